Context: an optimization exercise on an open-source flow, tuned for small area. The choices shown serve that exercise and are no tape-out recipe. Only simulation tests tie the RTL to the original design; equivalence was not proved. Order is by start time. A run may have started before the one above it ended, and the first run may already hold edits. Not every run is shown, and edits may drop behaviour that the tests do not exercise. Power and IR drop assume default switching activity.

`run.sh`:
```
#!/bin/bash
# synth_recipe.tcl (not shown) runs the flow's synth.tcl, then flattens the netlist and writes it again
# the make line also repeats each setting of config.mk as NAME=value (left out here)
make -C /OpenROAD-flow-scripts/flow DESIGN_CONFIG=/design/flow/config.mk WORK_HOME=/design/flow/orfs CLKGATE_MAP_FILE= SYNTH_SCRIPT=/design/flow/synth_recipe.tcl finish
```
`config.mk`:
```
export PLATFORM = sky130hd
export DESIGN_NAME = decodeExecute
export DESIGN_NICKNAME = decodeExecute
export VERILOG_FILES = /design/flow/design.v
export SDC_FILE = /design/flow/constraint.sdc
export NUM_CORES = 4
export LEC_CHECK = 0
export CAP_MARGIN = 20
export CORE_MARGIN = 2
export CORE_UTILIZATION = 40
export SLEW_MARGIN = 20
```
`constraint.sdc`:
```
create_clock -name core_clock -period 10.0 [get_ports {CLK}]
set_input_delay 2.0000 -clock core_clock [delete_from_list [all_inputs] [get_ports {CLK}]]
set_output_delay 2.0000 -clock core_clock [all_outputs]
set_load 0.01 [all_outputs]
```
`design.v`:
```
package cpuTypesPkg;
  localparam int WORD_W = 32;
  localparam int REG_W  = 5;
  typedef logic [WORD_W-1:0] word_t;      
  typedef logic [REG_W-1:0]  regAddr_t;   
  typedef logic [5:0]        opcode_t;    
  typedef logic [5:0]        funct_t;     
  typedef logic [4:0]        shamt_t;     
  typedef logic [3:0]        aluOp_t;     
  localparam regAddr_t REG_RA = 5'd31;    
  localparam aluOp_t ALU_ADD  = 4'd0;
  localparam aluOp_t ALU_SUB  = 4'd1;
  localparam aluOp_t ALU_AND  = 4'd2;
  localparam aluOp_t ALU_OR   = 4'd3;
  localparam aluOp_t ALU_XOR  = 4'd4;
  localparam aluOp_t ALU_NOR  = 4'd5;
  localparam aluOp_t ALU_SLT  = 4'd6;
  localparam aluOp_t ALU_SLTU = 4'd7;
  localparam aluOp_t ALU_SLL  = 4'd8;
  localparam aluOp_t ALU_SRL  = 4'd9;
  localparam aluOp_t ALU_LUI  = 4'd10;
  localparam opcode_t OP_RTYPE = 6'h00;
  localparam opcode_t OP_J     = 6'h02;
  localparam opcode_t OP_JAL   = 6'h03;
  localparam opcode_t OP_BEQ   = 6'h04;
  localparam opcode_t OP_BNE   = 6'h05;
  localparam opcode_t OP_ADDIU = 6'h09;
  localparam opcode_t OP_SLTI  = 6'h0A;
  localparam opcode_t OP_ANDI  = 6'h0C;
  localparam opcode_t OP_ORI   = 6'h0D;
  localparam opcode_t OP_XORI  = 6'h0E;
  localparam opcode_t OP_LUI   = 6'h0F;
  localparam opcode_t OP_LW    = 6'h23;
  localparam opcode_t OP_SW    = 6'h2B;
  localparam funct_t FN_SLL  = 6'h00;
  localparam funct_t FN_SRL  = 6'h02;
  localparam funct_t FN_JR   = 6'h08;
  localparam funct_t FN_ADD  = 6'h20;
  localparam funct_t FN_ADDU = 6'h21;
  localparam funct_t FN_SUB  = 6'h22;
  localparam funct_t FN_SUBU = 6'h23;
  localparam funct_t FN_AND  = 6'h24;
  localparam funct_t FN_OR   = 6'h25;
  localparam funct_t FN_XOR  = 6'h26;
  localparam funct_t FN_NOR  = 6'h27;
  localparam funct_t FN_SLT  = 6'h2A;
  localparam funct_t FN_SLTU = 6'h2B;
  typedef struct packed {
    logic   regDst;     
    logic   regWen;
    logic   aluSrc;     
    logic   zeroExt;
    logic   shiftSel;   
    logic   memToReg;
    logic   dRen;
    logic   dWen;
    logic   branch;
    logic   bne;
    logic   jmp;
    logic   jl;
    logic   jmpReg;
    aluOp_t aluOp;
  } ctrl_t;
  typedef struct packed {
    ctrl_t ctrl;
    word_t instr;
    word_t pc;
    word_t incPc;
    word_t rdat1;
    word_t rdat2;
    word_t extendOut;
  } idEx_t;
endpackage
`timescale 1ns/1ns
module controlDecoder
(
  input  cpuTypesPkg::word_t instr,
  output logic               usePc
);
  cpuTypesPkg::opcode_t op;
  assign op    = instr[31:26];
  assign usePc = !op[5] && !op[4] && !op[3] && (op[2] ^ op[1]);
endmodule
`timescale 1ns/1ns
module registerFile
(
  input  logic     CLK,
  input  logic     nRST,
  input  logic     wbWen,
  input  cpuTypesPkg::regAddr_t wbReg,
  input  cpuTypesPkg::word_t    wbData,
  input  cpuTypesPkg::regAddr_t rs,
  input  cpuTypesPkg::regAddr_t rt,
  output cpuTypesPkg::word_t    rdat1,
  output cpuTypesPkg::word_t    rdat2
);
  logic [31:1][31:0] regs;
  logic [31:1]       we;
  logic [31:1]       valid;
  logic [31:1]       live;       
  logic [31:1]       selA;
  logic [31:1]       selB;
  logic              hitA;
  logic              hitB;
  genvar i;
  for (i = 1; i < 32; i++)
  begin : g_row
    assign we[i] = wbWen && (wbReg == i);
    always_ff @(posedge CLK)
    begin
      if (we[i])
        regs[i] <= wbData;
    end
    always_ff @(posedge CLK or negedge nRST)
    begin
      if (!nRST)
        valid[i] <= 1'b0;
      else if (we[i])
        valid[i] <= 1'b1;
    end
    assign live[i] = valid[i] && !we[i];
    assign selA[i] = live[i] && (rs == i);
    assign selB[i] = live[i] && (rt == i);
  end
  assign hitA = wbWen && (wbReg != '0) && (wbReg == rs);
  assign hitB = wbWen && (wbReg != '0) && (wbReg == rt);
  always_comb
  begin
    rdat1 = {32{hitA}} & wbData;
    rdat2 = {32{hitB}} & wbData;
    for (int k = 1; k < 32; k++)
    begin
      rdat1 = rdat1 | ({32{selA[k]}} & regs[k]);
      rdat2 = rdat2 | ({32{selB[k]}} & regs[k]);
    end
  end
endmodule
`timescale 1ns/1ns
module pipeRegIdEx
(
  input  logic        CLK,
  input  logic        nRST,
  input  logic        enable,
  input  logic        flush,
  input  logic [5:0]  opIn,
  input  logic [25:0] fieldsIn,
  input  logic        eqIn,
  input  cpuTypesPkg::word_t pIn,
  input  cpuTypesPkg::word_t qIn,
  output logic        valid,
  output logic [5:0]  op,
  output logic [25:0] fields,
  output logic        eq,
  output cpuTypesPkg::word_t p,
  output cpuTypesPkg::word_t q
);
  always_ff @(posedge CLK or negedge nRST)
  begin
    if (!nRST)
      valid <= 1'b0;                     
    else if (flush)
      valid <= 1'b0;                     
    else if (enable)
      valid <= 1'b1;
  end
  always_ff @(posedge CLK)
  begin
    if (enable)
    begin
      op     <= opIn;
      fields <= fieldsIn;
      eq     <= eqIn;
      p      <= pIn;
      q      <= qIn;
    end
  end
endmodule
`timescale 1ns/1ns
module executeStage
(
  input  logic        valid,
  input  logic [5:0]  op,
  input  logic [25:0] fields,
  input  logic        eq,
  input  cpuTypesPkg::word_t p,
  input  cpuTypesPkg::word_t q,
  output cpuTypesPkg::word_t    exResult,
  output cpuTypesPkg::word_t    storeData,
  output cpuTypesPkg::word_t    branchTarget,
  output cpuTypesPkg::regAddr_t destReg,
  output logic     regWen,
  output logic     memToReg,
  output logic     dRen,
  output logic     dWen,
  output logic     branchTaken
);
  logic [5:0]  fn;
  logic [15:0] imm;
  logic [4:0]  shamt;
  logic        isR;
  logic        rWen;
  logic        iWen;
  assign fn    = fields[5:0];
  assign imm   = fields[15:0];
  assign shamt = fields[10:6];
  assign isR   = (op == 6'h00);
  always_comb
  begin
    case (fn)
      6'h00, 6'h02, 6'h20, 6'h21, 6'h22, 6'h23,
      6'h24, 6'h25, 6'h26, 6'h27, 6'h2A, 6'h2B: rWen = 1'b1;
      default:                                  rWen = 1'b0;
    endcase
    case (op)
      6'h03, 6'h09, 6'h0A, 6'h0C, 6'h0D, 6'h0E, 6'h0F, 6'h23: iWen = 1'b1;
      default:                                                iWen = 1'b0;
    endcase
  end
  assign regWen      = valid && (isR ? rWen : iWen);
  assign dRen        = valid && (op == 6'h23);
  assign memToReg    = dRen;
  assign dWen        = valid && (op == 6'h2B);
  assign branchTaken = valid && ((isR && fn == 6'h08) || op == 6'h02 || op == 6'h03
                              || (op == 6'h04 && eq) || (op == 6'h05 && !eq));
  assign destReg = isR ? fields[15:11] :
                   (!op[5] && !op[3]) ? 5'd31 : fields[20:16];
  assign storeData = q;
  logic ySelQ, ySext, yZext, yLui, yBr, sub, four, sltSigned;
  cpuTypesPkg::word_t y;
  cpuTypesPkg::word_t yInv;
  assign ySelQ = isR && fn[5];                               
  assign ySext = !isR && (op[5] || (op[3] && !op[2]));        
  assign yZext = !op[5] && op[3] && op[2] && !(op[1] && op[0]);   
  assign yLui  = !op[5] && op[3] && op[2] && op[1] && op[0];
  assign yBr   = !op[5] && !op[3] && op[2];                  
  assign sub   = isR ? fn[1] : (op[3] && op[1] && !op[0]);    
  assign four  = !isR && !op[5] && !op[3];                    
  assign sltSigned = !(isR && fn[0]);
  assign y[1:0]   = ({2{ySelQ}} & q[1:0])   | ({2{ySext | yZext}} & imm[1:0]);
  assign y[15:2]  = ({14{ySelQ}} & q[15:2]) | ({14{ySext | yZext}} & imm[15:2])
                  | ({14{yBr}} & imm[13:0]);
  assign y[17:16] = ({2{ySelQ}} & q[17:16]) | ({2{ySext}} & {2{imm[15]}})
                  | ({2{yLui}} & imm[1:0]) | ({2{yBr}} & imm[15:14]);
  assign y[31:18] = ({14{ySelQ}} & q[31:18]) | ({14{ySext | yBr}} & {14{imm[15]}})
                  | ({14{yLui}} & imm[15:2]);
  assign yInv = y ^ {32{sub}};
  logic [34:0] sumX;
  logic [34:0] sumY;
  logic [34:0] sumS;
  cpuTypesPkg::word_t sum;
  logic lt;
  assign sumX = {sltSigned & p[31], p[31:2], 1'b1, p[1:0], 1'b1};
  assign sumY = {(sltSigned & y[31]) ^ sub, yInv[31:2], four, yInv[1:0], sub};
  assign sumS = sumX + sumY;
  assign sum  = {sumS[33:4], sumS[2:1]};
  assign lt   = sumS[34];
  logic [1:0] lsel;
  cpuTypesPkg::word_t logicOut;
  assign lsel = isR ? fn[1:0] : op[1:0];
  always_comb
  begin
    case (lsel)
      2'd0:    logicOut = p & y;
      2'd1:    logicOut = p | y;
      2'd2:    logicOut = p ^ y;
      default: logicOut = isR ? ~(p | y) : y;
    endcase
  end
  logic left;
  cpuTypesPkg::word_t shIn;
  cpuTypesPkg::word_t shR;
  cpuTypesPkg::word_t shOut;
  assign left = !fn[1];
  always_comb
  begin
    for (int k = 0; k < 32; k++)
      shIn[k] = left ? q[31-k] : q[k];
  end
  assign shR = shIn >> shamt;
  always_comb
  begin
    for (int k = 0; k < 32; k++)
      shOut[k] = left ? shR[31-k] : shR[k];
  end
  logic rShift, rLogic, rSlt, rSum;
  assign rShift = isR && !fn[5];
  assign rLogic = isR ? (fn[5] && fn[2]) : (op[3] && op[2]);
  assign rSlt   = isR ? (fn[5] && fn[3]) : (!op[5] && op[3] && !op[2] && op[1]);
  assign rSum   = !(rShift || rLogic || rSlt);
  assign exResult = ({32{rSum}}   & sum)
                  | ({32{rLogic}} & logicOut)
                  | ({32{rShift}} & shOut)
                  | {31'b0, rSlt & lt};
  logic jSel;
  assign jSel = !isR && !op[2];
  assign branchTarget = jSel ? {sum[31:28], fields[25:0], 2'b00} : sum;
endmodule
`timescale 1ns/1ns
module decodeExecute
(
  input  logic     CLK,
  input  logic     nRST,
  input  cpuTypesPkg::word_t    instr,
  input  cpuTypesPkg::word_t    pc,
  input  logic     enable,
  input  logic     flush,
  input  logic     wbWen,
  input  cpuTypesPkg::regAddr_t wbReg,
  input  cpuTypesPkg::word_t    wbData,
  output cpuTypesPkg::word_t    exResult,
  output cpuTypesPkg::regAddr_t destReg,
  output logic     regWen,
  output logic     memToReg,
  output logic     dRen,
  output logic     dWen,
  output cpuTypesPkg::word_t    storeData,
  output logic     branchTaken,
  output cpuTypesPkg::word_t    branchTarget
);
  cpuTypesPkg::word_t rdat1;
  cpuTypesPkg::word_t rdat2;
  logic               usePc;
  logic               exValid;
  logic [5:0]         exOp;
  logic [25:0]        exFields;
  logic               exEq;
  cpuTypesPkg::word_t exP;
  cpuTypesPkg::word_t exQ;
  controlDecoder i_controlDecoder (
    .instr (instr),
    .usePc (usePc)
  );
  registerFile i_registerFile (
    .CLK    (CLK),
    .nRST   (nRST),
    .wbWen  (wbWen),
    .wbReg  (wbReg),
    .wbData (wbData),
    .rs     (instr[25:21]),
    .rt     (instr[20:16]),
    .rdat1  (rdat1),
    .rdat2  (rdat2)
  );
  pipeRegIdEx i_pipeRegIdEx (
    .CLK      (CLK),
    .nRST     (nRST),
    .enable   (enable),
    .flush    (flush),
    .opIn     (instr[31:26]),
    .fieldsIn (instr[25:0]),
    .eqIn     (rdat1 == rdat2),
    .pIn      (usePc ? pc : rdat1),
    .qIn      (rdat2),
    .valid    (exValid),
    .op       (exOp),
    .fields   (exFields),
    .eq       (exEq),
    .p        (exP),
    .q        (exQ)
  );
  executeStage i_executeStage (
    .valid        (exValid),
    .op           (exOp),
    .fields       (exFields),
    .eq           (exEq),
    .p            (exP),
    .q            (exQ),
    .exResult     (exResult),
    .storeData    (storeData),
    .branchTarget (branchTarget),
    .destReg      (destReg),
    .regWen       (regWen),
    .memToReg     (memToReg),
    .dRen         (dRen),
    .dWen         (dWen),
    .branchTaken  (branchTaken)
  );
endmodule
```
==> metrics.md, run 1 <==
| Metric | Value |
|---|---|
| Outcome | no timing/DRC/antenna violations |
| Initial antenna violation count | 22 |
| Depth of the most critical reg-to-reg path | 11 |
| Horizontal die dimension | 379 um |
| Tightest Hold Check Type | reg -> reg |
| Total CTS buffers | 115 |
| Clock transition at the register clock pins on the worst setup and hold paths after CTS | 70 ps |
| Top Ports | 212 |
| Final cell count without fillers | 6781 |
| Sequential Power Share | 44.4% |
| Vias in the first global route | 47009 |
| Switching power share of the total | 28.9% |
| Final Util | 47.6% |
| Final critical-path required period | 9150 ps |
| Top cell type by total area after synthesis | sky130_fd_sc_hd__edfxtp_1 |
| Clock latency at the later pin of the worst-skew pair | 810 ps |
| Net Sw Power | 3.52 mW |
| Final routed DRC violation total | 0 |
| Most common flop cell mapped by yosys | sky130_fd_sc_hd__edfxtp_1 |
| Max_slew headroom | 13.6% |
| Setup Fix Bufs, Post-CTS | 0 |
| Crit path arrival time | 7150 ps |
| First element of the critical path | i_pipeRegIdEx.op[1] |
| Cells after Synth | 4521 |
| Global route overflow | 0 |
| Biggest area contributors in the synthesized netlist | sky130_fd_sc_hd__edfxtp_1 58%, sky130_fd_sc_hd__a22oi_1 5.0%, sky130_fd_sc_hd__a221oi_1 3.3% |
| Class of the most critical setup path | reg -> out |
| Fin. max-slew vios | 0 |
| TritonCTS clock tree | done |
| Internal power of the cells | 8.68 mW |
| Largest fanout on the critical path | 19 |
| Startpoint kind of the worst setup timing path | flip-flop |
| Final Net Count | 4981 |
| Cts-stage hold buffer count | 0 |
| Max-capacitance violation count | 0 |
| Number of placed instances with taps included | 6537 |
| Clock skew after layout | 67.2 ps |
| Actual slew at the worst max-slew pin | 1290 ps |
| Per-instance average area after synthesis | 12.5 sq um |
| Sequential cell area fraction in the yosys report | 59.4% |
| Synthesized area | 56400 sq um |
| TritonRoute pass-1 iters | 10 |
| Initial DRC count | 11232 |
| Cells traversed along the worst timing path | nor4_1 -> and3_1 -> buf_4 -> nand2_1 -> nand2_1 -> xnor2_1 -> ha_1 -> a21o_1 -> a21o_1 -> a21o_1 -> a221oi_1 -> o21ai_0 -> buf_4 -> a211oi_1 -> o21ai_0 -> xnor2_1 -> o21ai_0 -> clkdlybuf4s50_1 |
| Biggest cell delay along the critical path | 810 ps |
| Count of H-tree levels built during CTS | 3 |
| Setup tns final | 0 ps |
| Nets in the synthesized netlist | 4723 |
| Ys Warns | 3 |
| Pin count of the biggest net entering global routing | 76 |
| Fraction of layout cells with a size suffix above 1 | 14.1% |
| Required time at the endpoint of the critical path | 8000 ps |
| Flip-flop and latch count after synthesis | 1121 |
| Highest-delay cell along the critical path | sky130_fd_sc_hd__nor4_1 |
| Via total after detailed routing | 51072 |
| Finish-stage setup viols | 0 |
| Maximum count of clock buffers along a single path | 3 |
| Post-detailed-routing wire length | 301000 um |
| Global-route wire length before repair | 398000 um |
| Layout Area Growth over Synthesis | 18.0% |
| Peak VDD IR | 0.151 mV |
| Share of total power in the clock network | 37.9% |
| DR vias/cell | 7.53 |
| Unrepaired setup endpoints after global routing | no |
| Core region area | 140000 sq um |
| Number of placement rows | 137 |
| Starting Density | 40.4% |
| Combinational Power Share | 17.8% |
| Number of buffers inserted by port buffering | 211 |
| FF-to-FF Start | i_registerFile.valid[14] |
| Antenna Violating Nets Remaining | 0 |
| LEAKAGE | 22.0 nW |
| Crit path to | exResult[0] |
| Final critical-path share of the clock period | 91.5% |
| Area share of the leading cell type in the synthesized netlist | 58.0% |
| Hold Vio Cnt, Final | 0 |
| Clock sinks | 1121 |
| Destination of the worst register-to-register timing path | i_pipeRegIdEx.eq |
| Number of flops mapped to enable cells by yosys | 1089 |
| Worst R2R Setup Slack | 4730 ps |
| P per Cell Area | 184 nW/um^2 |
| Resized cells post-CTS | 0 |
| Clock tree root buffer cell | sky130_fd_sc_hd__clkbuf_16 |
| Die footprint | 144000 sq um |
| Type of destination of the critical path | output pin |
| Fmax | 109 MHz |
| Last weighted congestion value of the routability-driven placer | 1.06 |
| Wire length per cell after detailed routing | 44.3 um |
| Distinct cell type count after synthesis | 84 |
| Number of filler instances in the final layout | 12339 |
| Sum of net half-perimeters after detailed placement | 188000 um |
| Fraction of registers with async set or reset after synthesis | 2.85% |
| Global-route total usage across every layer | 40.8% |
| Y dimension of the die | 379 um |
==> cells in the mapped netlist (17+ instances only) <==
| library cell | count |
|---|---|
| sky130_fd_sc_hd__clkbuf_1 | 210 |
| sky130_fd_sc_hd__mux2i_1 | 38 |
| sky130_fd_sc_hd__nand3_1 | 335 |
| sky130_fd_sc_hd__a22oi_1 | 377 |
| sky130_fd_sc_hd__a221oi_1 | 213 |
| sky130_fd_sc_hd__buf_2 | 70 |
| sky130_fd_sc_hd__xnor2_1 | 72 |
| sky130_fd_sc_hd__or4_1 | 17 |
| sky130_fd_sc_hd__a2111oi_2 | 38 |
| sky130_fd_sc_hd__and3_1 | 31 |
| sky130_fd_sc_hd__nor3_1 | 42 |
| sky130_fd_sc_hd__a221o_1 | 17 |
| sky130_fd_sc_hd__nand4_1 | 185 |
| sky130_fd_sc_hd__a2111oi_0 | 23 |
| sky130_fd_sc_hd__nand2b_1 | 18 |
| sky130_fd_sc_hd__a31oi_1 | 48 |
| sky130_fd_sc_hd__a22o_1 | 180 |
| sky130_fd_sc_hd__o21ai_0 | 100 |
| sky130_fd_sc_hd__buf_1 | 50 |
| sky130_fd_sc_hd__xor2_1 | 39 |
| sky130_fd_sc_hd__nand2_1 | 259 |
| sky130_fd_sc_hd__mux4_2 | 31 |
| sky130_fd_sc_hd__mux2_2 | 54 |
| sky130_fd_sc_hd__dfrtp_1 | 32 |
| sky130_fd_sc_hd__a222oi_1 | 29 |
| sky130_fd_sc_hd__ha_1 | 96 |
| sky130_fd_sc_hd__a211oi_1 | 93 |
| sky130_fd_sc_hd__edfxtp_1 | 1089 |
| sky130_fd_sc_hd__nor2_1 | 213 |
| sky130_fd_sc_hd__inv_1 | 114 |
| sky130_fd_sc_hd__a21oi_1 | 113 |
| sky130_fd_sc_hd__a21o_1 | 27 |
==> state kept, by name (all words and copies together), names as in the netlist <==
register,flops
i_pipeRegIdEx.eq,1
i_pipeRegIdEx.fields,26
i_pipeRegIdEx.op,6
i_pipeRegIdEx.p,32
i_pipeRegIdEx.q,32
i_pipeRegIdEx.valid,1
i_registerFile.regs,992
i_registerFile.valid,31
==> critical path: cells and delay by family, from the launching register on <==
kind	cells	cell delay, ps
flip-flops	1	700
buffers and inverters	3	1180
XOR/XNOR	2	300
adder cells (fa/ha/maj)	1	410
AND/OR/NAND/NOR	4	1690
AO/OA/AOI/OAI	8	2090
==> power by group through the flow <==
stage / Combinational, mW / Sequential (mW) / Clock [mW]
after floorplan: 1.06 / 5.42 / 0
final: 2.17 / 5.42 / 4.62
after global routing: 2.24 / 5.42 / 4.78
after global placement: 2.07 / 5.51 / 0
after detailed placement: 2.06 / 5.51 / 0
after CTS: 2.07 / 5.41 / 4.60
==> stage by stage <==
step | power (mW) | cell area, sq um | setup WS, ps | hold slack (ps)
after floorplan | 6.48 | 56400 | 3210 | 436
after global placement | 7.57 | 62400 | 1760 | 532
after detailed placement | 7.57 | 62400 | 1730 | 535
after CTS | 12.1 | 66400 | 926 | 554
after global routing | 12.4 | 66400 | 414 | 615
final | 12.2 | 66500 | 851 | 551
==> final cells by class <==
type                            count  area, sq um  area share (%)
Antenna cell                       25         62.6          0.0941
Clock buffer                      136         3000            4.51
Clock inverter                     82         1020            1.53
Inverter                          116          438           0.659
Multi-Input combinational cell   2947        22000            33.1
Sequential cell                  1121        33500            50.4
Tap cell                         1876         2350            3.53
Timing Repair Buffer              478         4130            6.22
==> logic make-up (layout without fill, tap and decap cells) <==
group,Yosys count,in the layout,synth area share (%)
AOI/OAI and AO/OA,1404,1404,19.7
and+or+nand+nor,1213,1213,10.8
DFF,1121,1121,59.4
adders and majority gates,96,96,2.13
xor gates and xnor gates,111,111,1.72
buffers and inverters,453,812,3.23
muxes,123,123,2.99
other,0,25,0
==> layer usage <==
metal	GRT usage [%]	vias up	part of all wire [%]
li1	-	19134	-
met2	57.6	5583	41
met1	47.4	24754	32
met4	31.2	18	9.8
met3	19.8	1583	17
met5	0.480	-	0.058
==> layout by cell type, fill, tap and decap left out, types with 117 or more instances in the layout <==
cell type and count:
sky130_fd_sc_hd__a22oi_1 376, sky130_fd_sc_hd__a221oi_1 213, sky130_fd_sc_hd__nor2_1 191, sky130_fd_sc_hd__buf_4 266, sky130_fd_sc_hd__a22o_1 180, sky130_fd_sc_hd__nand2_1 259
sky130_fd_sc_hd__nand3_1 335, sky130_fd_sc_hd__edfxtp_1 1089, sky130_fd_sc_hd__clkbuf_16 117, sky130_fd_sc_hd__clkdlybuf4s50_1 209, sky130_fd_sc_hd__nand4_1 185
==> worst min path at each step <==
stage | startpoint | end | slack [ps] | cells after the start
5_1_grt | i_registerFile.valid[28] | i_registerFile.valid[28] | 620 | 2
2_1_floorplan | i_registerFile.valid[28] | i_registerFile.valid[28] | 440 | 2
6_report | i_registerFile.valid[28] | i_registerFile.valid[28] | 550 | 2
3_3_place_gp | i_registerFile.valid[28] | i_registerFile.valid[28] | 530 | 2
4_1_cts | i_registerFile.valid[28] | i_registerFile.valid[28] | 550 | 2
3_5_place_dp | i_registerFile.valid[28] | i_registerFile.valid[28] | 530 | 2
==> inputs of run 2 (changes only) <==
--- a/design.v
+++ b/design.v
@@ -124,16 +124,57 @@
   end
   assign hitA = wbWen && (wbReg != '0) && (wbReg == rs);
   assign hitB = wbWen && (wbReg != '0) && (wbReg == rt);
-  always_comb
-  begin
-    rdat1 = {32{hitA}} & wbData;
-    rdat2 = {32{hitB}} & wbData;
-    for (int k = 1; k < 32; k++)
-    begin
-      rdat1 = rdat1 | ({32{selA[k]}} & regs[k]);
-      rdat2 = rdat2 | ({32{selB[k]}} & regs[k]);
-    end
+  readPort i_readA (.regs (regs), .sel (selA), .hit (hitA), .wbData (wbData), .rdat (rdat1));
+  readPort i_readB (.regs (regs), .sel (selB), .hit (hitB), .wbData (wbData), .rdat (rdat2));
+endmodule
+module readPort
+(
+  input  logic [31:1][31:0] regs,
+  input  logic [31:1]       sel,
+  input  logic              hit,
+  input  cpuTypesPkg::word_t wbData,
+  output cpuTypesPkg::word_t rdat
+);
+  logic [10:0][31:0] grpN;        
+  genvar g;
+  for (g = 0; g < 10; g++)
+  begin : g_grp
+    aoi222 i_aoi (
+      .a0 (regs[3*g+1]), .s0 (sel[3*g+1]),
+      .a1 (regs[3*g+2]), .s1 (sel[3*g+2]),
+      .a2 (regs[3*g+3]), .s2 (sel[3*g+3]),
+      .y  (grpN[g])
+    );
   end
+  aoi22 i_aoiLast (
+    .a0 (regs[31]), .s0 (sel[31]),
+    .a1 (wbData),   .s1 (hit),
+    .y  (grpN[10])
+  );
+  assign rdat = ~(grpN[0] & grpN[1] & grpN[2] & grpN[3] & grpN[4] & grpN[5]
+                & grpN[6] & grpN[7] & grpN[8] & grpN[9] & grpN[10]);
+endmodule
+module aoi222
+(
+  input  cpuTypesPkg::word_t a0,
+  input  logic               s0,
+  input  cpuTypesPkg::word_t a1,
+  input  logic               s1,
+  input  cpuTypesPkg::word_t a2,
+  input  logic               s2,
+  output cpuTypesPkg::word_t y
+);
+  assign y = ~(({32{s0}} & a0) | ({32{s1}} & a1) | ({32{s2}} & a2));
+endmodule
+module aoi22
+(
+  input  cpuTypesPkg::word_t a0,
+  input  logic               s0,
+  input  cpuTypesPkg::word_t a1,
+  input  logic               s1,
+  output cpuTypesPkg::word_t y
+);
+  assign y = ~(({32{s0}} & a0) | ({32{s1}} & a1));
 endmodule
 `timescale 1ns/1ns
 module pipeRegIdEx
@@ -196,14 +237,12 @@
 );
   logic [5:0]  fn;
   logic [15:0] imm;
-  logic [4:0]  shamt;
   logic        isR;
   logic        rWen;
   logic        iWen;
-  assign fn    = fields[5:0];
-  assign imm   = fields[15:0];
-  assign shamt = fields[10:6];
-  assign isR   = (op == 6'h00);
+  assign fn  = fields[5:0];
+  assign imm = fields[15:0];
+  assign isR = (op == 6'h00);
   always_comb
   begin
     case (fn)
@@ -226,16 +265,27 @@
                    (!op[5] && !op[3]) ? 5'd31 : fields[20:16];
   assign storeData = q;
   logic ySelQ, ySext, yZext, yLui, yBr, sub, four, sltSigned;
-  cpuTypesPkg::word_t y;
-  cpuTypesPkg::word_t yInv;
-  assign ySelQ = isR && fn[5];                               
+  logic rShR, rShL, rSum, rSlt, rLui, mNor, mPr, mG;
+  assign ySelQ = isR && fn[5];                                
   assign ySext = !isR && (op[5] || (op[3] && !op[2]));        
   assign yZext = !op[5] && op[3] && op[2] && !(op[1] && op[0]);   
   assign yLui  = !op[5] && op[3] && op[2] && op[1] && op[0];
-  assign yBr   = !op[5] && !op[3] && op[2];                  
-  assign sub   = isR ? fn[1] : (op[3] && op[1] && !op[0]);    
+  assign yBr   = !op[5] && !op[3] && op[2];                   
+  assign sub   = isR ? (fn[1] && !fn[2]) : (!op[5] && op[3] && !op[2] && op[1]);   
   assign four  = !isR && !op[5] && !op[3];                    
   assign sltSigned = !(isR && fn[0]);
+  logic lgR, lgI;
+  assign lgR  = isR && fn[5] && fn[2];                        
+  assign lgI  = !op[5] && op[3] && op[2];                     
+  assign rShR = isR && !fn[5] && fn[1];
+  assign rShL = isR && !fn[5] && !fn[1];
+  assign rSlt = isR ? (fn[5] && fn[3]) : (!op[5] && op[3] && !op[2] && op[1]);
+  assign rSum = !(rShR || rShL || lgR || lgI || rSlt);
+  assign rLui = lgI && op[1] && op[0];
+  assign mG   = (lgR && !fn[1]) || (lgI && !op[1]);           
+  assign mPr  = (lgR && (fn[1] ^ fn[0])) || (lgI && (op[1] ^ op[0]));   
+  assign mNor = lgR && fn[1] && fn[0];
+  cpuTypesPkg::word_t y;
   assign y[1:0]   = ({2{ySelQ}} & q[1:0])   | ({2{ySext | yZext}} & imm[1:0]);
   assign y[15:2]  = ({14{ySelQ}} & q[15:2]) | ({14{ySext | yZext}} & imm[15:2])
                   | ({14{yBr}} & imm[13:0]);
@@ -243,57 +293,96 @@
                   | ({2{yLui}} & imm[1:0]) | ({2{yBr}} & imm[15:14]);
   assign y[31:18] = ({14{ySelQ}} & q[31:18]) | ({14{ySext | yBr}} & {14{imm[15]}})
                   | ({14{yLui}} & imm[15:2]);
-  assign yInv = y ^ {32{sub}};
-  logic [34:0] sumX;
-  logic [34:0] sumY;
-  logic [34:0] sumS;
+  logic [34:0] ax;
+  logic [34:0] ay;
+  logic [34:0] pr;
+  logic [34:0] g;
+  logic [34:0] c;                   
+  logic [34:0] s;
+  assign ax = {sltSigned & p[31], p[31:2], 1'b1, p[1:0], 1'b1};
+  assign ay = {(sltSigned & y[31]) ^ sub, y[31:2] ^ {30{sub}}, four, y[1:0] ^ {2{sub}}, sub};
+  assign pr = ax ^ ay;
+  assign g  = ax & ay;
+  prefixCarry i_prefixCarry (
+    .g  (g),
+    .pr (pr),
+    .c  (c)
+  );
+  assign s = pr ^ {c[33:0], 1'b0};
   cpuTypesPkg::word_t sum;
-  logic lt;
-  assign sumX = {sltSigned & p[31], p[31:2], 1'b1, p[1:0], 1'b1};
-  assign sumY = {(sltSigned & y[31]) ^ sub, yInv[31:2], four, yInv[1:0], sub};
-  assign sumS = sumX + sumY;
-  assign sum  = {sumS[33:4], sumS[2:1]};
-  assign lt   = sumS[34];
-  logic [1:0] lsel;
-  cpuTypesPkg::word_t logicOut;
-  assign lsel = isR ? fn[1:0] : op[1:0];
-  always_comb
-  begin
-    case (lsel)
-      2'd0:    logicOut = p & y;
-      2'd1:    logicOut = p | y;
-      2'd2:    logicOut = p ^ y;
-      default: logicOut = isR ? ~(p | y) : y;
-    endcase
-  end
-  logic left;
-  cpuTypesPkg::word_t shIn;
+  cpuTypesPkg::word_t lpr;
+  cpuTypesPkg::word_t lg;
+  assign sum = {s[33:4], s[2:1]};
+  assign lpr = {pr[33:4], pr[2:1]};
+  assign lg  = {g[33:4], g[2:1]};
   cpuTypesPkg::word_t shR;
-  cpuTypesPkg::word_t shOut;
-  assign left = !fn[1];
+  cpuTypesPkg::word_t shRev;
+  shifter i_shifter (
+    .q      (q),
+    .right  (fn[1]),
+    .amount (fields[10:6]),
+    .shR    (shR),
+    .shRev  (shRev)
+  );
+  assign exResult = ({32{rSum}} & sum)
+                  | ({32{mG}}   & lg)
+                  | ({32{mPr}}  & lpr)
+                  | ({32{mNor}} & ~(lpr | lg))
+                  | ({32{rLui}} & {y[31:16], 16'h0000})
+                  | ({32{rShR}} & shR)
+                  | ({32{rShL}} & shRev)
+                  | {31'b0, rSlt & s[34]};
+  logic jSel;
+  assign jSel = !isR && !op[2];
+  assign branchTarget = jSel ? {sum[31:28], fields[25:0], 2'b00} : sum;
+endmodule
+module prefixCarry
+(
+  input  logic [34:0] g,
+  input  logic [34:0] pr,
+  output logic [34:0] c
+);
+  logic [34:0] gg;
+  logic [34:0] pp;
   always_comb
   begin
-    for (int k = 0; k < 32; k++)
-      shIn[k] = left ? q[31-k] : q[k];
+    gg = g;
+    pp = pr;
+    for (int d = 1; d < 35; d = d * 2)
+      for (int i = 2 * d - 1; i < 35; i = i + 2 * d)
+      begin
+        gg[i] = gg[i] | (pp[i] & gg[i-d]);
+        pp[i] = pp[i] & pp[i-d];
+      end
+    for (int d = 16; d >= 1; d = d / 2)
+      for (int i = 3 * d - 1; i < 35; i = i + 2 * d)
+      begin
+        gg[i] = gg[i] | (pp[i] & gg[i-d]);
+        pp[i] = pp[i] & pp[i-d];
+      end
+    c = gg;
   end
-  assign shR = shIn >> shamt;
+endmodule
+module shifter
+(
+  input  cpuTypesPkg::word_t q,
+  input  logic               right,
+  input  logic [4:0]         amount,
+  output cpuTypesPkg::word_t shR,
+  output cpuTypesPkg::word_t shRev
+);
+  cpuTypesPkg::word_t qRev;
+  cpuTypesPkg::word_t shIn;
   always_comb
   begin
     for (int k = 0; k < 32; k++)
-      shOut[k] = left ? shR[31-k] : shR[k];
+    begin
+      qRev[k]  = q[31-k];
+      shRev[k] = shR[31-k];
+    end
   end
-  logic rShift, rLogic, rSlt, rSum;
-  assign rShift = isR && !fn[5];
-  assign rLogic = isR ? (fn[5] && fn[2]) : (op[3] && op[2]);
-  assign rSlt   = isR ? (fn[5] && fn[3]) : (!op[5] && op[3] && !op[2] && op[1]);
-  assign rSum   = !(rShift || rLogic || rSlt);
-  assign exResult = ({32{rSum}}   & sum)
-                  | ({32{rLogic}} & logicOut)
-                  | ({32{rShift}} & shOut)
-                  | {31'b0, rSlt & lt};
-  logic jSel;
-  assign jSel = !isR && !op[2];
-  assign branchTarget = jSel ? {sum[31:28], fields[25:0], 2'b00} : sum;
+  assign shIn = right ? q : qRev;
+  assign shR  = shIn >> amount;
 endmodule
 `timescale 1ns/1ns
 module decodeExecute
--- a/config.mk
+++ b/config.mk
@@ -7,5 +7,10 @@
 export LEC_CHECK = 0
 export CAP_MARGIN = 20
 export CORE_MARGIN = 2
-export CORE_UTILIZATION = 40
+export CORE_UTILIZATION = 55
+export CTS_BUF_LIST = sky130_fd_sc_hd__clkbuf_16
+export CTS_CLUSTER_DIAMETER = 80
+export CTS_CLUSTER_SIZE = 25
 export SLEW_MARGIN = 20
+export SYNTH_HIERARCHICAL = 1
+export SYNTH_MINIMUM_KEEP_SIZE = 0
==> run 2 against run 1 <==
  * Register-to-register slack gained 870 ps
  * Sequential power is essentially flat
  * Largest cell class unchanged
  * Worst hold slack lost 79 ps
  * Via count shrank 20%
  * Wire length shrank 29%
  * Clock-buffer cell count shrank 78
==> metrics.md, run 2 <==
| Metric | Value |
|---|---|
| P per Cell Area | 172 nW/um^2 |
| TritonRoute pass-1 iters | 11 |
| DR vias/cell | 8.05 |
| Fmax | 105 MHz |
| Global-route wire length before repair | 293000 um |
| Top reg by flops | i_registerFile.regs |
| Number of placement rows | 114 |
| Clock skew after layout | 97.8 ps |
| Clock tree root buffer cell | sky130_fd_sc_hd__clkbuf_16 |
| Largest register FFs | 992 |
| Post-detailed-routing wire length | 215000 um |
| Number of buffers inserted by port buffering | 211 |
| Max_slew headroom | 23.7% |
| Cells after Synth | 3678 |
| Class of the most critical setup path | reg -> out |
| Max-capacitance violation count | 0 |
| Die footprint | 100000 sq um |
| Crit path arrival time | 7560 ps |
| Fin. max-slew vios | 0 |
| Last weighted congestion value of the routability-driven placer | 0.998 |
| Tightest Hold Check Type | reg -> reg |
| Clock latency at the later pin of the worst-skew pair | 770 ps |
| Total CTS buffers | 58 |
| Final Net Count | 3931 |
| Post-layout worst setup margin | 439 ps |
| Fraction of layout cells with a size suffix above 1 | 13.0% |
| Highest-count cells in the layout ignoring fill and taps | 1089 x sky130_fd_sc_hd__edfxtp_1, 645 x sky130_fd_sc_hd__a222oi_1, 207 x sky130_fd_sc_hd__clkdlybuf4s50_1 |
| Worst slack, placed | 1360 ps |
| Startpoint kind of the worst setup timing path | flip-flop |
| Initial DRC count | 9745 |
| Required time at the endpoint of the critical path | 8000 ps |
| Type of destination of the critical path | output pin |
| LEAKAGE | 19.3 nW |
| Clock sinks | 1121 |
| Largest fanout on the critical path | 30 |
| Peak VDD IR | 0.159 mV |
| Ys Warns | 11 |
| Core region area | 96900 sq um |
| Registers with the highest flip-flop counts | i_registerFile.regs: 992 flops, i_pipeRegIdEx.p: 32 flops, i_pipeRegIdEx.q: 32 flops |
| Layout Area Growth over Synthesis | 8.72% |
| Antenna Violating Nets Remaining | 0 |
| Actual slew at the worst max-slew pin | 1140 ps |
| Unrepaired setup endpoints after global routing | no |
| Setup tns final | 0 ps |
| Final critical-path share of the clock period | 95.6% |
| Outcome | no timing/DRC/antenna violations |
| Clock transition at the register clock pins on the worst setup and hold paths after CTS | 100 ps |
| Per-instance average area after synthesis | 14.6 sq um |
| Global-route total usage across every layer | 41.9% |
| TritonCTS clock tree | done |
| Hold Vio Cnt, Final | 0 |
| Number of filler instances in the final layout | 7353 |
| Top Ports | 212 |
| Sum of net half-perimeters after detailed placement | 136000 um |
| Synthesized area | 53800 sq um |
| Wire length per cell after detailed routing | 42.1 um |
| Vias in the first global route | 38947 |
| Finish-stage setup viols | 0 |
| Initial antenna violation count | 22 |
| Starting Density | 55.6% |
| Count of H-tree levels built during CTS | 2 |
| Cts-stage hold buffer count | 0 |
| Horizontal die dimension | 317 um |
| Final routed DRC violation total | 0 |
| Nets in the synthesized netlist | 3857 |
| Global route overflow | 0 |
| Pin count of the biggest net entering global routing | 68 |
| Via total after detailed routing | 41021 |
| Resized cells post-CTS | 0 |
| Maximum count of clock buffers along a single path | 3 |
| Setup Fix Bufs, Post-CTS | 0 |
| Commonest non-fill, non-tap cell in the layout | sky130_fd_sc_hd__edfxtp_1 |
| Y dimension of the die | 317 um |
| Final critical-path required period | 9560 ps |
-- run 2: per-stage QoR --
stage | hold WS [ps] | utilization (%) | cell area (sq um) | power, mW | std cells
global placement | 446 | 58.4 | 56600 | 7.29 | 4968
floorplan | 430 | - | 53800 | 6.46 | 3678
finish | 472 | 60.4 | 58500 | 10.1 | 5094
global route | 482 | 60.4 | 58500 | 10.3 | 5082
CTS | 473 | 60.4 | 58500 | 10.0 | 5078
detailed placement | 449 | 58.4 | 56600 | 7.32 | 4968
-- run 2: final timing paths --
path / from / to / slack [ps] / cells past startpoint
min: i_registerFile.valid[17] / i_registerFile.valid[17] / 470 / 1
max in group asynchronous: nRST / i_registerFile.valid[31] / 7890 / 2
max: i_pipeRegIdEx.op[2] / exResult[0] / 440 / 18
min reg2reg: i_registerFile.valid[17] / i_registerFile.valid[17] / 470 / 1
min in group asynchronous: nRST / i_registerFile.valid[27] / 1690 / 2
max reg2reg: i_registerFile.valid[2] / i_pipeRegIdEx.eq / 5600 / 10
-- run 2: cell type report --
class	instances	area [sq um]	share of cell area [%]
Sequential cell	1121	33500	57.2
Multi-Input combinational cell	2134	17900	30.6
Timing Repair Buffer	373	3310	5.66
Tap cell	1276	1600	2.73
Clock buffer	58	1450	2.48
Clock inverter	52	492	0.840
Inverter	64	245	0.419
Antenna cell	16	40.0	0.0684
-- run 2: layer usage --
metal / track usage [%] / up-vias / wire length, um
met5: 0 / - / 138
met4: 28.9 / 22 / 17000
met3: 11.1 / 756 / 31200
met2: 63.0 / 3941 / 95600
met1: 53.2 / 20180 / 70700
li1: - / 16122 / -
-- run 2: worst max-delay path, cell delays in order, from the launching register on --
cell and delay [ps]:
sky130_fd_sc_hd__edfxtp_1 1070, sky130_fd_sc_hd__nor2_1 260, sky130_fd_sc_hd__nand2_2 360, sky130_fd_sc_hd__o32a_2 960
sky130_fd_sc_hd__buf_4 420, sky130_fd_sc_hd__xnor2_2 170, sky130_fd_sc_hd__inv_2 40, sky130_fd_sc_hd__ha_1 350
sky130_fd_sc_hd__and4_1 260, sky130_fd_sc_hd__a221oi_1 340, sky130_fd_sc_hd__nand3_1 410, sky130_fd_sc_hd__a22oi_1 710
sky130_fd_sc_hd__a31oi_1 200, sky130_fd_sc_hd__xnor2_1 180, sky130_fd_sc_hd__o22ai_1 170, sky130_fd_sc_hd__a21oi_1 60
sky130_fd_sc_hd__o32a_1 210, sky130_fd_sc_hd__nand2_1 60, sky130_fd_sc_hd__clkdlybuf4s50_1 550
-- run 2: where the power goes --
group	internal, mW	total [mW]	switching (mW)
Sequential	5.29	5.43	0.143
Clock	1.17	2.79	1.62
Combinational	0.698	1.84	1.15
==> inputs of run 3 (changes only) <==
==> flow/run.sh (new file) <==
#!/bin/bash
# The standard ORFS layout (standard.sh, standard synthesis unchanged) with two
# settings changed: ports are buffered with buf_1 instead of the default buffer, and
# clock tree synthesis inserts no dummy loads. Each tool's output is in
# orfs/logs/...; make's own output goes to flow_make.log in the work folder.
set -euo pipefail
export BUFFER_PORTS_ARGS="-buffer_cell sky130_fd_sc_hd__buf_1"
export CTS_ARGS="-sink_clustering_enable -repair_clock_nets -buf_list sky130_fd_sc_hd__clkbuf_16 -sink_clustering_size 25 -sink_clustering_max_diameter 80 -dont_use_dummy_load"
bash standard.sh > flow_make.log 2>&1
==> standard.sh (new file) <==
#!/bin/bash
# synth_recipe.tcl (not shown) runs the flow's synth.tcl, then flattens the netlist and writes it again
# the make line also repeats each setting of config.mk as NAME=value (left out here)
make -C /OpenROAD-flow-scripts/flow DESIGN_CONFIG=/design/flow/config.mk WORK_HOME=/design/flow/orfs CLKGATE_MAP_FILE= SYNTH_SCRIPT=/design/flow/synth_recipe.tcl "${@:-finish}"
removed: run.sh
==> run 3 against run 2 <==
  * Still clean
  * Combinational power is 8% lower
  * Maximum frequency rose by 7.5%
  * Sequential cell count is the same
  * Sequential power about the same
  * First-iteration DRC count about the same
  * Register-to-register slack better by 80 ps
  * Global-route usage up 0.41 points
  * Sequential share of layout area grew 1.9 points
  * Total power is 4.8% lower
  * Via count decreased by 0.12%
==> metrics.md, run 3 <==
| Metric | Value |
|---|---|
| P per Cell Area | 169 nW/um^2 |
| Post-Route Hold Slack | 472 ps |
| TritonCTS clock tree | done |
| Startpoint kind of the worst setup timing path | flip-flop |
| Worst slack, placed | 1900 ps |
| Cell depth of the worst min-delay path | 1 |
| Final Util | 58.5% |
| Number of placement rows | 114 |
| Fmax | 112 MHz |
| Max_slew headroom | 29.6% |
| Clock skew after layout | 137 ps |
| Final critical-path share of the clock period | 88.9% |
| Antenna Violating Nets Remaining | 0 |
| Hold Path End | i_registerFile.valid[6] |
| Highest-count cells in the layout ignoring fill and taps | 1089 x sky130_fd_sc_hd__edfxtp_1, 645 x sky130_fd_sc_hd__a222oi_1, 209 x sky130_fd_sc_hd__buf_1 |
| Power consumption | 9.58 mW |
| Wire length per cell after detailed routing | 43.0 um |
| Per-instance average area after synthesis | 14.6 sq um |
| DR vias/cell | 8.15 |
| Clock transition at the register clock pins on the worst setup and hold paths after CTS | 90 ps |
| Ys Warns | 11 |
| Class of the most critical setup path | reg -> out |
| Worst R2R Setup Slack | 5680 ps |
| Via total after detailed routing | 40970 |
| Pin count of the biggest net entering global routing | 73 |
| Largest fanout on the critical path | 22 |
| Global-route total usage across every layer | 42.3% |
| Core region area | 96900 sq um |
| Clock sinks | 1121 |
| Startpoint of the tightest hold check path | i_registerFile.valid[6] |
| Number of filler instances in the final layout | 7539 |
| Setup tns final | 0 ps |
| Hold Vio Cnt, Final | 0 |
| Outcome | no timing/DRC/antenna violations |
| Actual slew at the worst max-slew pin | 1060 ps |
| Crit path arrival time | 6890 ps |
| Largest register FFs | 992 |
| Final cell count without fillers | 5028 |
| Required time at the endpoint of the critical path | 8000 ps |
| Global-route wire length before repair | 296000 um |
| Die footprint | 100000 sq um |
| Final routed DRC violation total | 0 |
| Initial DRC count | 9749 |
| Final Net Count | 3924 |
| Registers with the highest flip-flop counts | i_registerFile.regs: 992 flops, i_pipeRegIdEx.p: 32 flops, i_pipeRegIdEx.q: 32 flops |
| Tightest Hold Check Type | reg -> reg |
| Unrepaired setup endpoints after global routing | no |
| Top Ports | 212 |
| Fin. max-slew vios | 0 |
| Clock tree root buffer cell | sky130_fd_sc_hd__clkbuf_16 |
| Post-detailed-routing wire length | 216000 um |
| TritonRoute pass-1 iters | 10 |
| FF-to-FF Start | i_registerFile.valid[2] |
| Cells after Synth | 3678 |
| Peak VDD IR | 0.130 mV |
| LEAKAGE | 18.4 nW |
| Resized cells post-CTS | 0 |
| Maximum count of clock buffers along a single path | 3 |
| Number of buffers inserted by port buffering | 211 |
| Commonest non-fill, non-tap cell in the layout | sky130_fd_sc_hd__edfxtp_1 |
| Top reg by flops | i_registerFile.regs |
| Placed cell areas | 55200 sq um |
| Depth of the most critical reg-to-reg path | 10 |
| Final critical-path required period | 8890 ps |
| Clock latency at the later pin of the worst-skew pair | 760 ps |
| Synthesized area | 53800 sq um |
| Initial antenna violation count | 15 |
| Type of destination of the critical path | output pin |
| Starting Density | 55.6% |
| Layout Area Growth over Synthesis | 5.24% |
| Total CTS buffers | 57 |
| Setup Fix Bufs, Post-CTS | 0 |
| Horizontal die dimension | 317 um |
| Y dimension of the die | 317 um |
| Post-layout worst setup margin | 1110 ps |
| Fraction of layout cells with a size suffix above 1 | 12.5% |
| Vias in the first global route | 38629 |
| Last weighted congestion value of the routability-driven placer | 0.995 |
| Cell area after layout | 56700 sq um |
| Number of placed instances with taps included | 4962 |
| Max-capacitance violation count | 0 |
| Global route overflow | 0 |
| Destination of the worst register-to-register timing path | i_pipeRegIdEx.eq |
| Count of H-tree levels built during CTS | 2 |
| Nets in the synthesized netlist | 3857 |
| Sum of net half-perimeters after detailed placement | 131000 um |
| Cts-stage hold buffer count | 0 |
| Finish-stage setup viols | 0 |
[run 3: area by class of cell]
cell class,count,area (sq um),share of cell area (%)
antenna,9,22.5,0.0397
clock buffer,57,1430,2.52
inverter,64,245,0.433
multi-input combinational,2134,17900,31.6
sequential,1121,33500,59.1
tap,1276,1600,2.82
timing repair buffer,367,1970,3.47
[run 3: report_power, final]
part           internal (mW)  leakage, nW  switching [mW]
Clock                   1.01        0.702            1.46
Combinational          0.546         7.37            1.15
Sequential              5.29         10.3           0.131
[run 3: how the worst max path moves through the flow]
stage          cells past startpoint          end                 from
3_5_place_dp                      21  exResult[0]  i_pipeRegIdEx.op[0]
4_1_cts                           21  exResult[0]  i_pipeRegIdEx.op[0]
2_1_floorplan                     21  exResult[0]  i_pipeRegIdEx.op[1]
5_1_grt                           20  exResult[0]  i_pipeRegIdEx.op[0]
6_report                          21  exResult[0]  i_pipeRegIdEx.op[0]
3_3_place_gp                      21  exResult[0]  i_pipeRegIdEx.op[0]
[run 3: layer usage]
layer | GRT usage (%) | share of wire (%) | up-vias
met2 | 62.8 | 43 | 3912
met5 | 0 | 0.035 | -
met1 | 54.0 | 33 | 20221
met4 | 27.4 | 8.0 | 12
met3 | 13.0 | 15 | 763
li1 | - | - | 16062
[run 3: worst max-delay path, cell delays in order, from the launching register on]
cell and delay, ps:
sky130_fd_sc_hd__edfxtp_1 450, sky130_fd_sc_hd__inv_1 170, sky130_fd_sc_hd__ha_1 280, sky130_fd_sc_hd__nor3b_4 340, sky130_fd_sc_hd__nand2_2 310, sky130_fd_sc_hd__o32a_2 780
sky130_fd_sc_hd__buf_4 400, sky130_fd_sc_hd__xnor2_2 210, sky130_fd_sc_hd__inv_2 40, sky130_fd_sc_hd__ha_1 390, sky130_fd_sc_hd__a21oi_1 160, sky130_fd_sc_hd__nand2_1 70
sky130_fd_sc_hd__a221oi_1 350, sky130_fd_sc_hd__nand3_1 380, sky130_fd_sc_hd__a22oi_1 690, sky130_fd_sc_hd__a31oi_1 210, sky130_fd_sc_hd__xnor2_1 180, sky130_fd_sc_hd__o22ai_1 180
sky130_fd_sc_hd__a21oi_1 60, sky130_fd_sc_hd__o32a_1 210, sky130_fd_sc_hd__nand2_1 100, sky130_fd_sc_hd__buf_1 180
==> inputs of run 4 (changes only) <==
--- a/design.v
+++ b/design.v
@@ -75,11 +75,13 @@
 module controlDecoder
 (
   input  cpuTypesPkg::word_t instr,
-  output logic               usePc
+  output logic               usePc,
+  output logic               useRs
 );
   cpuTypesPkg::opcode_t op;
   assign op    = instr[31:26];
   assign usePc = !op[5] && !op[4] && !op[3] && (op[2] ^ op[1]);
+  assign useRs = !usePc && !(op[3] && op[2] && op[1] && op[0]);    
 endmodule
 `timescale 1ns/1ns
 module registerFile
@@ -257,15 +259,15 @@
   end
   assign regWen      = valid && (isR ? rWen : iWen);
   assign dRen        = valid && (op == 6'h23);
-  assign memToReg    = dRen;
   assign dWen        = valid && (op == 6'h2B);
   assign branchTaken = valid && ((isR && fn == 6'h08) || op == 6'h02 || op == 6'h03
                               || (op == 6'h04 && eq) || (op == 6'h05 && !eq));
+  assign storeData = q;
+  assign memToReg  = dRen;
   assign destReg = isR ? fields[15:11] :
                    (!op[5] && !op[3]) ? 5'd31 : fields[20:16];
-  assign storeData = q;
   logic ySelQ, ySext, yZext, yLui, yBr, sub, four, sltSigned;
-  logic rShR, rShL, rSum, rSlt, rLui, mNor, mPr, mG;
+  logic rShR, rShL, rSum, rSlt, mNor, mPr, mG;
   assign ySelQ = isR && fn[5];                                
   assign ySext = !isR && (op[5] || (op[3] && !op[2]));        
   assign yZext = !op[5] && op[3] && op[2] && !(op[1] && op[0]);   
@@ -276,39 +278,54 @@
   assign sltSigned = !(isR && fn[0]);
   logic lgR, lgI;
   assign lgR  = isR && fn[5] && fn[2];                        
-  assign lgI  = !op[5] && op[3] && op[2];                     
+  assign lgI  = !op[5] && op[3] && op[2] && !(op[1] && op[0]);   
   assign rShR = isR && !fn[5] && fn[1];
   assign rShL = isR && !fn[5] && !fn[1];
   assign rSlt = isR ? (fn[5] && fn[3]) : (!op[5] && op[3] && !op[2] && op[1]);
   assign rSum = !(rShR || rShL || lgR || lgI || rSlt);
-  assign rLui = lgI && op[1] && op[0];
   assign mG   = (lgR && !fn[1]) || (lgI && !op[1]);           
   assign mPr  = (lgR && (fn[1] ^ fn[0])) || (lgI && (op[1] ^ op[0]));   
   assign mNor = lgR && fn[1] && fn[0];
   cpuTypesPkg::word_t y;
-  assign y[1:0]   = ({2{ySelQ}} & q[1:0])   | ({2{ySext | yZext}} & imm[1:0]);
-  assign y[15:2]  = ({14{ySelQ}} & q[15:2]) | ({14{ySext | yZext}} & imm[15:2])
-                  | ({14{yBr}} & imm[13:0]);
-  assign y[17:16] = ({2{ySelQ}} & q[17:16]) | ({2{ySext}} & {2{imm[15]}})
-                  | ({2{yLui}} & imm[1:0]) | ({2{yBr}} & imm[15:14]);
-  assign y[31:18] = ({14{ySelQ}} & q[31:18]) | ({14{ySext | yBr}} & {14{imm[15]}})
-                  | ({14{yLui}} & imm[15:2]);
-  logic [34:0] ax;
-  logic [34:0] ay;
+  operandY i_operandY (
+    .q     (q),
+    .imm   (imm),
+    .ySelQ (ySelQ),
+    .ySext (ySext),
+    .yZext (yZext),
+    .yLui  (yLui),
+    .yBr   (yBr),
+    .y     (y)
+  );
+  logic [34:34] ax;
+  logic [34:34] ay;
   logic [34:0] pr;
   logic [34:0] g;
   logic [34:0] c;                   
   logic [34:0] s;
-  assign ax = {sltSigned & p[31], p[31:2], 1'b1, p[1:0], 1'b1};
-  assign ay = {(sltSigned & y[31]) ^ sub, y[31:2] ^ {30{sub}}, four, y[1:0] ^ {2{sub}}, sub};
-  assign pr = ax ^ ay;
-  assign g  = ax & ay;
+  logic [31:0] prBits;
+  logic [31:0] gBits;
+  propGen i_propGen (
+    .x   (p),
+    .y   (y),
+    .sub (sub),
+    .pr  (prBits),
+    .g   (gBits)
+  );
+  assign ax[34] = sltSigned & p[31];
+  assign ay[34] = (sltSigned & y[31]) ^ sub;
+  assign pr = {ax[34] ^ ay[34], prBits[31:2], !four, prBits[1:0], !sub};
+  assign g  = {ax[34] & ay[34], gBits[31:2],  four,  gBits[1:0],  sub};
   prefixCarry i_prefixCarry (
     .g  (g),
     .pr (pr),
     .c  (c)
   );
-  assign s = pr ^ {c[33:0], 1'b0};
+  sumXor i_sumXor (
+    .pr (pr),
+    .c  ({c[33:0], 1'b0}),
+    .s  (s)
+  );
   cpuTypesPkg::word_t sum;
   cpuTypesPkg::word_t lpr;
   cpuTypesPkg::word_t lg;
@@ -324,17 +341,101 @@
     .shR    (shR),
     .shRev  (shRev)
   );
-  assign exResult = ({32{rSum}} & sum)
-                  | ({32{mG}}   & lg)
-                  | ({32{mPr}}  & lpr)
-                  | ({32{mNor}} & ~(lpr | lg))
-                  | ({32{rLui}} & {y[31:16], 16'h0000})
-                  | ({32{rShR}} & shR)
-                  | ({32{rShL}} & shRev)
-                  | {31'b0, rSlt & s[34]};
+  cpuTypesPkg::word_t resultOut;
+  resultMux i_resultMux (
+    .sum   (sum),
+    .lpr   (lpr),
+    .lg    (lg),
+    .shR   (shR),
+    .shRev (shRev),
+    .rSum  (rSum),
+    .mG    (mG),
+    .mPr   (mPr),
+    .mNor  (mNor),
+    .rShR  (rShR),
+    .rShL  (rShL),
+    .out   (resultOut)
+  );
+  assign exResult = {resultOut[31:1], resultOut[0] | (rSlt & s[34])};
   logic jSel;
   assign jSel = !isR && !op[2];
-  assign branchTarget = jSel ? {sum[31:28], fields[25:0], 2'b00} : sum;
+  targetMux i_targetMux (
+    .sum    (sum),
+    .jt     (fields[25:0]),
+    .selJ   (jSel),
+    .target (branchTarget)
+  );
+endmodule
+module operandY
+(
+  input  cpuTypesPkg::word_t q,
+  input  logic [15:0]        imm,
+  input  logic               ySelQ,
+  input  logic               ySext,
+  input  logic               yZext,
+  input  logic               yLui,
+  input  logic               yBr,
+  output cpuTypesPkg::word_t y
+);
+  assign y[1:0]   = ({2{ySelQ}} & q[1:0])   | ({2{ySext | yZext}} & imm[1:0]);
+  assign y[15:2]  = ({14{ySelQ}} & q[15:2]) | ({14{ySext | yZext}} & imm[15:2])
+                  | ({14{yBr}} & imm[13:0]);
+  assign y[17:16] = ({2{ySelQ}} & q[17:16]) | ({2{ySext}} & {2{imm[15]}})
+                  | ({2{yLui}} & imm[1:0]) | ({2{yBr}} & imm[15:14]);
+  assign y[31:18] = ({14{ySelQ}} & q[31:18]) | ({14{ySext | yBr}} & {14{imm[15]}})
+                  | ({14{yLui}} & imm[15:2]);
+endmodule
+module propGen
+(
+  input  cpuTypesPkg::word_t x,
+  input  cpuTypesPkg::word_t y,
+  input  logic               sub,
+  output cpuTypesPkg::word_t pr,
+  output cpuTypesPkg::word_t g
+);
+  cpuTypesPkg::word_t yInv;
+  assign yInv = y ^ {32{sub}};
+  assign pr   = x ^ yInv;
+  assign g    = x & yInv;
+endmodule
+module sumXor
+(
+  input  logic [34:0] pr,
+  input  logic [34:0] c,
+  output logic [34:0] s
+);
+  assign s = pr ^ c;
+endmodule
+module resultMux
+(
+  input  cpuTypesPkg::word_t sum,
+  input  cpuTypesPkg::word_t lpr,
+  input  cpuTypesPkg::word_t lg,
+  input  cpuTypesPkg::word_t shR,
+  input  cpuTypesPkg::word_t shRev,
+  input  logic               rSum,
+  input  logic               mG,
+  input  logic               mPr,
+  input  logic               mNor,
+  input  logic               rShR,
+  input  logic               rShL,
+  output cpuTypesPkg::word_t out
+);
+  assign out = ({32{rSum}}  & sum)
+             | ({32{mG}}    & lg)
+             | ({32{mPr}}   & lpr)
+             | ({32{mNor}}  & ~(lpr | lg))
+             | ({32{rShR}}  & shR)
+             | ({32{rShL}}  & shRev);
+endmodule
+module targetMux
+(
+  input  cpuTypesPkg::word_t sum,
+  input  logic [25:0]        jt,
+  input  logic               selJ,
+  output cpuTypesPkg::word_t target
+);
+  assign target = selJ ? {sum[31:28], jt, 2'b00} : sum;
 endmodule
 module prefixCarry
 (
@@ -372,7 +473,7 @@
   output cpuTypesPkg::word_t shRev
 );
   cpuTypesPkg::word_t qRev;
-  cpuTypesPkg::word_t shIn;
+  logic [5:0][31:0]   st;         
   always_comb
   begin
     for (int k = 0; k < 32; k++)
@@ -381,8 +482,67 @@
       shRev[k] = shR[31-k];
     end
   end
-  assign shIn = right ? q : qRev;
-  assign shR  = shIn >> amount;
+  shiftStageRev i_rev (.a (qRev),  .sel (right),     .y (st[0]));
+  shiftStage1   i_s0  (.a (st[0]), .sel (amount[0]), .y (st[1]));
+  shiftStage2   i_s1  (.a (st[1]), .sel (amount[1]), .y (st[2]));
+  shiftStage4   i_s2  (.a (st[2]), .sel (amount[2]), .y (st[3]));
+  shiftStage8   i_s3  (.a (st[3]), .sel (amount[3]), .y (st[4]));
+  shiftStage16  i_s4  (.a (st[4]), .sel (amount[4]), .y (st[5]));
+  assign shR = st[5];
+endmodule
+module shiftStageRev
+(
+  input  cpuTypesPkg::word_t a,
+  input  logic               sel,
+  output cpuTypesPkg::word_t y
+);
+  cpuTypesPkg::word_t aRev;
+  always_comb
+  begin
+    for (int k = 0; k < 32; k++)
+      aRev[k] = a[31-k];
+  end
+  assign y = ~(sel ? aRev : a);
+endmodule
+module shiftStage1
+(
+  input  cpuTypesPkg::word_t a,
+  input  logic               sel,
+  output cpuTypesPkg::word_t y
+);
+  assign y = ~(sel ? {{1{1'b1}}, a[31:1]} : a);
+endmodule
+module shiftStage2
+(
+  input  cpuTypesPkg::word_t a,
+  input  logic               sel,
+  output cpuTypesPkg::word_t y
+);
+  assign y = ~(sel ? {{2{1'b0}}, a[31:2]} : a);
+endmodule
+module shiftStage4
+(
+  input  cpuTypesPkg::word_t a,
+  input  logic               sel,
+  output cpuTypesPkg::word_t y
+);
+  assign y = ~(sel ? {{4{1'b1}}, a[31:4]} : a);
+endmodule
+module shiftStage8
+(
+  input  cpuTypesPkg::word_t a,
+  input  logic               sel,
+  output cpuTypesPkg::word_t y
+);
+  assign y = ~(sel ? {{8{1'b0}}, a[31:8]} : a);
+endmodule
+module shiftStage16
+(
+  input  cpuTypesPkg::word_t a,
+  input  logic               sel,
+  output cpuTypesPkg::word_t y
+);
+  assign y = ~(sel ? {{16{1'b1}}, a[31:16]} : a);
 endmodule
 `timescale 1ns/1ns
 module decodeExecute
@@ -409,6 +569,7 @@
   cpuTypesPkg::word_t rdat1;
   cpuTypesPkg::word_t rdat2;
   logic               usePc;
+  logic               useRs;
   logic               exValid;
   logic [5:0]         exOp;
   logic [25:0]        exFields;
@@ -417,7 +578,8 @@
   cpuTypesPkg::word_t exQ;
   controlDecoder i_controlDecoder (
     .instr (instr),
-    .usePc (usePc)
+    .usePc (usePc),
+    .useRs (useRs)
   );
   registerFile i_registerFile (
     .CLK    (CLK),
@@ -438,7 +600,7 @@
     .opIn     (instr[31:26]),
     .fieldsIn (instr[25:0]),
     .eqIn     (rdat1 == rdat2),
-    .pIn      (usePc ? pc : rdat1),
+    .pIn      (({32{usePc}} & pc) | ({32{useRs}} & rdat1)),
     .qIn      (rdat2),
     .valid    (exValid),
     .op       (exOp),
==> run 4 against run 3 <==
  * Still clean on timing, DRC and antenna
  * Area after synthesis decreased by 2.4%
  * Utilization decreased by 0.43 points
  * Sequential share of layout area increased by 1.7 points
  * Largest cell class unchanged
  * Highest routed layer unchanged
==> metrics.md, run 4 <==
| Metric | Value |
|---|---|
| Outcome | no timing/DRC/antenna violations |
| Largest register FFs | 992 |
| Final Net Count | 3659 |
| Final Util | 58.1% |
| Crit path arrival time | 6300 ps |
| Final routed DRC violation total | 0 |
| Ys Warns | 12 |
| Initial DRC count | 9842 |
| Cells after Synth | 3443 |
| Global-route wire length before repair | 288000 um |
| TritonCTS clock tree | done |
| Number of placement rows | 113 |
| Final critical-path share of the clock period | 83.0% |
| Hold Vio Cnt, Final | 0 |
| Peak VDD IR | 0.139 mV |
| Post-detailed-routing wire length | 211000 um |
| Global route overflow | 0 |
| Setup Fix Bufs, Post-CTS | 0 |
| Fin. max-slew vios | 0 |
| Post-Route Hold Slack | 463 ps |
| Commonest non-fill, non-tap cell in the layout | sky130_fd_sc_hd__edfxtp_1 |
| Synthesized area | 52600 sq um |
| Post-layout worst setup margin | 1700 ps |
| Max-capacitance violation count | 0 |
| Final critical-path required period | 8300 ps |
| Clock skew after layout | 76.4 ps |
| Setup tns final | 0 ps |
| Worst slack, placed | 2460 ps |
| P per Cell Area | 172 nW/um^2 |
| Fraction of layout cells with a size suffix above 1 | 11.4% |
| Unrepaired setup endpoints after global routing | no |
| Startpoint kind of the worst setup timing path | flip-flop |
| DR vias/cell | 8.17 |
| Finish-stage setup viols | 0 |
| Nets in the synthesized netlist | 3590 |
| Number of buffers inserted by port buffering | 211 |
| Highest-count cells in the layout ignoring fill and taps | 1089 x sky130_fd_sc_hd__edfxtp_1, 645 x sky130_fd_sc_hd__a222oi_1, 209 x sky130_fd_sc_hd__buf_1 |
| LEAKAGE | 18.1 nW |
| Top reg by flops | i_registerFile.regs |
| Maximum count of clock buffers along a single path | 3 |
| Core region area | 94900 sq um |
| Per-instance average area after synthesis | 15.3 sq um |
| Top Ports | 212 |
| Cts-stage hold buffer count | 0 |
| Pin count of the biggest net entering global routing | 70 |
| Placed cell areas | 53700 sq um |
| Registers with the highest flip-flop counts | i_registerFile.regs: 992 flops, i_pipeRegIdEx.p: 32 flops, i_pipeRegIdEx.q: 32 flops |
| Clock latency at the later pin of the worst-skew pair | 730 ps |
| Count of H-tree levels built during CTS | 2 |
| Starting Density | 55.4% |
| Fmax | 120 MHz |
| Class of the most critical setup path | reg -> out |
| Antenna Violating Nets Remaining | 0 |
| Required time at the endpoint of the critical path | 8000 ps |
| TritonRoute pass-1 iters | 13 |
| Last weighted congestion value of the routability-driven placer | 0.960 |
| Clock tree root buffer cell | sky130_fd_sc_hd__clkbuf_16 |
| Number of filler instances in the final layout | 7404 |
| Clock transition at the register clock pins on the worst setup and hold paths after CTS | 80 ps |
| Die footprint | 98100 sq um |
| Wire length per cell after detailed routing | 44.0 um |
| Initial antenna violation count | 15 |
| Vias in the first global route | 37443 |
| Tightest Hold Check Type | reg -> reg |
| Max_slew headroom | 31.4% |
| Total CTS buffers | 54 |
| Actual slew at the worst max-slew pin | 1000 ps |
| Y dimension of the die | 313 um |
| Clock sinks | 1121 |
| Global-route total usage across every layer | 42.0% |
| Horizontal die dimension | 313 um |
| Sum of net half-perimeters after detailed placement | 127000 um |
| Resized cells post-CTS | 0 |
| Via total after detailed routing | 39072 |
| Layout Area Growth over Synthesis | 4.81% |
| Cell area after layout | 55100 sq um |
| Largest fanout on the critical path | 24 |
| Type of destination of the critical path | output pin |
## run 4: area by class of cell
cell class / count / area [sq um] / share of cell area, %
Sequential cell: 1121 / 33500 / 60.8
Multi-Input combinational cell: 1961 / 16600 / 30.2
Timing Repair Buffer: 364 / 1970 / 3.57
Tap cell: 1265 / 1580 / 2.87
Clock buffer: 54 / 1350 / 2.45
Inverter: 10 / 37.5 / 0.0681
Antenna cell: 8 / 20.0 / 0.0363
## run 4: per-layer routing
| layer | track usage (%) | vias to the layer above | routed length, um |
|---|---|---|---|
| met5 | 0 | - | 86 |
| met4 | 28.0 | 14 | 16900 |
| met3 | 11.4 | 665 | 31200 |
| met2 | 63.1 | 3771 | 92500 |
| met1 | 53.7 | 19337 | 69900 |
| li1 | - | 15285 | - |
## run 4: report_power, final
part / switching, mW / internal, mW
registers: 0.140 / 5.29
logic: 1.11 / 0.513
clock network: 1.43 / 0.961
total: 2.69 / 6.76
## run 4: worst paths after layout
check                                          from                        to  slack (ps)  cells after the start
max                             i_pipeRegIdEx.op[1]              exResult[28]        1700                     16
max reg2reg                 i_registerFile.valid[7]          i_pipeRegIdEx.eq        6000                     10
min reg2reg                i_registerFile.valid[11]  i_registerFile.valid[11]         460                      1
max in group asynchronous                      nRST  i_registerFile.valid[11]        7890                      1
min in group asynchronous                      nRST  i_registerFile.valid[30]        1440                      1
min                        i_registerFile.valid[11]  i_registerFile.valid[11]         460                      1
## run 4: worst max-delay path, cell delays in order (launching register included)
cell and delay (ps):
sky130_fd_sc_hd__edfxtp_1 460, sky130_fd_sc_hd__inv_1 180, sky130_fd_sc_hd__ha_1 270, sky130_fd_sc_hd__nand3_1 470
sky130_fd_sc_hd__o21ai_4 950, sky130_fd_sc_hd__xor2_1 160, sky130_fd_sc_hd__ha_1 420, sky130_fd_sc_hd__a21oi_1 180
sky130_fd_sc_hd__o21ai_0 170, sky130_fd_sc_hd__a221oi_1 420, sky130_fd_sc_hd__nand3_1 360, sky130_fd_sc_hd__a31oi_1 540
sky130_fd_sc_hd__o21bai_1 170, sky130_fd_sc_hd__xor2_1 200, sky130_fd_sc_hd__a222oi_1 380, sky130_fd_sc_hd__nand2_1 140
sky130_fd_sc_hd__buf_1 150
## run 4: per-stage QoR
| stage | instances | power (mW) |
|---|---|---|
| final | 4783 | 9.45 |
| after CTS | 4775 | 9.39 |
| after floorplan | 3443 | 6.42 |
| after global routing | 4776 | 9.67 |
| after global placement | 4720 | 7.08 |
| after detailed placement | 4721 | 7.10 |
==> inputs of run 5 (changes only) <==
--- a/design.v
+++ b/design.v
@@ -181,58 +181,71 @@
 `timescale 1ns/1ns
 module pipeRegIdEx
 (
-  input  logic        CLK,
-  input  logic        nRST,
-  input  logic        enable,
-  input  logic        flush,
-  input  logic [5:0]  opIn,
-  input  logic [25:0] fieldsIn,
-  input  logic        eqIn,
-  input  cpuTypesPkg::word_t pIn,
-  input  cpuTypesPkg::word_t qIn,
-  output logic        valid,
-  output logic [5:0]  op,
-  output logic [25:0] fields,
-  output logic        eq,
-  output cpuTypesPkg::word_t p,
-  output cpuTypesPkg::word_t q
+  input  logic  CLK,
+  input  logic  nRST,
+  input  logic  enable,
+  input  logic  flush,
+  input  logic  regWenIn,
+  input  logic  dRenIn,
+  input  logic  dWenIn,
+  input  logic  branchTakenIn,
+  input  cpuTypesPkg::regAddr_t destRegIn,
+  input  cpuTypesPkg::word_t    exResultIn,
+  input  cpuTypesPkg::word_t    targetIn,
+  output logic  regWen,
+  output logic  dRen,
+  output logic  dWen,
+  output logic  branchTaken,
+  output cpuTypesPkg::regAddr_t destReg,
+  output cpuTypesPkg::word_t    exResult,
+  output cpuTypesPkg::word_t    target
 );
   always_ff @(posedge CLK or negedge nRST)
   begin
     if (!nRST)
-      valid <= 1'b0;                     
+    begin
+      regWen      <= 1'b0;               
+      dRen        <= 1'b0;
+      dWen        <= 1'b0;
+      branchTaken <= 1'b0;
+    end
     else if (flush)
-      valid <= 1'b0;                     
+    begin
+      regWen      <= 1'b0;               
+      dRen        <= 1'b0;
+      dWen        <= 1'b0;
+      branchTaken <= 1'b0;
+    end
     else if (enable)
-      valid <= 1'b1;
+    begin
+      regWen      <= regWenIn;
+      dRen        <= dRenIn;
+      dWen        <= dWenIn;
+      branchTaken <= branchTakenIn;
+    end
   end
   always_ff @(posedge CLK)
   begin
     if (enable)
     begin
-      op     <= opIn;
-      fields <= fieldsIn;
-      eq     <= eqIn;
-      p      <= pIn;
-      q      <= qIn;
+      destReg  <= destRegIn;
+      exResult <= exResultIn;
+      target   <= targetIn;
     end
   end
 endmodule
 `timescale 1ns/1ns
 module executeStage
 (
-  input  logic        valid,
   input  logic [5:0]  op,
   input  logic [25:0] fields,
   input  logic        eq,
   input  cpuTypesPkg::word_t p,
   input  cpuTypesPkg::word_t q,
   output cpuTypesPkg::word_t    exResult,
-  output cpuTypesPkg::word_t    storeData,
-  output cpuTypesPkg::word_t    branchTarget,
+  output cpuTypesPkg::word_t    target,       
   output cpuTypesPkg::regAddr_t destReg,
   output logic     regWen,
-  output logic     memToReg,
   output logic     dRen,
   output logic     dWen,
   output logic     branchTaken
@@ -257,13 +270,11 @@
       default:                                                iWen = 1'b0;
     endcase
   end
-  assign regWen      = valid && (isR ? rWen : iWen);
-  assign dRen        = valid && (op == 6'h23);
-  assign dWen        = valid && (op == 6'h2B);
-  assign branchTaken = valid && ((isR && fn == 6'h08) || op == 6'h02 || op == 6'h03
-                              || (op == 6'h04 && eq) || (op == 6'h05 && !eq));
-  assign storeData = q;
-  assign memToReg  = dRen;
+  assign regWen      = isR ? rWen : iWen;
+  assign dRen        = (op == 6'h23);
+  assign dWen        = (op == 6'h2B);
+  assign branchTaken = (isR && fn == 6'h08) || op == 6'h02 || op == 6'h03
+                    || (op == 6'h04 && eq) || (op == 6'h05 && !eq);
   assign destReg = isR ? fields[15:11] :
                    (!op[5] && !op[3]) ? 5'd31 : fields[20:16];
   logic ySelQ, ySext, yZext, yLui, yBr, sub, four, sltSigned;
@@ -360,10 +371,12 @@
   logic jSel;
   assign jSel = !isR && !op[2];
   targetMux i_targetMux (
+    .q      (q),
     .sum    (sum),
     .jt     (fields[25:0]),
+    .selQ   (op[5]),
     .selJ   (jSel),
-    .target (branchTarget)
+    .target (target)
   );
 endmodule
 module operandY
@@ -430,12 +443,15 @@
 endmodule
 module targetMux
 (
+  input  cpuTypesPkg::word_t q,
   input  cpuTypesPkg::word_t sum,
   input  logic [25:0]        jt,
+  input  logic               selQ,
   input  logic               selJ,
   output cpuTypesPkg::word_t target
 );
-  assign target = selJ ? {sum[31:28], jt, 2'b00} : sum;
+  assign target = selQ ? q :
+                  selJ ? {sum[31:28], jt, 2'b00} : sum;
 endmodule
 module prefixCarry
 (
@@ -566,16 +582,18 @@
   output logic     branchTaken,
   output cpuTypesPkg::word_t    branchTarget
 );
-  cpuTypesPkg::word_t rdat1;
-  cpuTypesPkg::word_t rdat2;
-  logic               usePc;
-  logic               useRs;
-  logic               exValid;
-  logic [5:0]         exOp;
-  logic [25:0]        exFields;
-  logic               exEq;
-  cpuTypesPkg::word_t exP;
-  cpuTypesPkg::word_t exQ;
+  cpuTypesPkg::word_t    rdat1;
+  cpuTypesPkg::word_t    rdat2;
+  logic                  usePc;
+  logic                  useRs;
+  logic                  idRegWen;
+  logic                  idDRen;
+  logic                  idDWen;
+  logic                  idBranchTaken;
+  cpuTypesPkg::regAddr_t idDestReg;
+  cpuTypesPkg::word_t    idExResult;
+  cpuTypesPkg::word_t    idTarget;
+  cpuTypesPkg::word_t    exTarget;
   controlDecoder i_controlDecoder (
     .instr (instr),
     .usePc (usePc),
@@ -592,38 +610,41 @@
     .rdat1  (rdat1),
     .rdat2  (rdat2)
   );
-  pipeRegIdEx i_pipeRegIdEx (
-    .CLK      (CLK),
-    .nRST     (nRST),
-    .enable   (enable),
-    .flush    (flush),
-    .opIn     (instr[31:26]),
-    .fieldsIn (instr[25:0]),
-    .eqIn     (rdat1 == rdat2),
-    .pIn      (({32{usePc}} & pc) | ({32{useRs}} & rdat1)),
-    .qIn      (rdat2),
-    .valid    (exValid),
-    .op       (exOp),
-    .fields   (exFields),
-    .eq       (exEq),
-    .p        (exP),
-    .q        (exQ)
-  );
   executeStage i_executeStage (
-    .valid        (exValid),
-    .op           (exOp),
-    .fields       (exFields),
-    .eq           (exEq),
-    .p            (exP),
-    .q            (exQ),
-    .exResult     (exResult),
-    .storeData    (storeData),
-    .branchTarget (branchTarget),
-    .destReg      (destReg),
-    .regWen       (regWen),
-    .memToReg     (memToReg),
-    .dRen         (dRen),
-    .dWen         (dWen),
-    .branchTaken  (branchTaken)
+    .op          (instr[31:26]),
+    .fields      (instr[25:0]),
+    .eq          (rdat1 == rdat2),
+    .p           (({32{usePc}} & pc) | ({32{useRs}} & rdat1)),
+    .q           (rdat2),
+    .exResult    (idExResult),
+    .target      (idTarget),
+    .destReg     (idDestReg),
+    .regWen      (idRegWen),
+    .dRen        (idDRen),
+    .dWen        (idDWen),
+    .branchTaken (idBranchTaken)
   );
+  pipeRegIdEx i_pipeRegIdEx (
+    .CLK           (CLK),
+    .nRST          (nRST),
+    .enable        (enable),
+    .flush         (flush),
+    .regWenIn      (idRegWen),
+    .dRenIn        (idDRen),
+    .dWenIn        (idDWen),
+    .branchTakenIn (idBranchTaken),
+    .destRegIn     (idDestReg),
+    .exResultIn    (idExResult),
+    .targetIn      (idTarget),
+    .regWen        (regWen),
+    .dRen          (dRen),
+    .dWen          (dWen),
+    .branchTaken   (branchTaken),
+    .destReg       (destReg),
+    .exResult      (exResult),
+    .target        (exTarget)
+  );
+  assign memToReg     = dRen;
+  assign storeData    = exTarget;
+  assign branchTarget = exTarget;
 endmodule
--- a/flow/run.sh
+++ b/flow/run.sh
@@ -5,5 +5,5 @@
 # orfs/logs/...; make's own output goes to flow_make.log in the work folder.
 set -euo pipefail
 export BUFFER_PORTS_ARGS="-buffer_cell sky130_fd_sc_hd__buf_1"
-export CTS_ARGS="-sink_clustering_enable -repair_clock_nets -buf_list sky130_fd_sc_hd__clkbuf_16 -sink_clustering_size 25 -sink_clustering_max_diameter 80 -dont_use_dummy_load"
+export CTS_ARGS="-sink_clustering_enable -repair_clock_nets -buf_list sky130_fd_sc_hd__clkbuf_8 -sink_clustering_size 16 -sink_clustering_max_diameter 70 -dont_use_dummy_load"
 bash standard.sh > flow_make.log 2>&1
==> run 5 against run 4 <==
  * Highest routed layer unchanged
  * Total power decreased by 4.3%
  * Sequential power decreased by 3%
  * Worst hold slack gained 2.6 ps
  * Still clean on timing, DRC and antenna
  * Cell count increased by 1.5%
  * Sequential share of layout area down 0.66 points
  * Critical endpoint is now i_pipeRegIdEx.exResult[27]
==> metrics.md, run 5 <==
| Metric | Value |
|---|---|
| Last weighted congestion value of the routability-driven placer | 0.997 |
| DR vias/cell | 8.16 |
| Actual slew at the worst max-slew pin | 1220 ps |
| LEAKAGE | 18.0 nW |
| Horizontal die dimension | 312 um |
| Highest-delay cell along the critical path | sky130_fd_sc_hd__or3_1 |
| Starting Density | 55.7% |
| Final critical-path required period | 8630 ps |
| Cts-stage hold buffer count | 0 |
| Pin count of the biggest net entering global routing | 74 |
| Startpoint of the tightest hold check path | i_registerFile.valid[22] |
| Number of placement rows | 112 |
| Cells traversed along the worst timing path | buf_1 -> nand4bb_1 -> o21ai_0 -> nor4_2 -> buf_4 -> a222oi_1 -> nand4_1 -> or3_1 -> a22oi_1 -> nand2_1 -> xor2_1 -> ha_1 -> nand2_1 -> o21ai_0 -> a221oi_1 -> nand3_1 -> a31oi_1 -> o21bai_1 -> xor2_1 -> a222oi_1 -> nand2_1 |
| Max_slew headroom | 18.8% |
| Highest-count cells in the layout ignoring fill and taps | 1061 x sky130_fd_sc_hd__edfxtp_1, 645 x sky130_fd_sc_hd__a222oi_1, 201 x sky130_fd_sc_hd__buf_1 |
| Net Sw Power | 2.66 mW |
| Post-layout worst setup margin | 1370 ps |
| Top Ports | 212 |
| Setup tns final | 0 ps |
| Clock sinks | 1096 |
| Number of filler instances in the final layout | 7454 |
| Max-capacitance violation count | 0 |
| Clock tree root buffer cell | sky130_fd_sc_hd__clkbuf_8 |
| Finish-stage setup viols | 0 |
| Number of buffers inserted by port buffering | 211 |
| Global-route wire length before repair | 291000 um |
| Clock latency at the later pin of the worst-skew pair | 770 ps |
| TritonRoute pass-1 iters | 11 |
| Final critical-path share of the clock period | 86.3% |
| Power consumption | 9.05 mW |
| Core region area | 93500 sq um |
| Placed cell areas | 53300 sq um |
| Final Net Count | 3741 |
| Clock transition at the register clock pins on the worst setup and hold paths after CTS | 80 ps |
| Crit path arrival time | 9110 ps |
| Post-detailed-routing wire length | 211000 um |
| Unrepaired setup endpoints after global routing | no |
| Final routed DRC violation total | 0 |
| Share of total power in the clock network | 23.8% |
| Met3 usage in global routing | 13.3% |
| Ys Warns | 12 |
| Synthesized area | 52000 sq um |
| Fraction of layout cells with a size suffix above 1 | 11.8% |
| Sequential Power Share | 58.1% |
| Initial antenna violation count | 24 |
| Internal power of the cells | 6.39 mW |
| Registers with the highest flip-flop counts | i_registerFile.regs: 992 flops, i_pipeRegIdEx.exResult: 32 flops, i_pipeRegIdEx.target: 32 flops |
| Per-instance average area after synthesis | 14.9 sq um |
| Fin. max-slew vios | 0 |
| Switching power share of the total | 29.4% |
| Wire length per cell after detailed routing | 43.5 um |
| Count of H-tree levels built during CTS | 3 |
| Sum of net half-perimeters after detailed placement | 134000 um |
| Clock skew after layout | 79.2 ps |
| Biggest cell delay along the critical path | 790 ps |
| Global route overflow | 0 |
| Most numerous cell on the critical path | sky130_fd_sc_hd__nand2_1 |
| Startpoint kind of the worst setup timing path | input pin |
| Total CTS buffers | 82 |
| Commonest non-fill, non-tap cell in the layout | sky130_fd_sc_hd__edfxtp_1 |
| FF-to-FF Start | i_registerFile.valid[10] |
| Outcome | no timing/DRC/antenna violations |
| Largest fanout on the critical path | 29 |
| Global-route total usage across every layer | 42.4% |
| Maximum count of clock buffers along a single path | 3 |
| Cells after Synth | 3485 |
| Initial DRC count | 10139 |
| Via total after detailed routing | 39641 |
| Met2 track utilization from global routing | 63.6% |
| First element of the critical path | wbReg[4] |
| Largest register FFs | 992 |
| Type of destination of the critical path | flip-flop |
| Y dimension of the die | 312 um |
| Combinational Power Share | 18.1% |
| Fmax | 116 MHz |
| Tightest Hold Check Type | reg -> reg |
| Hold Vio Cnt, Final | 0 |
| Top reg by flops | i_registerFile.regs |
| Peak VDD IR | 0.130 mV |
| Busiest layer in global routing | met2 |
| Die footprint | 97100 sq um |
| Global routing usage on met1 | 55.7% |
| Required time at the endpoint of the critical path | 10480 ps |
| TritonCTS clock tree | done |
| Worst slack, placed | 1010 ps |
| Layout Area Growth over Synthesis | 4.61% |
| Cell area after layout | 54400 sq um |
| Vias in the first global route | 37883 |
| Class of the most critical setup path | in -> reg |
| Nets in the synthesized netlist | 3632 |
| Resized cells post-CTS | 0 |
| Antenna Violating Nets Remaining | 0 |
| Setup Fix Bufs, Post-CTS | 0 |
| P per Cell Area | 166 nW/um^2 |
run 5: worst paths after layout:
kind	slack (ps)	depth (start not counted)	to
worst max-delay path	1370	21	i_pipeRegIdEx.exResult[27]
worst min-delay path	470	1	i_registerFile.valid[22]
worst max register to register	3560	19	i_pipeRegIdEx.exResult[27]
worst min register to register	470	1	i_registerFile.valid[22]
max in group asynchronous	7980	1	i_registerFile.valid[30]
min in group asynchronous	1370	1	i_registerFile.valid[25]
run 5: critical path: cells and delay by family:
| kind | cells | cell delay (ps) |
|---|---|---|
| AOI/OAI and AO/OA | 8 | 2860 |
| xor gates and xnor gates | 2 | 370 |
| adders and majority gates | 1 | 420 |
| buffers and inverters | 2 | 680 |
| and+or+nand+nor | 8 | 2730 |
run 5: per-stage QoR:
step | std cells | hold WS (ps) | util [%]
after floorplan | 3485 | 430 | -
after global placement | 4764 | 446 | 57.0
after detailed placement | 4764 | 447 | 57.0
after CTS | 4846 | 464 | 58.2
after global routing | 4848 | 475 | 58.2
final | 4855 | 466 | 58.2
run 5: power groups by stage:
| stage | clock [mW] | sequential [mW] | combinational, mW |
|---|---|---|---|
| floorplan | 0 | 5.36 | 0.874 |
| global placement | 0 | 5.35 | 1.55 |
| detailed placement | 0 | 5.36 | 1.56 |
| CTS | 2.16 | 5.25 | 1.56 |
| global route | 2.30 | 5.27 | 1.68 |
| finish | 2.16 | 5.25 | 1.64 |
run 5: per-layer routing:
| layer | wire, um | up-vias |
|---|---|---|
| met2 | 92600 | 3706 |
| met1 | 73300 | 19734 |
| met3 | 31900 | 713 |
| met4 | 13300 | 18 |
| met5 | 126 | - |
| li1 | - | 15470 |
run 5: area by class of cell:
type | count | area (sq um) | share of cell area, %
Tap cell | 1254 | 1570 | 2.88
Inverter | 9 | 33.8 | 0.0621
Sequential cell | 1096 | 32700 | 60.1
Timing Repair Buffer | 380 | 2080 | 3.81
Multi-Input combinational cell | 2025 | 16900 | 31.0
Clock buffer | 82 | 1130 | 2.07
Antenna cell | 9 | 22.5 | 0.0414
==> inputs of run 6 (changes only) <==
==> design.v: back to that of run 4 <==
==> run 6 against run 5 <==
  * First-iteration DRC count fell by 0.56%
  * Total power rose by 2.1%
  * Sequential cell count rose by 25
  * Sequential share of layout area rose by 0.88 points
  * Wire length rose by 0.17%
  * Clock power barely moved
  * Critical endpoint is now exResult[28]
  * Area after synthesis rose by 1.0%
  * Setup slack improved by 210 ps
  * Critical path type is now reg -> out
==> metrics.md, run 6 <==
| Metric | Value |
|---|---|
| Global routing usage on met1 | 53.9% |
| Final critical-path required period | 8420 ps |
| Per-instance average area after synthesis | 15.3 sq um |
| Fmax | 119 MHz |
| Fin. max-slew vios | 0 |
| Highest-count cells in the layout ignoring fill and taps | 1089 x sky130_fd_sc_hd__edfxtp_1, 645 x sky130_fd_sc_hd__a222oi_1, 209 x sky130_fd_sc_hd__buf_1 |
| Hold Path End | i_registerFile.valid[31] |
| Layout Area Growth over Synthesis | 4.43% |
| Final Net Count | 3688 |
| Nets in the synthesized netlist | 3590 |
| Cts-stage hold buffer count | 0 |
| Die footprint | 98100 sq um |
| Synthesized area | 52600 sq um |
| Startpoint kind of the worst setup timing path | flip-flop |
| Initial DRC count | 10082 |
| Fraction of layout cells with a size suffix above 1 | 12.2% |
| Cell area after layout | 54900 sq um |
| TritonCTS clock tree | done |
| Wire length per cell after detailed routing | 43.9 um |
| Commonest non-fill, non-tap cell in the layout | sky130_fd_sc_hd__edfxtp_1 |
| Class of the most critical setup path | reg -> out |
| Clock transition at the register clock pins on the worst setup and hold paths after CTS | 100 ps |
| Sum of net half-perimeters after detailed placement | 127000 um |
| Top Ports | 212 |
| Type of destination of the critical path | output pin |
| Actual slew at the worst max-slew pin | 1070 ps |
| Cells traversed along the worst timing path | inv_1 -> ha_1 -> nand3_1 -> o21ai_4 -> xor2_1 -> ha_1 -> a21oi_1 -> o21ai_0 -> a221oi_1 -> nand3_1 -> a31oi_1 -> o21bai_1 -> xor2_1 -> a222oi_1 -> nand2_1 -> buf_1 |
| Largest fanout on the critical path | 24 |
| Number of filler instances in the final layout | 7452 |
| Number of placement rows | 113 |
| Count of H-tree levels built during CTS | 3 |
| Clock skew after layout | 87.7 ps |
| Global-route total usage across every layer | 42.3% |
| Final critical-path share of the clock period | 84.2% |
| Starting Density | 55.4% |
| Met3 usage in global routing | 11.4% |
| Horizontal die dimension | 313 um |
| Clock latency at the later pin of the worst-skew pair | 800 ps |
| Max_slew headroom | 28.6% |
| Global route overflow | 0 |
| Met2 track utilization from global routing | 63.6% |
| Pin count of the biggest net entering global routing | 70 |
| Setup Fix Bufs, Post-CTS | 0 |
| LEAKAGE | 18.1 nW |
| Highest-delay cell along the critical path | sky130_fd_sc_hd__o21ai_4 |
| Clock sinks | 1121 |
| Via total after detailed routing | 39320 |
| Post-Route Hold Slack | 470 ps |
| Largest register FFs | 992 |
| Maximum count of clock buffers along a single path | 3 |
| TritonRoute pass-1 iters | 13 |
| Resized cells post-CTS | 0 |
| Setup tns final | 0 ps |
| P per Cell Area | 168 nW/um^2 |
| Hold Vio Cnt, Final | 0 |
| Final Util | 57.9% |
| Top reg by flops | i_registerFile.regs |
| Last weighted congestion value of the routability-driven placer | 0.960 |
| DR vias/cell | 8.16 |
| Global-route wire length before repair | 290000 um |
| Tightest Hold Check Type | reg -> reg |
| Unrepaired setup endpoints after global routing | no |
| Required time at the endpoint of the critical path | 8000 ps |
| Crit path arrival time | 6420 ps |
| Registers with the highest flip-flop counts | i_registerFile.regs: 992 flops, i_pipeRegIdEx.p: 32 flops, i_pipeRegIdEx.q: 32 flops |
| Worst R2R Setup Slack | 5970 ps |
| Total CTS buffers | 83 |
| Antenna Violating Nets Remaining | 0 |
| Placed cell areas | 53700 sq um |
| Cells after Synth | 3443 |
| Outcome | no timing/DRC/antenna violations |
| Power consumption | 9.24 mW |
| Core region area | 94900 sq um |
| Max-capacitance violation count | 0 |
| Y dimension of the die | 313 um |
| Finish-stage setup viols | 0 |
| Ys Warns | 12 |
| Clock tree root buffer cell | sky130_fd_sc_hd__clkbuf_8 |
| Initial antenna violation count | 17 |
| Depth of the most critical reg-to-reg path | 10 |
| Vias in the first global route | 37671 |
| Biggest cell delay along the critical path | 940 ps |
| Cell depth of the worst min-delay path | 1 |
| Peak VDD IR | 0.125 mV |
| Number of buffers inserted by port buffering | 211 |
| Post-detailed-routing wire length | 212000 um |
| Startpoint of the tightest hold check path | i_registerFile.valid[31] |
| Destination of the worst register-to-register timing path | i_pipeRegIdEx.eq |
| Final routed DRC violation total | 0 |
| Busiest layer in global routing | met2 |
| FF-to-FF Start | i_registerFile.valid[7] |
==> run 6: final cells by class <==
cell class	instances	area [sq um]	share of cell area, %
diodes	12	30.0	0.0547
clock buffers	83	1140	2.08
inverters	10	37.5	0.0684
flip-flops and latches	1121	33500	61.0
repair buffers	364	1970	3.58
well taps	1265	1580	2.88
multi-input cells	1961	16600	30.3
==> run 6: worst max path at each step <==
stage / startpoint / end / slack (ps) / depth (start not counted)
final: i_pipeRegIdEx.op[1] / exResult[28] / 1580 / 16
after global routing: i_pipeRegIdEx.op[1] / exResult[28] / 1220 / 16
after CTS: i_pipeRegIdEx.op[1] / exResult[28] / 1600 / 16
after detailed placement: i_pipeRegIdEx.op[1] / exResult[28] / 2460 / 16
after global placement: i_pipeRegIdEx.op[1] / exResult[28] / 2620 / 16
after floorplan: i_pipeRegIdEx.op[1] / exResult[28] / 4110 / 19
==> run 6: worst max-delay path: cells and delay by family (launching register included) <==
kind / cells / cell delay [ps]
compound gates: 7 / 2810
simple gates: 3 / 960
fa+ha+maj: 2 / 670
flops: 1 / 460
xor+xnor: 2 / 360
buf+inv: 2 / 330
==> run 6: per-layer routing <==
layer  part of all wire [%]  wire, um  vias up
li1                       -         -    15337
met1                     33     70100    19472
met2                     44     92900     3760
met3                     15     31100      741
met4                    8.2     17400       10
met5                  0.028        59        -
==> run 6: metrics by stage <==
stage | worst slack, ps | std cells
final | 1580 | 4816
after global routing | 1220 | 4806
after CTS | 1600 | 4804
after detailed placement | 2460 | 4721
after global placement | 2620 | 4720
after floorplan | 4110 | 3443
==> run 6: where the power goes <==
group | leakage, nW | total [mW] | internal (mW) | switching [mW]
clock | 0.597 | 2.18 | 0.744 | 1.44
combinational | 7.20 | 1.63 | 0.513 | 1.11
sequential | 10.3 | 5.43 | 5.29 | 0.140
total | 18.1 | 9.24 | 6.55 | 2.69
==> inputs of run 7 (changes only) <==
--- a/design.v
+++ b/design.v
@@ -181,58 +181,67 @@
 `timescale 1ns/1ns
 module pipeRegIdEx
 (
-  input  logic        CLK,
-  input  logic        nRST,
-  input  logic        enable,
-  input  logic        flush,
-  input  logic [5:0]  opIn,
-  input  logic [25:0] fieldsIn,
-  input  logic        eqIn,
-  input  cpuTypesPkg::word_t pIn,
-  input  cpuTypesPkg::word_t qIn,
-  output logic        valid,
-  output logic [5:0]  op,
-  output logic [25:0] fields,
-  output logic        eq,
-  output cpuTypesPkg::word_t p,
-  output cpuTypesPkg::word_t q
+  input  logic  CLK,
+  input  logic  nRST,
+  input  logic  enable,
+  input  logic  flush,
+  input  logic  regWenIn,
+  input  logic  dRenIn,
+  input  logic  dWenIn,
+  input  logic  branchTakenIn,
+  input  cpuTypesPkg::word_t    exResultIn,
+  input  cpuTypesPkg::word_t    targetIn,
+  output logic  regWen,
+  output logic  dRen,
+  output logic  dWen,
+  output logic  branchTaken,
+  output cpuTypesPkg::word_t    exResult,
+  output cpuTypesPkg::word_t    target
 );
   always_ff @(posedge CLK or negedge nRST)
   begin
     if (!nRST)
-      valid <= 1'b0;                     
+    begin
+      regWen      <= 1'b0;               
+      dRen        <= 1'b0;
+      dWen        <= 1'b0;
+      branchTaken <= 1'b0;
+    end
     else if (flush)
-      valid <= 1'b0;                     
+    begin
+      regWen      <= 1'b0;               
+      dRen        <= 1'b0;
+      dWen        <= 1'b0;
+      branchTaken <= 1'b0;
+    end
     else if (enable)
-      valid <= 1'b1;
+    begin
+      regWen      <= regWenIn;
+      dRen        <= dRenIn;
+      dWen        <= dWenIn;
+      branchTaken <= branchTakenIn;
+    end
   end
   always_ff @(posedge CLK)
   begin
     if (enable)
     begin
-      op     <= opIn;
-      fields <= fieldsIn;
-      eq     <= eqIn;
-      p      <= pIn;
-      q      <= qIn;
+      exResult <= exResultIn;
+      target   <= targetIn;
     end
   end
 endmodule
 `timescale 1ns/1ns
 module executeStage
 (
-  input  logic        valid,
   input  logic [5:0]  op,
   input  logic [25:0] fields,
   input  logic        eq,
   input  cpuTypesPkg::word_t p,
   input  cpuTypesPkg::word_t q,
   output cpuTypesPkg::word_t    exResult,
-  output cpuTypesPkg::word_t    storeData,
-  output cpuTypesPkg::word_t    branchTarget,
-  output cpuTypesPkg::regAddr_t destReg,
+  output cpuTypesPkg::word_t    target,       
   output logic     regWen,
-  output logic     memToReg,
   output logic     dRen,
   output logic     dWen,
   output logic     branchTaken
@@ -257,15 +266,15 @@
       default:                                                iWen = 1'b0;
     endcase
   end
-  assign regWen      = valid && (isR ? rWen : iWen);
-  assign dRen        = valid && (op == 6'h23);
-  assign dWen        = valid && (op == 6'h2B);
-  assign branchTaken = valid && ((isR && fn == 6'h08) || op == 6'h02 || op == 6'h03
-                              || (op == 6'h04 && eq) || (op == 6'h05 && !eq));
-  assign storeData = q;
-  assign memToReg  = dRen;
-  assign destReg = isR ? fields[15:11] :
-                   (!op[5] && !op[3]) ? 5'd31 : fields[20:16];
+  assign regWen      = isR ? rWen : iWen;
+  assign dRen        = (op == 6'h23);
+  assign dWen        = (op == 6'h2B);
+  assign branchTaken = (isR && fn == 6'h08) || op == 6'h02 || op == 6'h03
+                    || (op == 6'h04 && eq) || (op == 6'h05 && !eq);
+  cpuTypesPkg::regAddr_t dest;
+  logic                  selD;
+  assign dest = isR ? fields[15:11] : fields[20:16];
+  assign selD = isR ? (fn[5] || !fn[3]) : (op[3] ^ op[5]);    
   logic ySelQ, ySext, yZext, yLui, yBr, sub, four, sltSigned;
   logic rShR, rShL, rSum, rSlt, mNor, mPr, mG;
   assign ySelQ = isR && fn[5];                                
@@ -360,10 +369,14 @@
   logic jSel;
   assign jSel = !isR && !op[2];
   targetMux i_targetMux (
+    .q      (q),
     .sum    (sum),
     .jt     (fields[25:0]),
+    .dest   (dest),
+    .selQ   (op[5] && op[3]),
     .selJ   (jSel),
-    .target (branchTarget)
+    .selD   (selD),
+    .target (target)
   );
 endmodule
 module operandY
@@ -430,12 +443,19 @@
 endmodule
 module targetMux
 (
-  input  cpuTypesPkg::word_t sum,
-  input  logic [25:0]        jt,
-  input  logic               selJ,
-  output cpuTypesPkg::word_t target
-);
-  assign target = selJ ? {sum[31:28], jt, 2'b00} : sum;
+  input  cpuTypesPkg::word_t    q,
+  input  cpuTypesPkg::word_t    sum,
+  input  logic [25:0]           jt,
+  input  cpuTypesPkg::regAddr_t dest,
+  input  logic                  selQ,
+  input  logic                  selJ,
+  input  logic                  selD,
+  output cpuTypesPkg::word_t    target
+);
+  cpuTypesPkg::word_t t;
+  assign t = selQ ? q :
+             selJ ? {sum[31:28], jt, 2'b00} : sum;
+  assign target = {t[31:5], selD ? dest : t[4:0]};
 endmodule
 module prefixCarry
 (
@@ -566,16 +586,17 @@
   output logic     branchTaken,
   output cpuTypesPkg::word_t    branchTarget
 );
-  cpuTypesPkg::word_t rdat1;
-  cpuTypesPkg::word_t rdat2;
-  logic               usePc;
-  logic               useRs;
-  logic               exValid;
-  logic [5:0]         exOp;
-  logic [25:0]        exFields;
-  logic               exEq;
-  cpuTypesPkg::word_t exP;
-  cpuTypesPkg::word_t exQ;
+  cpuTypesPkg::word_t    rdat1;
+  cpuTypesPkg::word_t    rdat2;
+  logic                  usePc;
+  logic                  useRs;
+  logic                  idRegWen;
+  logic                  idDRen;
+  logic                  idDWen;
+  logic                  idBranchTaken;
+  cpuTypesPkg::word_t    idExResult;
+  cpuTypesPkg::word_t    idTarget;
+  cpuTypesPkg::word_t    exTarget;
   controlDecoder i_controlDecoder (
     .instr (instr),
     .usePc (usePc),
@@ -592,38 +613,39 @@
     .rdat1  (rdat1),
     .rdat2  (rdat2)
   );
-  pipeRegIdEx i_pipeRegIdEx (
-    .CLK      (CLK),
-    .nRST     (nRST),
-    .enable   (enable),
-    .flush    (flush),
-    .opIn     (instr[31:26]),
-    .fieldsIn (instr[25:0]),
-    .eqIn     (rdat1 == rdat2),
-    .pIn      (({32{usePc}} & pc) | ({32{useRs}} & rdat1)),
-    .qIn      (rdat2),
-    .valid    (exValid),
-    .op       (exOp),
-    .fields   (exFields),
-    .eq       (exEq),
-    .p        (exP),
-    .q        (exQ)
-  );
   executeStage i_executeStage (
-    .valid        (exValid),
-    .op           (exOp),
-    .fields       (exFields),
-    .eq           (exEq),
-    .p            (exP),
-    .q            (exQ),
-    .exResult     (exResult),
-    .storeData    (storeData),
-    .branchTarget (branchTarget),
-    .destReg      (destReg),
-    .regWen       (regWen),
-    .memToReg     (memToReg),
-    .dRen         (dRen),
-    .dWen         (dWen),
-    .branchTaken  (branchTaken)
+    .op          (instr[31:26]),
+    .fields      (instr[25:0]),
+    .eq          (rdat1 == rdat2),
+    .p           (({32{usePc}} & pc) | ({32{useRs}} & rdat1)),
+    .q           (rdat2),
+    .exResult    (idExResult),
+    .target      (idTarget),
+    .regWen      (idRegWen),
+    .dRen        (idDRen),
+    .dWen        (idDWen),
+    .branchTaken (idBranchTaken)
   );
+  pipeRegIdEx i_pipeRegIdEx (
+    .CLK           (CLK),
+    .nRST          (nRST),
+    .enable        (enable),
+    .flush         (flush),
+    .regWenIn      (idRegWen),
+    .dRenIn        (idDRen),
+    .dWenIn        (idDWen),
+    .branchTakenIn (idBranchTaken),
+    .exResultIn    (idExResult),
+    .targetIn      (idTarget),
+    .regWen        (regWen),
+    .dRen          (dRen),
+    .dWen          (dWen),
+    .branchTaken   (branchTaken),
+    .exResult      (exResult),
+    .target        (exTarget)
+  );
+  assign memToReg     = dRen;
+  assign storeData    = exTarget;
+  assign branchTarget = exTarget;
+  assign destReg      = exTarget[4:0] | {5{branchTaken}};
 endmodule
==> run 7 against run 6 <==
  * Still clean
  * Critical path depth grew 4
  * Die area shrank 1.0%
  * Combinational power grew 2%
  * Utilization grew 0.24 points
  * Via count grew 1.8%
  * Total power shrank 1.9%
  * Maximum frequency grew 1.5%
  * Design area shrank 0.92%
  * Sequential cell count shrank 30
  * Clock-buffer cell count shrank 1
  * Worst hold slack gained 3.3 ps
  * Synthesized cell count grew 1.8%
  * Critical path type is now in -> reg
==> metrics.md, run 7 <==
| Metric | Value |
|---|---|
| Outcome | no timing/DRC/antenna violations |
| Post-detailed-routing wire length | 217000 um |
| Sum of net half-perimeters after detailed placement | 138000 um |
| Largest fanout on the critical path | 32 |
| DR vias/cell | 8.22 |
| Per-instance average area after synthesis | 14.9 sq um |
| Depth of the most critical reg-to-reg path | 18 |
| Via total after detailed routing | 40038 |
| Clock skew after layout | 70.4 ps |
| Clock transition at the register clock pins on the worst setup and hold paths after CTS | 110 ps |
| Required time at the endpoint of the critical path | 10560 ps |
| Setup tns final | 0 ps |
| Finish-stage setup viols | 0 |
| Registers with the highest flip-flop counts | i_registerFile.regs: 992 flops, i_pipeRegIdEx.exResult: 32 flops, i_pipeRegIdEx.target: 32 flops |
| Global-route total usage across every layer | 43.6% |
| Fraction of layout cells with a size suffix above 1 | 12.0% |
| Wire length per cell after detailed routing | 44.6 um |
| Vias in the first global route | 37088 |
| Setup Fix Bufs, Post-CTS | 0 |
| Cts-stage hold buffer count | 0 |
| Sequential Power Share | 57.8% |
| Final cell count without fillers | 4869 |
| Global-route wire length before repair | 297000 um |
| Register Area | 32600 sq um |
| Startpoint kind of the worst setup timing path | input pin |
| Resized cells post-CTS | 0 |
| Synthesized area | 52000 sq um |
| Number of placement rows | 112 |
| Destination of the worst register-to-register timing path | i_pipeRegIdEx.exResult[27] |
| Actual slew at the worst max-slew pin | 1170 ps |
| Largest register FFs | 992 |
| Combinational Power Share | 18.4% |
| Horizontal die dimension | 312 um |
| Antenna Violating Nets Remaining | 0 |
| Net Sw Power | 2.69 mW |
| Pin count of the biggest net entering global routing | 69 |
| Crit path to | i_pipeRegIdEx.exResult[27] |
| Worst R2R Setup Slack | 3910 ps |
| P per Cell Area | 167 nW/um^2 |
| Hold Vio Cnt, Final | 0 |
| Final critical-path required period | 8290 ps |
| Class of the most critical setup path | in -> reg |
| Final routed DRC violation total | 0 |
| TritonCTS clock tree | done |
| Area of the multi-input gates | 17000 sq um |
| Layout Area Growth over Synthesis | 4.52% |
| TritonRoute pass-1 iters | 14 |
| Die footprint | 97100 sq um |
| Y dimension of the die | 312 um |
| Crit path arrival time | 8860 ps |
| Post-Route Hold Slack | 474 ps |
| Type of destination of the critical path | flip-flop |
| Max-capacitance violation count | 0 |
| Last weighted congestion value of the routability-driven placer | 1.06 |
| Number of placed instances with taps included | 4778 |
| Tightest Hold Check Type | reg -> reg |
| Number of buffers inserted by port buffering | 211 |
| Top reg by flops | i_registerFile.regs |
| FF-to-FF Start | i_registerFile.valid[19] |
| Starting Density | 55.6% |
| Unrepaired setup endpoints after global routing | no |
| Clock latency at the later pin of the worst-skew pair | 810 ps |
| Final critical-path share of the clock period | 82.9% |
| Commonest non-fill, non-tap cell in the layout | sky130_fd_sc_hd__edfxtp_1 |
| Top Ports | 212 |
| Fmax | 121 MHz |
| Initial DRC count | 11481 |
| Initial antenna violation count | 30 |
| Peak VDD IR | 0.122 mV |
| Clock sinks | 1091 |
| Worst slack, placed | 1150 ps |
| LEAKAGE | 18.1 nW |
| Final Net Count | 3758 |
| Power consumption | 9.06 mW |
| Cells after Synth | 3504 |
| Count of H-tree levels built during CTS | 3 |
| Core region area | 93600 sq um |
| Number of filler instances in the final layout | 7497 |
| Nets in the synthesized netlist | 3654 |
| Max_slew headroom | 21.7% |
| Highest-count cells in the layout ignoring fill and taps | 1056 x sky130_fd_sc_hd__edfxtp_1, 645 x sky130_fd_sc_hd__a222oi_1, 202 x sky130_fd_sc_hd__buf_1 |
| Total CTS buffers | 82 |
| Maximum count of clock buffers along a single path | 3 |
| Switching power share of the total | 29.7% |
| Internal power of the cells | 6.37 mW |
| First element of the critical path | wbReg[4] |
| Clock tree root buffer cell | sky130_fd_sc_hd__clkbuf_8 |
| Global route overflow | 0 |
| Fin. max-slew vios | 0 |
| Post-layout worst setup margin | 1710 ps |
| Ys Warns | 12 |
| Share of total power in the clock network | 23.8% |
==> run 7: changes by cell type in the layout (fill, tap and decap cells not counted), moves of 12 or more <==
| cell | change |
|---|---|
| sky130_fd_sc_hd__mux2i_1 | +29 |
| sky130_fd_sc_hd__edfxtp_1 | -33 |
| sky130_fd_sc_hd__nand2_1 | +38 |
| sky130_fd_sc_hd__buf_4 | +12 |
| sky130_fd_sc_hd__o21ai_1 | +23 |
| sky130_fd_sc_hd__mux2_4 | -15 |
==> run 7: worst min path at each step <==
stage | endpoint | cells after the start | slack (ps) | startpoint
2_1_floorplan | i_registerFile.valid[12] | 1 | 430 | i_registerFile.valid[12]
3_3_place_gp | i_registerFile.valid[11] | 1 | 450 | i_registerFile.valid[11]
3_5_place_dp | i_registerFile.valid[26] | 1 | 450 | i_registerFile.valid[26]
4_1_cts | i_registerFile.valid[10] | 1 | 470 | i_registerFile.valid[10]
5_1_grt | i_registerFile.valid[26] | 1 | 480 | i_registerFile.valid[26]
6_report | i_registerFile.valid[26] | 1 | 470 | i_registerFile.valid[26]
==> run 7: power by group through the flow <==
stage                     Clock (mW)  Combinational (mW)  Sequential (mW)
after floorplan                    0               0.886             5.34
after global placement             0                1.57             5.33
after detailed placement           0                1.58             5.34
after CTS                       2.16                1.59             5.23
after global routing            2.30                1.70             5.25
final                           2.15                1.67             5.24
==> run 7: area by class of cell <==
type | instances | area share (%)
diodes | 9 | 0.0414
clock buffers | 82 | 2.07
inverters | 14 | 0.0966
multi-input cells | 2044 | 31.3
flip-flops and latches | 1091 | 59.9
well taps | 1254 | 2.88
repair buffers | 375 | 3.74
==> run 7: metal layers <==
layer  GRT usage, %  part of all wire (%)  vias to the layer above  wire length (um)
li1               -                     -                    15511                 -
met2           65.0                    44                     3834             94800
met3           12.8                    15                      705             33400
met1           56.8                    33                    19966             72800
met5              0                 0.088                        -               192
met4           25.7                   7.4                       22             16100
==> run 7: worst max-delay path, stage by stage <==
cell and delay (ps):
sky130_fd_sc_hd__buf_1 400, sky130_fd_sc_hd__nand4b_1 640, sky130_fd_sc_hd__o21ai_0 550, sky130_fd_sc_hd__nor4_2 90
sky130_fd_sc_hd__buf_4 310, sky130_fd_sc_hd__a222oi_1 440, sky130_fd_sc_hd__nand4_1 510, sky130_fd_sc_hd__or3_1 700
sky130_fd_sc_hd__a22oi_1 210, sky130_fd_sc_hd__nand2_1 90, sky130_fd_sc_hd__xor2_1 150, sky130_fd_sc_hd__ha_1 390
sky130_fd_sc_hd__and4_1 240, sky130_fd_sc_hd__a221oi_1 410, sky130_fd_sc_hd__nand3_1 340, sky130_fd_sc_hd__a31oi_1 470
sky130_fd_sc_hd__o21bai_1 130, sky130_fd_sc_hd__xor2_1 190, sky130_fd_sc_hd__a222oi_1 450, sky130_fd_sc_hd__nand2_1 90
==> run 7: stage by stage <==
stage	cell area, sq um	util (%)
2_1_floorplan	52000	-
3_3_place_gp	53200	56.9
3_5_place_dp	53200	56.9
4_1_cts	54400	58.1
5_1_grt	54400	58.1
6_report	54400	58.1

==> port drivers added, routing unchanged <==
Ports are ideal in the flow. The routed layouts listed here were re-timed in OpenROAD.
Step 1 assumes that a clkbuf_16 drives the clock port and a buf_2 every other input.
Step 2 moves the port delays by t, midway between the first and last clock arrival at a register: inputs arrive t later, outputs are due t later. That takes back most of the time a late clock gives input paths.
a / b / c = ideal ports / drivers / drivers and shift; a / b = the first two.
run | t (ns) | slack for setup (ns) | worst setup path at the end
run 1 | 0.845 | 0.851 / 0.774 / 1.163 | input to register
run 2 | 0.799 | 0.439 / 0.364 / 1.163 | register to output
run 3 | 0.763 | 1.107 / 1.033 / 1.796 | register to output
run 4 | 0.748 | 1.699 / 1.628 / 2.376 | register to output
run 5 | 0.824 | 1.374 / 1.372 / 0.549 | input to register
run 6 | 0.836 | 1.583 / 1.509 / 2.344 | register to output
run 7 | 0.845 | 1.708 / 1.698 / 0.854 | input to register
After both steps setup and hold are still met in every run listed. The setup slack of run 7, which loses most, moves by -0.010 ns with the drivers and by -0.854 ns with both steps.
